This design comes from an exercise in tuning for small area on the open sky130 flow, not from production work.
Only simulation tests tie the RTL to the original design; equivalence was not proved.
Runs are listed by start time; runs that overlapped did not see each other's results, and the first one shown may already differ from the original design.
The series may have gaps, and a smaller design here may also do less where the tests do not look.
No activity file was given, so power comes from the tool's default toggle rates.

==> design/flow/design.v <==
package aes_pkg;
    typedef logic [7:0] byte_t;
    localparam int LANE_MAX = 16;
    localparam logic [2047:0] SBOX_FWD = {
        8'h63, 8'h7c, 8'h77, 8'h7b, 8'hf2, 8'h6b, 8'h6f, 8'hc5, 8'h30, 8'h01, 8'h67, 8'h2b, 8'hfe, 8'hd7, 8'hab, 8'h76,
        8'hca, 8'h82, 8'hc9, 8'h7d, 8'hfa, 8'h59, 8'h47, 8'hf0, 8'had, 8'hd4, 8'ha2, 8'haf, 8'h9c, 8'ha4, 8'h72, 8'hc0,
        8'hb7, 8'hfd, 8'h93, 8'h26, 8'h36, 8'h3f, 8'hf7, 8'hcc, 8'h34, 8'ha5, 8'he5, 8'hf1, 8'h71, 8'hd8, 8'h31, 8'h15,
        8'h04, 8'hc7, 8'h23, 8'hc3, 8'h18, 8'h96, 8'h05, 8'h9a, 8'h07, 8'h12, 8'h80, 8'he2, 8'heb, 8'h27, 8'hb2, 8'h75,
        8'h09, 8'h83, 8'h2c, 8'h1a, 8'h1b, 8'h6e, 8'h5a, 8'ha0, 8'h52, 8'h3b, 8'hd6, 8'hb3, 8'h29, 8'he3, 8'h2f, 8'h84,
        8'h53, 8'hd1, 8'h00, 8'hed, 8'h20, 8'hfc, 8'hb1, 8'h5b, 8'h6a, 8'hcb, 8'hbe, 8'h39, 8'h4a, 8'h4c, 8'h58, 8'hcf,
        8'hd0, 8'hef, 8'haa, 8'hfb, 8'h43, 8'h4d, 8'h33, 8'h85, 8'h45, 8'hf9, 8'h02, 8'h7f, 8'h50, 8'h3c, 8'h9f, 8'ha8,
        8'h51, 8'ha3, 8'h40, 8'h8f, 8'h92, 8'h9d, 8'h38, 8'hf5, 8'hbc, 8'hb6, 8'hda, 8'h21, 8'h10, 8'hff, 8'hf3, 8'hd2,
        8'hcd, 8'h0c, 8'h13, 8'hec, 8'h5f, 8'h97, 8'h44, 8'h17, 8'hc4, 8'ha7, 8'h7e, 8'h3d, 8'h64, 8'h5d, 8'h19, 8'h73,
        8'h60, 8'h81, 8'h4f, 8'hdc, 8'h22, 8'h2a, 8'h90, 8'h88, 8'h46, 8'hee, 8'hb8, 8'h14, 8'hde, 8'h5e, 8'h0b, 8'hdb,
        8'he0, 8'h32, 8'h3a, 8'h0a, 8'h49, 8'h06, 8'h24, 8'h5c, 8'hc2, 8'hd3, 8'hac, 8'h62, 8'h91, 8'h95, 8'he4, 8'h79,
        8'he7, 8'hc8, 8'h37, 8'h6d, 8'h8d, 8'hd5, 8'h4e, 8'ha9, 8'h6c, 8'h56, 8'hf4, 8'hea, 8'h65, 8'h7a, 8'hae, 8'h08,
        8'hba, 8'h78, 8'h25, 8'h2e, 8'h1c, 8'ha6, 8'hb4, 8'hc6, 8'he8, 8'hdd, 8'h74, 8'h1f, 8'h4b, 8'hbd, 8'h8b, 8'h8a,
        8'h70, 8'h3e, 8'hb5, 8'h66, 8'h48, 8'h03, 8'hf6, 8'h0e, 8'h61, 8'h35, 8'h57, 8'hb9, 8'h86, 8'hc1, 8'h1d, 8'h9e,
        8'he1, 8'hf8, 8'h98, 8'h11, 8'h69, 8'hd9, 8'h8e, 8'h94, 8'h9b, 8'h1e, 8'h87, 8'he9, 8'hce, 8'h55, 8'h28, 8'hdf,
        8'h8c, 8'ha1, 8'h89, 8'h0d, 8'hbf, 8'he6, 8'h42, 8'h68, 8'h41, 8'h99, 8'h2d, 8'h0f, 8'hb0, 8'h54, 8'hbb, 8'h16
    };
    localparam logic [2047:0] SBOX_INV = {
        8'h52, 8'h09, 8'h6a, 8'hd5, 8'h30, 8'h36, 8'ha5, 8'h38, 8'hbf, 8'h40, 8'ha3, 8'h9e, 8'h81, 8'hf3, 8'hd7, 8'hfb,
        8'h7c, 8'he3, 8'h39, 8'h82, 8'h9b, 8'h2f, 8'hff, 8'h87, 8'h34, 8'h8e, 8'h43, 8'h44, 8'hc4, 8'hde, 8'he9, 8'hcb,
        8'h54, 8'h7b, 8'h94, 8'h32, 8'ha6, 8'hc2, 8'h23, 8'h3d, 8'hee, 8'h4c, 8'h95, 8'h0b, 8'h42, 8'hfa, 8'hc3, 8'h4e,
        8'h08, 8'h2e, 8'ha1, 8'h66, 8'h28, 8'hd9, 8'h24, 8'hb2, 8'h76, 8'h5b, 8'ha2, 8'h49, 8'h6d, 8'h8b, 8'hd1, 8'h25,
        8'h72, 8'hf8, 8'hf6, 8'h64, 8'h86, 8'h68, 8'h98, 8'h16, 8'hd4, 8'ha4, 8'h5c, 8'hcc, 8'h5d, 8'h65, 8'hb6, 8'h92,
        8'h6c, 8'h70, 8'h48, 8'h50, 8'hfd, 8'hed, 8'hb9, 8'hda, 8'h5e, 8'h15, 8'h46, 8'h57, 8'ha7, 8'h8d, 8'h9d, 8'h84,
        8'h90, 8'hd8, 8'hab, 8'h00, 8'h8c, 8'hbc, 8'hd3, 8'h0a, 8'hf7, 8'he4, 8'h58, 8'h05, 8'hb8, 8'hb3, 8'h45, 8'h06,
        8'hd0, 8'h2c, 8'h1e, 8'h8f, 8'hca, 8'h3f, 8'h0f, 8'h02, 8'hc1, 8'haf, 8'hbd, 8'h03, 8'h01, 8'h13, 8'h8a, 8'h6b,
        8'h3a, 8'h91, 8'h11, 8'h41, 8'h4f, 8'h67, 8'hdc, 8'hea, 8'h97, 8'hf2, 8'hcf, 8'hce, 8'hf0, 8'hb4, 8'he6, 8'h73,
        8'h96, 8'hac, 8'h74, 8'h22, 8'he7, 8'had, 8'h35, 8'h85, 8'he2, 8'hf9, 8'h37, 8'he8, 8'h1c, 8'h75, 8'hdf, 8'h6e,
        8'h47, 8'hf1, 8'h1a, 8'h71, 8'h1d, 8'h29, 8'hc5, 8'h89, 8'h6f, 8'hb7, 8'h62, 8'h0e, 8'haa, 8'h18, 8'hbe, 8'h1b,
        8'hfc, 8'h56, 8'h3e, 8'h4b, 8'hc6, 8'hd2, 8'h79, 8'h20, 8'h9a, 8'hdb, 8'hc0, 8'hfe, 8'h78, 8'hcd, 8'h5a, 8'hf4,
        8'h1f, 8'hdd, 8'ha8, 8'h33, 8'h88, 8'h07, 8'hc7, 8'h31, 8'hb1, 8'h12, 8'h10, 8'h59, 8'h27, 8'h80, 8'hec, 8'h5f,
        8'h60, 8'h51, 8'h7f, 8'ha9, 8'h19, 8'hb5, 8'h4a, 8'h0d, 8'h2d, 8'he5, 8'h7a, 8'h9f, 8'h93, 8'hc9, 8'h9c, 8'hef,
        8'ha0, 8'he0, 8'h3b, 8'h4d, 8'hae, 8'h2a, 8'hf5, 8'hb0, 8'hc8, 8'heb, 8'hbb, 8'h3c, 8'h83, 8'h53, 8'h99, 8'h61,
        8'h17, 8'h2b, 8'h04, 8'h7e, 8'hba, 8'h77, 8'hd6, 8'h26, 8'he1, 8'h69, 8'h14, 8'h63, 8'h55, 8'h21, 8'h0c, 8'h7d
    };
endpackage
module sbox_byte
(
    input  logic [7:0] x,
    input  logic       inv,
    output logic [7:0] y
);
    always_comb begin
        y = 8'h00;
        if (inv) begin
            y = aes_pkg::SBOX_INV[{~x, 3'b000} +: 8];
        end else begin
            y = aes_pkg::SBOX_FWD[{~x, 3'b000} +: 8];
        end
    end
endmodule
module sbox_sub_bytes_pipe
#(
    parameter int LANES = 16,
    parameter int CNT_W = 16
) (
    input  logic               clk,
    input  logic               rst_n,
    input  logic               flush,
    input  logic               in_valid,
    output logic               in_ready,
    input  logic               in_inv,
    input  logic [8*LANES-1:0] in_data,
    output logic               out_valid,
    input  logic               out_ready,
    output logic               out_inv,
    output logic [8*LANES-1:0] out_data,
    output logic               busy,
    output logic [CNT_W-1:0]   done_cnt
);
    logic               s1_valid_r;
    logic               s1_inv_r;
    logic [8*LANES-1:0] s1_data_r;
    logic               s2_valid_r;
    logic               s2_inv_r;
    logic [8*LANES-1:0] s2_data_r;
    logic               busy_r;
    logic [CNT_W-1:0]   done_cnt_r;
    logic               s1_adv_s;
    logic               s2_adv_s;
    logic               in_ready_s;
    logic               accept_s;
    logic               deliver_s;
    logic               s1_valid_nxt_s;
    logic               s2_valid_nxt_s;
    logic [8*LANES-1:0] sub_data_s;
    for (genvar g = 0; g < LANES; g++) begin : g_lane
        sbox_byte u_sbox (
            .x   (s1_data_r[8*g +: 8]),
            .inv (s1_inv_r),
            .y   (sub_data_s[8*g +: 8])
        );
    end
    always_comb begin
        s2_adv_s       = !s2_valid_r || out_ready;
        s1_adv_s       = s1_valid_r && s2_adv_s;
        in_ready_s     = 1'b0;
        s1_valid_nxt_s = s1_valid_r;
        s2_valid_nxt_s = s2_valid_r;
        if (!rst_n) begin
            in_ready_s = 1'b1;
        end else if (flush) begin
            in_ready_s = 1'b0;
        end else begin
            in_ready_s = !s1_valid_r || s1_adv_s;
        end
        accept_s  = in_valid && in_ready_s;
        deliver_s = s2_valid_r && out_ready;
        if (flush) begin
            s1_valid_nxt_s = 1'b0;
        end else if (accept_s) begin
            s1_valid_nxt_s = 1'b1;
        end else if (s1_adv_s) begin
            s1_valid_nxt_s = 1'b0;
        end else begin
            s1_valid_nxt_s = s1_valid_r;
        end
        if (flush) begin
            s2_valid_nxt_s = 1'b0;
        end else if (s2_adv_s) begin
            s2_valid_nxt_s = s1_valid_r;
        end else begin
            s2_valid_nxt_s = s2_valid_r;
        end
    end
    always_ff @(posedge clk or negedge rst_n) begin
        if (!rst_n) begin
            s1_valid_r <= 1'b0;
            s1_inv_r   <= 1'b0;
            s1_data_r  <= '0;
            s2_valid_r <= 1'b0;
            s2_inv_r   <= 1'b0;
            s2_data_r  <= '0;
            busy_r     <= 1'b0;
        end else begin
            s1_valid_r <= s1_valid_nxt_s;
            s2_valid_r <= s2_valid_nxt_s;
            busy_r     <= s1_valid_nxt_s || s2_valid_nxt_s;
            if (accept_s) begin
                s1_data_r <= in_data;
                s1_inv_r  <= in_inv;
            end
            if (s1_adv_s && !flush) begin
                s2_data_r <= sub_data_s;
                s2_inv_r  <= s1_inv_r;
            end
        end
    end
    always_ff @(posedge clk or negedge rst_n) begin
        if (!rst_n) begin
            done_cnt_r <= '0;
        end else if (deliver_s) begin
            done_cnt_r <= done_cnt_r + {{(CNT_W-1){1'b0}}, 1'b1};
        end
    end
    assign in_ready  = in_ready_s;
    assign out_valid = s2_valid_r;
    assign out_inv   = s2_inv_r;
    assign out_data  = s2_data_r;
    assign busy      = busy_r;
    assign done_cnt  = done_cnt_r;
endmodule
==> design/flow/run.sh <==
#!/bin/bash
# synth_recipe.tcl (not shown) runs the flow's synth.tcl, then flattens the netlist and writes it again
# the make line also repeats each setting of config.mk as NAME=value (left out here)
make -C /OpenROAD-flow-scripts/flow DESIGN_CONFIG=/design/flow/config.mk WORK_HOME=/design/flow/orfs CLKGATE_MAP_FILE= SYNTH_SCRIPT=/design/flow/synth_recipe.tcl finish
==> design/flow/config.mk <==
export PLATFORM = sky130hd
export DESIGN_NAME = sbox_sub_bytes_pipe
export DESIGN_NICKNAME = sbox_sub_bytes_pipe
export VERILOG_FILES = /design/flow/design.v
export SDC_FILE = /design/flow/constraint.sdc
export NUM_CORES = 8
export LEC_CHECK = 0
export CAP_MARGIN = 20
export CELL_PAD_IN_SITES_DETAIL_PLACEMENT = 1
export CELL_PAD_IN_SITES_GLOBAL_PLACEMENT = 2
export CORE_MARGIN = 2
export CORE_UTILIZATION = 35
export SLEW_MARGIN = 20
==> design/flow/constraint.sdc <==
create_clock -name core_clock -period 10.0 [get_ports {clk}]
set_input_delay 2.0000 -clock core_clock [delete_from_list [all_inputs] [get_ports {clk}]]
set_output_delay 2.0000 -clock core_clock [all_outputs]
set_load 0.01 [all_outputs]
==> qor.csv, run 1 <==
stage,metric,value,unit
route,drt total wl,780,mm
global_route,initial antenna violation count,31,
route,vias per cell,8.03,
setup_path,Worst Setup Start Kind,input pin,
sta,clock period minus worst slack,6.38,ns
placement,post-DP HPWL,526,mm
sta,Final Skew,0.0346,ns
power_and_ir_drop,P_sw,13.8,mW
sta,RSZ-0062 raised after global routing,no,
setup_path,crit path kind,in -> out,
setup_path,required time of the worst setup path,8.00,ns
sta,Worst Max-Slew Pin Slew,1.34,ns
sta,Fmax,0.157,GHz
logic_synthesis,post-synthesis simple-gate area fraction,25.9,%
setup_path,R2R setup slack,4.50,ns
setup_path,crit path from,out_ready,
power_and_ir_drop,Seq pwr share,10.6,%
route,DR vias,152054,
floorplanning,core area,0.303,mm²
layout,"most common cell after layout, fill and taps aside",o21ai_0,
power_and_ir_drop,Combinational Power Share,79.4,%
setup_path,Worst Setup EP,in_ready,
clock_tree,Sink Count,277,
clock_tree,depth of the CTS H-tree,2,
logic_synthesis,top_reg_cell synth,dfrtp_1,
layout,layout net count,15458,
clock_tree,Worst-Skew Late Latency,0.78,ns
setup_path,CP cell instances,"clkdlybuf4s50_1, nor2b_1, and2_1, o21ai_0, clkdlybuf4s50_1",
route,WL per Instance,41.2,µm
power_and_ir_drop,Sw Share,64.0,%
sta,setup TNS,0,ns
sta,Final Setup Violations,0,
sta,final slew viol count,0,
status,outcome,"complete, no violations",
sta,fin crit share,63.8,%
route,Initial DRC Count,30248,
power_and_ir_drop,power per cell area,195,mW/mm²
route,post-route ant nets,0,
logic_synthesis,Post-Syn Nets,16788,
power_and_ir_drop,Internal,7.76,mW
clock_tree,Worst-path clk slew,0.05,ns
logic_synthesis,post-synthesis xor/xnor area fraction,0.467,%
floorplanning,Horiz. Die Dim,556,µm
floorplanning,die height,556,µm
setup_path,CP arrival,4.38,ns
power_and_ir_drop,clock power share,10.0,%
clock_tree,setup repair bufs after CTS,0,
setup_path,worst r2r path cells,9,
clock_tree,Clk Tree Root Cell,clkbuf_16,
logic_synthesis,Post-synth EDFFs,0,
setup_path,Reg2Reg Launch Point,s1_inv_r,
logic_synthesis,"Async S/R FF share, synth",100,%
power_and_ir_drop,maximum vdd drop,0.131,mV
global_route,vias in the first global route,143597,
logic_synthesis,warnings from Yosys,2,
floorplanning,FP Rows,202,
floorplanning,Initial Util,35.2,%
logic_synthesis,Adder-Cell Fraction of Synth Area,5.09,%
setup_path,Critical-path top delay cell,clkdlybuf4s50_1,
clock_tree,CTS tree,done,
logic_synthesis,Compound-Gate Fraction of Synth Area,44.5,%
logic_synthesis,mux cell area share after synthesis,7.81,%
sta,relative slew slack,9.45,%
layout,post-layout util,36.5,%
logic_synthesis,main combinational cell family by area after synthesis,compound AO/OA/AOI/OAI gates,
setup_path,Crit. End Element,output port,
clock_tree,post-cts hold buffer count,0,
route,# DRC,0,
logic_synthesis,Synth Area per Inst,6.57,µm²
layout,Layout area overhead,3.83,%
clock_tree,cts repair resizes,0,
logic_synthesis,Synth Instances,16229,
setup_path,max incr delay on CP,0.68,ns
global_route,final global-route overflow total,0,
run,Max-cap violations,0,
placement,Placer Congestion,1.08,
min_path,HP Start,s2_data_r[117],
setup_path,Critical Path Fanout Max,4,
route,drt first pass iters,7,
power_and_ir_drop,total leakage power,37.7,nW
logic_synthesis,synthesis-stage register bit count,277,
setup_path,CP dominant cell by count,clkdlybuf4s50_1,
logic_synthesis,Synth Cell Area,0.107,mm²
logic_synthesis,post-synthesis sequential area ratio,6.50,%
clock_tree,clk buf depth,3,
setup_path,FF-to-FF End,s2_data_r[87],
global_route,largest net degree at the start of global routing,207,
layout,share of cells above drive strength 1,8.78,%
floorplanning,io pins,282,
min_path,Min-Delay Path Class,reg -> reg,
global_route,global-route wire length before repair,1100,mm
placement,Port Buf Inserts,281,
clock_tree,Num CTS Buffers,53,
sta,Hold Fails Final Rpt,0,
logic_synthesis,Netlist cell types,105,
floorplanning,die area,0.309,mm²
layout,most frequent cells in the layout,"o21ai_0 (1433), nand2_1 (1424), a21oi_1 (1390), nor2_1 (1286), nor3_1 (611)",
global_route,GRT Resource Usage Total,47.6,%
-- worst min-delay path by stage --
stage / endpoint / depth (start not counted)
final: s2_data_r[117] / 2
after floorplan: s2_valid_r / 2
after global placement: done_cnt_r[15] / 1
after detailed placement: s2_data_r[117] / 2
after global routing: s2_data_r[117] / 2
after CTS: s2_data_r[117] / 2
-- registers in the layout (all words and copies together) (netlist names) --
| signal | cells |
|---|---|
| s1_inv_r | 1 |
| s1_data_r | 128 |
| busy_r | 1 |
| s1_valid_r | 1 |
| s2_data_r | 128 |
| s2_valid_r | 1 |
| done_cnt_r | 16 |
| s2_inv_r | 1 |
-- power by group through the flow --
stage               registers, mW  logic, mW  clock network, mW
floorplan                    1.71       9.95                  0
global placement             2.26       15.8                  0
detailed placement           2.27       15.9                  0
CTS                          2.25       15.9               2.20
global route                 2.32       17.3               2.22
finish                       2.29       17.1               2.15
-- area by class of cell --
cell class	count	area, µm²
diodes	22	55.1
clock buffers	79	1590
clock inverters	20	268
fillers	38155	192000
inverters	219	830
multi-input cells	13621	89400
flip-flops and latches	277	7170
well taps	3978	4980
repair buffers	727	6380
-- per-stage QoR --
stage | cells | instance area, µm² | hold slack, ns | setup WS [ns] | power (mW)
finish | 18943 | 111000 | 0.490 | 3.62 | 21.5
global route | 18929 | 111000 | 0.503 | 3.61 | 21.9
CTS | 18921 | 111000 | 0.486 | 3.89 | 20.4
detailed placement | 18822 | 109000 | 0.474 | 3.89 | 18.1
global placement | 18821 | 109000 | 0.463 | 3.89 | 18.1
floorplan | 16229 | 107000 | 0.484 | 3.10 | 11.7
-- critical path, delay by kind of cell --
kind / cells / cell delay (ns)
AO/OA/AOI/OAI: 1 / 0.57
AND/OR/NAND/NOR: 2 / 0.45
buffers and inverters: 2 / 1.35
-- per-layer routing --
metal	track usage [%]	part of all wire, %
met3	15.6	14
met1	61.2	38
met4	30.1	8.0
met5	0	0.023
met2	67.7	40
-- cell families (layout without fill, tap and decap cells) --
| logic type | count (synthesis) | count (layout) |
|---|---|---|
| compound gates | 6904 | 6904 |
| xor+xnor | 56 | 56 |
| fa+ha+maj | 436 | 436 |
| buf+inv | 2331 | 1045 |
| flops | 277 | 277 |
| mux | 533 | 533 |
| other cells | 0 | 22 |
| simple gates | 5692 | 5692 |
-- synthesized netlist by cell type (all sizes together) (60+ instances only) --
| cell | n | area share, % |
|---|---|---|
| a22oi | 78 | 0.55 |
| inv | 187 | 0.66 |
| o311a | 95 | 0.89 |
| a32oi | 72 | 0.59 |
| o311ai | 360 | 3.0 |
| or2 | 133 | 0.78 |
| o21ai | 1448 | 6.8 |
| o31ai | 174 | 1.2 |
| o221ai | 167 | 1.4 |
| a221oi | 167 | 1.4 |
| o211ai | 390 | 2.7 |
| nor3 | 612 | 2.9 |
| a31oi | 404 | 2.4 |
| nor4 | 88 | 0.52 |
| nand3 | 562 | 2.6 |
| a221o | 70 | 0.66 |
| and3 | 117 | 0.69 |
| o32ai | 64 | 0.53 |
| a311oi | 378 | 3.1 |
| a311o | 86 | 0.81 |
| or3 | 106 | 0.62 |
| a211o | 97 | 0.80 |
| mux2i | 132 | 1.2 |
| ha | 425 | 5.0 |
| a21oi | 1392 | 6.5 |
| o22ai | 153 | 0.90 |
| clkbuf | 1073 | 3.8 |
| o21a | 82 | 0.58 |
| buf | 1039 | 5.1 |
| mux2 | 181 | 1.9 |
| a21o | 98 | 0.69 |
| nand2b | 520 | 3.1 |
| nor2b | 440 | 2.6 |
| nand2 | 1428 | 5.0 |
| a211oi | 420 | 3.0 |
| nand4 | 60 | 0.35 |
| dfrtp | 277 | 6.5 |
| mux4 | 220 | 4.6 |
| a2111oi | 132 | 1.1 |
| and2 | 162 | 0.95 |
| o2111ai | 96 | 0.79 |
| nor2 | 1297 | 4.6 |
==> run 2, diff against run 1 <==
==> design/flow/design.v (replaced) <==
package aes_pkg;
    typedef logic [7:0] byte_t;
    localparam int LANE_MAX = 16;
endpackage
module sbox_byte
(
    input  logic [7:0] x,
    input  logic       inv,
    output logic [7:0] y
);
    logic [7:0] lx, u, ly, t;
    assign lx[0] = ~(x[2] ^ x[5] ^ x[7]);
    assign lx[1] = x[0] ^ x[3] ^ x[6];
    assign lx[2] = ~(x[1] ^ x[4] ^ x[7]);
    assign lx[3] = x[0] ^ x[2] ^ x[5];
    assign lx[4] = x[1] ^ x[3] ^ x[6];
    assign lx[5] = x[2] ^ x[4] ^ x[7];
    assign lx[6] = x[0] ^ x[3] ^ x[5];
    assign lx[7] = x[1] ^ x[4] ^ x[6];
    assign u = inv ? lx : x;
    logic t0, t1, t10, t11, t12, t13, t14, t15, t16, t17, t18, t19, t2, t20, t21, t22, t23, t24, t25, t26, t27, t28, t29, t3, t30, t31, t32, t33, t34, t35, t36, t37, t38, t39, t4, t40, t41, t42, t43, t44, t45, t46, t47, t48, t49, t5, t50, t51, t52, t53, t54, t55, t56, t57, t58, t59, t6, t60, t61, t62, t63, t64, t65, t66, t67, t7, t8, t9, y1, y10, y11, y12, y13, y14, y15, y16, y17, y18, y19, y2, y20, y21, y3, y4, y5, y6, y7, y8, y9, z0, z1, z10, z11, z12, z13, z14, z15, z16, z17, z2, z3, z4, z5, z6, z7, z8, z9;
    assign y14 = u[4] ^ u[2];
    assign y13 = u[7] ^ u[1];
    assign y9 = u[7] ^ u[4];
    assign y8 = u[7] ^ u[2];
    assign t0 = u[6] ^ u[5];
    assign y1 = t0 ^ u[0];
    assign y4 = y1 ^ u[4];
    assign y12 = y13 ^ y14;
    assign y2 = y1 ^ u[7];
    assign y5 = y1 ^ u[1];
    assign y3 = y5 ^ y8;
    assign t1 = u[3] ^ y12;
    assign y15 = t1 ^ u[2];
    assign y20 = t1 ^ u[6];
    assign y6 = y15 ^ u[0];
    assign y10 = y15 ^ t0;
    assign y11 = y20 ^ y9;
    assign y7 = u[0] ^ y11;
    assign y17 = y10 ^ y11;
    assign y19 = y10 ^ y8;
    assign y16 = t0 ^ y11;
    assign y21 = y13 ^ y16;
    assign y18 = u[7] ^ y16;
    assign t2 = y12 & y15;
    assign t3 = y3 & y6;
    assign t4 = t3 ^ t2;
    assign t5 = y4 & u[0];
    assign t6 = t5 ^ t2;
    assign t7 = y13 & y16;
    assign t8 = y5 & y1;
    assign t9 = t8 ^ t7;
    assign t10 = y2 & y7;
    assign t11 = t10 ^ t7;
    assign t12 = y9 & y11;
    assign t13 = y14 & y17;
    assign t14 = t13 ^ t12;
    assign t15 = y8 & y10;
    assign t16 = t15 ^ t12;
    assign t17 = t4 ^ t14;
    assign t18 = t6 ^ t16;
    assign t19 = t9 ^ t14;
    assign t20 = t11 ^ t16;
    assign t21 = t17 ^ y20;
    assign t22 = t18 ^ y19;
    assign t23 = t19 ^ y21;
    assign t24 = t20 ^ y18;
    assign t25 = t21 ^ t22;
    assign t26 = t21 & t23;
    assign t27 = t24 ^ t26;
    assign t28 = t25 & t27;
    assign t29 = t28 ^ t22;
    assign t30 = t23 ^ t24;
    assign t31 = t22 ^ t26;
    assign t32 = t31 & t30;
    assign t33 = t32 ^ t24;
    assign t34 = t23 ^ t33;
    assign t35 = t27 ^ t33;
    assign t36 = t24 & t35;
    assign t37 = t36 ^ t34;
    assign t38 = t27 ^ t36;
    assign t39 = t29 & t38;
    assign t40 = t25 ^ t39;
    assign t41 = t40 ^ t37;
    assign t42 = t29 ^ t33;
    assign t43 = t29 ^ t40;
    assign t44 = t33 ^ t37;
    assign t45 = t42 ^ t41;
    assign z0 = t44 & y15;
    assign z1 = t37 & y6;
    assign z2 = t33 & u[0];
    assign z3 = t43 & y16;
    assign z4 = t40 & y1;
    assign z5 = t29 & y7;
    assign z6 = t42 & y11;
    assign z7 = t45 & y17;
    assign z8 = t41 & y10;
    assign z9 = t44 & y12;
    assign z10 = t37 & y3;
    assign z11 = t33 & y4;
    assign z12 = t43 & y13;
    assign z13 = t40 & y5;
    assign z14 = t29 & y2;
    assign z15 = t42 & y9;
    assign z16 = t45 & y14;
    assign z17 = t41 & y8;
    assign t46 = z15 ^ z16;
    assign t47 = z10 ^ z11;
    assign t48 = z5 ^ z13;
    assign t49 = z9 ^ z10;
    assign t50 = z2 ^ z12;
    assign t51 = z2 ^ z5;
    assign t52 = z7 ^ z8;
    assign t53 = z0 ^ z3;
    assign t54 = z6 ^ z7;
    assign t55 = z16 ^ z17;
    assign t56 = z12 ^ t48;
    assign t57 = t50 ^ t53;
    assign t58 = z4 ^ t46;
    assign t59 = z3 ^ t54;
    assign t60 = t46 ^ t57;
    assign t61 = z14 ^ t57;
    assign t62 = t52 ^ t58;
    assign t63 = t49 ^ t58;
    assign t64 = z4 ^ t59;
    assign t65 = t61 ^ t62;
    assign t66 = z1 ^ t63;
    assign t[7] = t59 ^ t63;
    assign t[1] = ~(t56 ^ t62);
    assign t[0] = ~(t48 ^ t60);
    assign t67 = t64 ^ t65;
    assign t[4] = t53 ^ t66;
    assign t[3] = t51 ^ t66;
    assign t[2] = t47 ^ t65;
    assign t[6] = ~(t64 ^ t[4]);
    assign t[5] = ~(t55 ^ t67);
    assign ly[0] = ~(t[2] ^ t[5] ^ t[7]);
    assign ly[1] = t[0] ^ t[3] ^ t[6];
    assign ly[2] = ~(t[1] ^ t[4] ^ t[7]);
    assign ly[3] = t[0] ^ t[2] ^ t[5];
    assign ly[4] = t[1] ^ t[3] ^ t[6];
    assign ly[5] = t[2] ^ t[4] ^ t[7];
    assign ly[6] = t[0] ^ t[3] ^ t[5];
    assign ly[7] = t[1] ^ t[4] ^ t[6];
    assign y = inv ? ly : t;
endmodule
module sbox_sub_bytes_pipe
#(
    parameter int LANES = 16,
    parameter int CNT_W = 16
) (
    input  logic               clk,
    input  logic               rst_n,
    input  logic               flush,
    input  logic               in_valid,
    output logic               in_ready,
    input  logic               in_inv,
    input  logic [8*LANES-1:0] in_data,
    output logic               out_valid,
    input  logic               out_ready,
    output logic               out_inv,
    output logic [8*LANES-1:0] out_data,
    output logic               busy,
    output logic [CNT_W-1:0]   done_cnt
);
    logic               s1_valid_r;
    logic               s1_inv_r;
    logic [8*LANES-1:0] s1_data_r;
    logic               s2_valid_r;
    logic               s2_inv_r;
    logic [8*LANES-1:0] s2_data_r;
    logic               busy_r;
    logic [CNT_W-1:0]   done_cnt_r;
    logic               s2_adv_s;
    logic               s1_ld_s;
    logic               accept_s;
    logic               s1_valid_nxt_s;
    logic               s2_valid_nxt_s;
    logic [8*LANES-1:0] sub_data_s;
    for (genvar g = 0; g < LANES; g++) begin : g_lane
        sbox_byte u_sbox (
            .x   (s1_data_r[8*g +: 8]),
            .inv (s1_inv_r),
            .y   (sub_data_s[8*g +: 8])
        );
    end
    assign s2_adv_s       = !s2_valid_r || out_ready;
    assign s1_ld_s        = !s1_valid_r || s2_adv_s;
    assign in_ready       = !rst_n || (!flush && s1_ld_s);
    assign accept_s       = in_valid && !flush && s1_ld_s;
    assign s1_valid_nxt_s = accept_s || (!flush && s1_valid_r && !s2_adv_s);
    assign s2_valid_nxt_s = !flush && (s2_adv_s ? s1_valid_r : s2_valid_r);
    always_ff @(posedge clk or negedge rst_n) begin
        if (!rst_n) begin
            s1_valid_r <= 1'b0;
            s2_valid_r <= 1'b0;
            busy_r     <= 1'b0;
        end else begin
            s1_valid_r <= s1_valid_nxt_s;
            s2_valid_r <= s2_valid_nxt_s;
            busy_r     <= s1_valid_nxt_s || s2_valid_nxt_s;
        end
    end
    always_ff @(posedge clk) begin
        if (s1_ld_s) begin
            s1_data_r <= in_data;
            s1_inv_r  <= in_inv;
        end
        if (s2_adv_s) begin
            s2_data_r <= sub_data_s;
            s2_inv_r  <= s1_inv_r;
        end
    end
    always_ff @(posedge clk or negedge rst_n) begin
        if (!rst_n) begin
            done_cnt_r <= '0;
        end else if (s2_valid_r && out_ready) begin
            done_cnt_r <= done_cnt_r + {{(CNT_W-1){1'b0}}, 1'b1};
        end
    end
    assign out_valid = s2_valid_r;
    assign out_inv   = s2_inv_r;
    assign out_data  = s2_data_r;
    assign busy      = busy_r;
    assign done_cnt  = done_cnt_r;
endmodule
==> run 2 against run 1 <==
Routed wire length down 81%. Synthesized area fell by 58%. Cell area decreased by 54%. Still clean.
==> qor.csv, run 2 <==
stage,metric,value,unit
logic_synthesis,Adder-Cell Fraction of Synth Area,1.84,%
clock_tree,Worst-Skew Late Latency,0.64,ns
logic_synthesis,top_reg_cell synth,edfxtp_1,
min_path,hold path depth,1,
sta,Fmax,0.114,GHz
min_path,Min-Delay Path Class,reg -> reg,
floorplanning,Horiz. Die Dim,360,µm
clock_tree,CTS tree,done,
global_route,GRT Resource Usage Total,22.5,%
logic_synthesis,dominant cell type by area after synthesis,edfxtp_1,
logic_synthesis,main combinational cell family by area after synthesis,XOR/XNOR gates,
clock_tree,setup repair bufs after CTS,0,
clock_tree,depth of the CTS H-tree,2,
clock_tree,Sink Count,277,
setup_path,Worst Setup Start Kind,flop,
route,drt total wl,151,mm
setup_path,FF-to-FF End,s2_data_r[118],
logic_synthesis,Post-Syn Nets,5285,
layout,Layout area overhead,13.8,%
logic_synthesis,mux cell area share after synthesis,5.67,%
floorplanning,FP Rows,130,
logic_synthesis,post-synthesis sequential area ratio,18.6,%
logic_synthesis,Netlist cell types,125,
logic_synthesis,Synth Instances,5086,
clock_tree,clk buf depth,3,
layout,"non-filler cells, final",6942,
sta,Hold Fails Final Rpt,0,
setup_path,worst r2r path cells,26,
placement,Placer Congestion,0.848,
min_path,HP Start,done_cnt_r[13],
global_route,initial antenna violation count,10,
logic_synthesis,Yosys top cell area share,17.5,%
logic_synthesis,most instantiated cells after synthesis,"xnor2_1 (752), nor2_1 (436), nand2_1 (398)",
logic_synthesis,synthesis-stage register bit count,277,
logic_synthesis,Compound-Gate Fraction of Synth Area,19.1,%
floorplanning,core area,0.126,mm²
layout,post-layout util,40.1,%
logic_synthesis,warnings from Yosys,1,
floorplanning,Initial Util,35.2,%
sta,relative slew slack,27.4,%
route,DR vias,38668,
layout,"most common cell after layout, fill and taps aside",xnor2_1,
logic_synthesis,Synth Area per Inst,8.70,µm²
setup_path,required time of the worst setup path,10.35,ns
clock_tree,Worst-path clk slew,0.06,ns
layout,most frequent cells in the layout,"xnor2_1 (750), nor2_1 (436), nand2_1 (398), xor2_1 (355), a21oi_1 (354)",
layout,share of cells above drive strength 1,8.49,%
global_route,vias in the first global route,38974,
min_path,Hold Path End,done_cnt_r[13],
logic_synthesis,post-synthesis xor/xnor area fraction,35.1,%
layout,biggest regs,"s1_data_r x128, s2_data_r x128, done_cnt_r x16",
floorplanning,die area,0.129,mm²
placement,post-DP HPWL,116,mm
layout,layout net count,5455,
route,post-route ant nets,0,
global_route,global-route wire length before repair,236,mm
setup_path,R2R setup slack,1.22,ns
route,drt first pass iters,8,
route,WL per Instance,21.7,µm
clock_tree,post-cts hold buffer count,0,
sta,Final Setup Violations,0,
status,outcome,"complete, no violations",
floorplanning,io pins,282,
logic_synthesis,post-synthesis simple-gate area fraction,15.7,%
setup_path,Reg2Reg Launch Point,s1_inv_r,
run,Max-cap violations,0,
logic_synthesis,most common cell in the netlist,xnor2_1,
clock_tree,cts repair resizes,0,
global_route,final global-route overflow total,0,
sta,Worst Max-Slew Pin Slew,1.09,ns
setup_path,Critical-path top delay cell,xnor3_1,
sta,final slew viol count,0,
route,# DRC,0,
placement,placed insts,6861,
setup_path,crit path kind,reg -> reg,
clock_tree,Num CTS Buffers,43,
sta,fin crit share,87.8,%
setup_path,CP dominant cell by count,xnor2_1,
setup_path,max incr delay on CP,0.61,ns
logic_synthesis,Post-synth EDFFs,258,
setup_path,Crit. End Element,flop,
floorplanning,die height,360,µm
logic_synthesis,Synth Cell Area,0.0443,mm²
sta,Final Skew,0.0353,ns
global_route,largest net degree at the start of global routing,78,
placement,Port Buf Inserts,281,
sta,clock period minus worst slack,8.78,ns
route,vias per cell,5.57,
logic_synthesis,"Async S/R FF share, synth",6.86,%
sta,setup TNS,0,ns
clock_tree,Clk Tree Root Cell,clkbuf_16,
setup_path,CP arrival,9.13,ns
setup_path,Critical Path Fanout Max,46,
route,Initial DRC Count,2305,
logic_synthesis,Area contributors post-synth,"edfxtp_1 (18%), xnor2_1 (15%), xor2_1 (7.0%), xnor3_1 (6.3%), xor3_1 (4.2%)",
sta,RSZ-0062 raised after global routing,no,
[run 2: worst max-delay path by stage]
| stage | startpoint | end | depth (start not counted) |
|---|---|---|---|
| 2_1_floorplan | s1_inv_r | s2_data_r[118] | 30 |
| 3_3_place_gp | s1_inv_r | s2_data_r[118] | 26 |
| 3_5_place_dp | s1_inv_r | s2_data_r[118] | 26 |
| 4_1_cts | s1_inv_r | s2_data_r[118] | 26 |
| 5_1_grt | s1_inv_r | s2_data_r[118] | 26 |
| 6_report | s1_inv_r | s2_data_r[118] | 26 |
[run 2: layer usage]
layer | GRT usage, % | vias up | routed length, µm | share of wire, %
li1 | - | 18777 | - | -
met1 | 31.3 | 19127 | 72200 | 48
met2 | 37.9 | 611 | 71300 | 47
met3 | 2.30 | 141 | 4510 | 3.0
met4 | 4.44 | 12 | 2590 | 1.7
met5 | 0 | - | 71 | 0.047
[run 2: cells by family (layout without fill, tap and decap cells)]
group | count (synthesis) | in the layout
simple gates | 1467 | 1467
other cells | 0 | 4
mux | 231 | 231
fa+ha+maj | 65 | 65
xor+xnor | 1377 | 1377
flops | 277 | 277
compound gates | 1278 | 1278
buf+inv | 391 | 593
[run 2: layout make-up]
cell class / count / area, µm²
fillers: 14607 / 75200
multi-input cells: 4418 / 34300
flip-flops and latches: 277 / 8220
repair buffers: 422 / 3920
well taps: 1650 / 2060
clock buffers: 55 / 1240
inverters: 94 / 365
clock inverters: 22 / 228
diodes: 4 / 10.0
[run 2: critical path, delay by kind of cell, from the launching register on]
kind	cells	cell delay [ns]
AND/OR/NAND/NOR	1	0.17
buffers and inverters	5	1.26
flip-flops	1	0.44
adder cells (fa/ha/maj)	2	0.86
XOR/XNOR	13	4.18
multiplexers	1	0.57
AO/OA/AOI/OAI	4	0.97
[run 2: per-stage QoR]
step | setup WS, ns | cell area, µm² | hold slack [ns]
after floorplan | 2.81 | 44300 | 0.451
after global placement | 1.31 | 48900 | 0.472
after detailed placement | 1.30 | 48900 | 0.484
after CTS | 1.21 | 50300 | 0.494
after global routing | 0.547 | 50400 | 0.500
final | 1.22 | 50400 | 0.489
Power of run 2 is not shown: default switching activity piles up to over one toggle a cycle in this logic, so the estimate is an artifact.
==> run 3, diff against run 2 <==
==> design/flow/design.v (replaced) <==
package aes_pkg;
    typedef logic [7:0] byte_t;
    localparam int LANE_MAX = 16;
endpackage
module sbox_in
(
    input  logic [7:0] x,
    output logic [7:0] f,
    output logic [7:0] g
);
    logic a8, a9, a10, a11, a12, a13, a14, a15, a16, a17, a18, a19, a20, a21;
    assign a8 = x[2] ^ x[7];
    assign a9 = x[5] ^ a8;
    assign a10 = x[4] ^ x[6];
    assign a11 = x[3] ^ x[4];
    assign a12 = x[0] ^ x[5];
    assign a13 = x[4] ^ a9;
    assign a14 = x[1] ^ x[2];
    assign a15 = a11 ^ a14;
    assign a16 = x[1] ^ x[6];
    assign a17 = a12 ^ a16;
    assign a18 = x[4] ^ x[7];
    assign a19 = x[3] ^ a9;
    assign a20 = a10 ^ a12;
    assign a21 = a10 ^ a18;
    assign f[0] = a18;
    assign f[1] = a19;
    assign f[2] = a17;
    assign f[3] = x[0];
    assign f[4] = a15;
    assign f[5] = a8;
    assign f[6] = a13;
    assign f[7] = a10;
    assign g[0] = a11;
    assign g[1] = ~a20;
    assign g[2] = ~a10;
    assign g[3] = ~a9;
    assign g[4] = ~a13;
    assign g[5] = ~a21;
    assign g[6] = ~a15;
    assign g[7] = a17;
endmodule
module sbox_core
(
    input  logic [7:0] v,
    output logic [7:0] yf,
    output logic [7:0] yi
);
    logic b8, b9, b10, b11, b12, b13, b14, b15, b16, b17, b18, b19, b20, b21, b22, b23;
    assign b8 = v[4] ^ v[5];
    assign b9 = v[6] ^ b8;
    assign b10 = v[4] ^ v[7];
    assign b11 = v[1] ^ b9;
    assign b12 = v[2] ^ b11;
    assign b13 = v[3] ^ b10;
    assign b14 = v[0] ^ v[5];
    assign b15 = v[2] ^ v[5];
    assign b16 = v[0] ^ b12;
    assign b17 = b12 ^ b13;
    assign b18 = b9 ^ b13;
    assign b19 = v[7] ^ b9;
    assign b20 = v[5] ^ b19;
    assign b21 = v[0] ^ b10;
    assign b22 = b18 ^ b20;
    assign b23 = b15 ^ b16;
    logic t2, t3, t4, t5, t6, t7, t8, t9, t10, t11, t12, t13, t14, t15, t16, t17, t18, t19, t20, t21, t22, t23, t24, t25, t26, t27, t28, t29, t30, t31, t32, t33, t34, t35, t36, t37, t38, t39, t40, t41, t42, t43, t44, t45, z0, z1, z2, z3, z4, z5, z6, z7, z8, z9, z10, z11, z12, z13, z14, z15, z16, z17;
    assign t2 = b23 & b8;
    assign t3 = b15 & b22;
    assign t4 = t3 ^ t2;
    assign t5 = b16 & v[3];
    assign t6 = t5 ^ t2;
    assign t7 = b11 & b9;
    assign t8 = v[2] & b18;
    assign t9 = t8 ^ t7;
    assign t10 = b12 & b13;
    assign t11 = t10 ^ t7;
    assign t12 = v[0] & b10;
    assign t13 = b14 & v[6];
    assign t14 = t13 ^ t12;
    assign t15 = v[5] & b20;
    assign t16 = t15 ^ t12;
    assign t17 = t4 ^ t14;
    assign t18 = t6 ^ t16;
    assign t19 = t9 ^ t14;
    assign t20 = t11 ^ t16;
    assign t21 = t17 ^ b21;
    assign t22 = t18 ^ b19;
    assign t23 = t19 ^ v[1];
    assign t24 = t20 ^ b17;
    assign t25 = t21 ^ t22;
    assign t26 = t21 & t23;
    assign t27 = t24 ^ t26;
    assign t28 = t25 & t27;
    assign t29 = t28 ^ t22;
    assign t30 = t23 ^ t24;
    assign t31 = t22 ^ t26;
    assign t32 = t31 & t30;
    assign t33 = t32 ^ t24;
    assign t34 = t23 ^ t33;
    assign t35 = t27 ^ t33;
    assign t36 = t24 & t35;
    assign t37 = t36 ^ t34;
    assign t38 = t27 ^ t36;
    assign t39 = t29 & t38;
    assign t40 = t25 ^ t39;
    assign t41 = t40 ^ t37;
    assign t42 = t29 ^ t33;
    assign t43 = t29 ^ t40;
    assign t44 = t33 ^ t37;
    assign t45 = t42 ^ t41;
    assign z0 = t44 & b8;
    assign z1 = t37 & b22;
    assign z2 = t33 & v[3];
    assign z3 = t43 & b9;
    assign z4 = t40 & b18;
    assign z5 = t29 & b13;
    assign z6 = t42 & b10;
    assign z7 = t45 & v[6];
    assign z8 = t41 & b20;
    assign z9 = t44 & b23;
    assign z10 = t37 & b15;
    assign z11 = t33 & b16;
    assign z12 = t43 & b11;
    assign z13 = t40 & v[2];
    assign z14 = t29 & b12;
    assign z15 = t42 & v[0];
    assign z16 = t45 & b14;
    assign z17 = t41 & v[5];
    logic [17:0] zz;
    assign zz = {z17, z16, z15, z14, z13, z12, z11, z10, z9, z8, z7, z6, z5, z4, z3, z2, z1, z0};
    logic c18, c19, c20, c21, c22, c23, c24, c25, c26, c27, c28, c29, c30, c31, c32, c33, c34, c35, c36, c37, c38, c39, c40, c41, c42, c43, c44, c45, c46, c47, c48, c49, c50, c51, c52, c53, c54, c55, c56, c57, c58;
    assign c18 = zz[15] ^ zz[16];
    assign c19 = zz[12] ^ c18;
    assign c20 = zz[13] ^ c19;
    assign c21 = zz[4] ^ zz[10];
    assign c22 = zz[6] ^ zz[8];
    assign c23 = zz[5] ^ c20;
    assign c24 = zz[0] ^ zz[2];
    assign c25 = zz[3] ^ c21;
    assign c26 = zz[9] ^ c18;
    assign c27 = zz[6] ^ zz[7];
    assign c28 = zz[1] ^ c26;
    assign c29 = zz[16] ^ zz[17];
    assign c30 = zz[14] ^ c22;
    assign c31 = c22 ^ c23;
    assign c32 = c25 ^ c27;
    assign c33 = c19 ^ c30;
    assign c34 = zz[0] ^ c28;
    assign c35 = c24 ^ c33;
    assign c36 = c25 ^ c34;
    assign c37 = zz[3] ^ c24;
    assign c38 = zz[10] ^ c32;
    assign c39 = zz[3] ^ c31;
    assign c40 = zz[5] ^ c37;
    assign c41 = c29 ^ c35;
    assign c42 = c20 ^ c40;
    assign c43 = zz[11] ^ c29;
    assign c44 = c32 ^ c43;
    assign c45 = c26 ^ c43;
    assign c46 = c36 ^ c41;
    assign c47 = c44 ^ c45;
    assign c48 = c38 ^ c39;
    assign c49 = c36 ^ c40;
    assign c50 = c41 ^ c44;
    assign c51 = c45 ^ c46;
    assign c52 = c42 ^ c44;
    assign c53 = c39 ^ c40;
    assign c54 = c36 ^ c38;
    assign c55 = c20 ^ c46;
    assign c56 = c20 ^ c38;
    assign c57 = c47 ^ c48;
    assign c58 = c36 ^ c57;
    assign yf[0] = ~c42;
    assign yf[1] = ~c48;
    assign yf[2] = c50;
    assign yf[3] = c49;
    assign yf[4] = c36;
    assign yf[5] = ~c41;
    assign yf[6] = ~c54;
    assign yf[7] = c47;
    assign yi[0] = c45;
    assign yi[1] = c56;
    assign yi[2] = c58;
    assign yi[3] = c52;
    assign yi[4] = c53;
    assign yi[5] = c51;
    assign yi[6] = c55;
    assign yi[7] = c39;
endmodule
module sbox_sub_bytes_pipe
#(
    parameter int LANES = 16,
    parameter int CNT_W = 16
) (
    input  logic               clk,
    input  logic               rst_n,
    input  logic               flush,
    input  logic               in_valid,
    output logic               in_ready,
    input  logic               in_inv,
    input  logic [8*LANES-1:0] in_data,
    output logic               out_valid,
    input  logic               out_ready,
    output logic               out_inv,
    output logic [8*LANES-1:0] out_data,
    output logic               busy,
    output logic [CNT_W-1:0]   done_cnt
);
    logic               s1_valid_r;
    logic               s1_inv_r;
    logic [8*LANES-1:0] s1_data_r;
    logic               s2_valid_r;
    logic               s2_inv_r;
    logic [8*LANES-1:0] s2_data_r;
    logic               busy_r;
    logic [CNT_W-1:0]   done_cnt_r;
    logic               s2_adv_s;
    logic               s1_ld_s;
    logic               accept_s;
    logic               s1_valid_nxt_s;
    logic               s2_valid_nxt_s;
    logic               s1_sel_f_s, s1_sel_i_s, s1_sel_h_s;
    logic               s2_sel_f_s, s2_sel_i_s, s2_sel_h_s;
    logic [8*LANES-1:0] in_f_s, in_g_s, s1_data_nxt_s;
    logic [8*LANES-1:0] sub_f_s, sub_i_s, s2_data_nxt_s;
    assign s2_adv_s       = !s2_valid_r || out_ready;
    assign s1_ld_s        = !s1_valid_r || s2_adv_s;
    assign in_ready       = !rst_n || (!flush && s1_ld_s);
    assign accept_s       = in_valid && !flush && s1_ld_s;
    assign s1_valid_nxt_s = accept_s || (!flush && s1_valid_r && !s2_adv_s);
    assign s2_valid_nxt_s = !flush && (s2_adv_s ? s1_valid_r : s2_valid_r);
    assign s1_sel_f_s = s1_ld_s && !in_inv;
    assign s1_sel_i_s = s1_ld_s && in_inv;
    assign s1_sel_h_s = !s1_ld_s;
    assign s2_sel_f_s = s2_adv_s && !s1_inv_r;
    assign s2_sel_i_s = s2_adv_s && s1_inv_r;
    assign s2_sel_h_s = !s2_adv_s;
    for (genvar g = 0; g < LANES; g++) begin : g_lane
        sbox_in u_in (
            .x (in_data[8*g +: 8]),
            .f (in_f_s[8*g +: 8]),
            .g (in_g_s[8*g +: 8])
        );
        sbox_core u_core (
            .v  (s1_data_r[8*g +: 8]),
            .yf (sub_f_s[8*g +: 8]),
            .yi (sub_i_s[8*g +: 8])
        );
    end
    assign s1_data_nxt_s = ({8*LANES{s1_sel_f_s}} & in_f_s)
                         | ({8*LANES{s1_sel_i_s}} & in_g_s)
                         | ({8*LANES{s1_sel_h_s}} & s1_data_r);
    assign s2_data_nxt_s = ({8*LANES{s2_sel_f_s}} & sub_f_s)
                         | ({8*LANES{s2_sel_i_s}} & sub_i_s)
                         | ({8*LANES{s2_sel_h_s}} & s2_data_r);
    always_ff @(posedge clk or negedge rst_n) begin
        if (!rst_n) begin
            s1_valid_r <= 1'b0;
            s2_valid_r <= 1'b0;
            busy_r     <= 1'b0;
        end else begin
            s1_valid_r <= s1_valid_nxt_s;
            s2_valid_r <= s2_valid_nxt_s;
            busy_r     <= s1_valid_nxt_s || s2_valid_nxt_s;
        end
    end
    always_ff @(posedge clk) begin
        s1_data_r <= s1_data_nxt_s;
        s2_data_r <= s2_data_nxt_s;
        if (s1_ld_s) begin
            s1_inv_r <= in_inv;
        end
        if (s2_adv_s) begin
            s2_inv_r <= s1_inv_r;
        end
    end
    always_ff @(posedge clk or negedge rst_n) begin
        if (!rst_n) begin
            done_cnt_r <= '0;
        end else if (s2_valid_r && out_ready) begin
            done_cnt_r <= done_cnt_r + {{(CNT_W-1){1'b0}}, 1'b1};
        end
    end
    assign out_valid = s2_valid_r;
    assign out_inv   = s2_inv_r;
    assign out_data  = s2_data_r;
    assign busy      = busy_r;
    assign done_cnt  = done_cnt_r;
endmodule
==> design/flow/flow/run.sh (new file) <==
#!/bin/bash
# Layout flow: the standard flow, except that ABC maps the logic for area instead of
# speed (the design has a lot of timing slack at the 10 ns clock). Synthesis is otherwise
# the standard flow's own script (synth_recipe.tcl), so the registers are the standard synthesis's.
set -euo pipefail
W=$(pwd)
{
  cat <<EOF
proc abc {args} {
  set i [lsearch -exact \$args -script]
  if {\$i >= 0} { lset args [expr {\$i+1}] $W/flow/area.abc }
  puts "abc with the area script: \$args"
  yosys abc {*}\$args
}
EOF
  cat synth_recipe.tcl
} > my_synth.tcl
sed "s#SYNTH_SCRIPT=[^ ]*#SYNTH_SCRIPT=$W/my_synth.tcl#" standard.sh > my_standard.sh
bash my_standard.sh synth > synth.log 2>&1
bash my_standard.sh finish > layout.log 2>&1
test -f out/final.def
==> design/flow/flow/area.abc (new file) <==
&get -n
&dch -f
&nf -R 1000 -p -C 32
&put
==> design/flow/standard.sh (new file) <==
#!/bin/bash
# synth_recipe.tcl (not shown) runs the flow's synth.tcl, then flattens the netlist and writes it again
# the make line also repeats each setting of config.mk as NAME=value (left out here)
make -C /OpenROAD-flow-scripts/flow DESIGN_CONFIG=/design/flow/config.mk WORK_HOME=/design/flow/orfs CLKGATE_MAP_FILE= SYNTH_SCRIPT=/design/flow/synth_recipe.tcl "${@:-finish}"
removed: design/flow/run.sh
==> run 3 against run 2 <==
Critical path depth fell by 4. Critical path type unchanged. Largest cell class unchanged. Flip-flop and latch count did not move. Synthesized area down 44%. Non-clock buffer count is 131 lower. Highest routed layer is now met4.
==> qor.csv, run 3 <==
stage,metric,value,unit
setup_path,crit path kind,reg -> reg,
logic_synthesis,Netlist cell types,27,
logic_synthesis,post-synthesis sequential area ratio,22.7,%
global_route,largest net degree at the start of global routing,132,
sta,Worst Max-Slew Pin Slew,0.943,ns
logic_synthesis,Synth Area per Inst,8.51,µm²
clock_tree,post-cts hold buffer count,0,
setup_path,Crit. End Element,flop,
sta,RSZ-0062 raised after global routing,no,
setup_path,max incr delay on CP,0.51,ns
global_route,final global-route overflow total,0,
run,Max-cap violations,0,
route,drt total wl,78.0,mm
logic_synthesis,most common cell in the netlist,xnor2_1,
floorplanning,Horiz. Die Dim,271,µm
layout,"most common cell after layout, fill and taps aside",xnor2_1,
setup_path,CP arrival,6.88,ns
logic_synthesis,dominant cell type by area after synthesis,xnor2_1,
setup_path,R2R setup slack,3.52,ns
status,outcome,"complete, no violations",
layout,share of cells above drive strength 1,2.43,%
route,WL per Instance,18.5,µm
layout,Final Cell Area,0.0304,mm²
setup_path,Crit path max-delay family,XOR/XNOR gates,
sta,setup TNS,0,ns
sta,fin crit share,64.8,%
global_route,GR peak layer,met2,
clock_tree,depth of the CTS H-tree,2,
global_route,met2 usage,36.5,%
route,drt first pass iters,5,
placement,Post-DP Area,0.0291,mm²
sta,Fmax,0.154,GHz
placement,post-DP HPWL,59.8,mm
route,post-route ant nets,0,
floorplanning,die area,0.0734,mm²
setup_path,Critical-path top delay cell,dfxtp_1,
logic_synthesis,Yosys top cell area share,27.7,%
min_path,hold path depth,2,
setup_path,Reg2Reg Launch Point,s1_data_r[5],
sta,relative slew slack,36.9,%
route,vias per cell,5.02,
min_path,Hold Path End,s2_data_r[45],
sta,Hold Fails Final Rpt,0,
logic_synthesis,most instantiated cells after synthesis,"xnor2_1 (787), xor2_1 (595), nand2_1 (390)",
setup_path,CP cell instances,"xor2_1, xnor2_1, clkinv_1, ha_1, xnor2_1, ha_1, xor2_1, xnor2_1, xor2_1, xor2_1, nor2_1, a21oi_1, xnor2_1, xnor2_1, nand2_1, xor2_1, xor2_1, xor2_1, xnor2_1, xor2_1, a22oi_1, o21ai_0",
clock_tree,clk buf depth,3,
route,Initial DRC Count,940,
route,# DRC,0,
logic_synthesis,warnings from Yosys,1,
layout,layout net count,3459,
setup_path,required time of the worst setup path,10.40,ns
setup_path,Worst Setup Start Kind,flop,
min_path,HP Start,s2_data_r[45],
clock_tree,Sink Count,277,
setup_path,worst r2r path cells,22,
floorplanning,core area,0.0703,mm²
floorplanning,FP Rows,97,
floorplanning,io pins,282,
global_route,met1 Usage GRT,26.7,%
route,DR vias,21224,
global_route,vias in the first global route,22799,
global_route,GRT Resource Usage Total,20.7,%
setup_path,WP buf/inv,1,
setup_path,CP dominant cell by count,xor2_1,
clock_tree,Worst-path clk slew,0.06,ns
layout,most frequent cells in the layout,"xnor2_1 (787), xor2_1 (595), nand2_1 (388), clkdlybuf4s50_1 (281), dfxtp_1 (256)",
placement,Port Buf Inserts,281,
sta,Final Skew,0.0380,ns
min_path,Min-Delay Path Class,reg -> reg,
logic_synthesis,"Async S/R FF share, synth",6.86,%
clock_tree,CTS tree,done,
placement,placed insts,4159,
layout,Layout area overhead,21.9,%
global_route,initial antenna violation count,2,
setup_path,FF-to-FF End,s2_data_r[1],
layout,biggest regs,"s1_data_r x128, s2_data_r x128, done_cnt_r x16",
sta,Final Setup Violations,0,
logic_synthesis,Post-synth EDFFs,2,
clock_tree,Worst-Skew Late Latency,0.58,ns
logic_synthesis,top_reg_cell synth,dfxtp_1,
logic_synthesis,Post-Syn Nets,3127,
logic_synthesis,synthesis-stage register bit count,277,
sta,final slew viol count,0,
logic_synthesis,Synth Cell Area,0.0249,mm²
global_route,global-route wire length before repair,124,mm
clock_tree,Num CTS Buffers,39,
floorplanning,Initial Util,35.5,%
global_route,grt met3 use,2.59,%
placement,Placer Congestion,0.851,
sta,clock period minus worst slack,6.48,ns
setup_path,Critical Path Fanout Max,7,
layout,Fillers,8219,
clock_tree,Clk Tree Root Cell,clkbuf_16,
floorplanning,die height,271,µm
clock_tree,cts repair resizes,0,
layout,"non-filler cells, final",4229,
logic_synthesis,Area contributors post-synth,"xnor2_1 (28%), xor2_1 (21%), dfxtp_1 (21%), nand2_1 (5.9%), a22oi_1 (3.3%)",
logic_synthesis,Synth Instances,2928,
clock_tree,setup repair bufs after CTS,0,
[run 3: cell types whose count changed after synthesis, moves of 124 or more]
cell,change
a21oi_1,-295
clkbuf_1,-199
dfxtp_1,+256
edfxtp_1,-256
mux2i_1,-169
nor2_1,-327
o21ai_0,-162
xnor3_1,-124
xor2_1,+240
[run 3: routing by layer]
layer | part of all wire (%) | wire, µm
met1 | 46 | 36100
met2 | 48 | 37700
met3 | 3.4 | 2650
met4 | 2.1 | 1630
met5 | 0 | 0
[run 3: cell families after synthesis]
group	share of synthesized area, %
flops	22.7
xor+xnor	48.6
fa+ha+maj	3.26
simple gates	10.8
buf+inv	1.73
compound gates	12.9
mux	0.0452
[run 3: layout make-up]
| cell class | instances | area [µm²] | share of cell area [%] |
|---|---|---|---|
| Inverter | 115 | 432 | 1.42 |
| Tap cell | 940 | 1180 | 3.87 |
| Clock inverter | 20 | 265 | 0.873 |
| Clock buffer | 48 | 1040 | 3.42 |
| Multi-Input combinational cell | 2536 | 18900 | 62.2 |
| Timing Repair Buffer | 291 | 2920 | 9.61 |
| Antenna cell | 2 | 5.00 | 0.0165 |
| Sequential cell | 277 | 5660 | 18.6 |
[run 3: through the flow]
stage / util [%] / setup slack, ns / hold WS [ns]
after floorplan: - / 0.482 / 0.454
after global placement: 41.3 / 3.70 / 0.453
after detailed placement: 41.4 / 3.53 / 0.449
after CTS: 43.2 / 3.47 / 0.464
after global routing: 43.2 / 2.91 / 0.489
final: 43.2 / 3.52 / 0.464
[run 3: worst max path at each step]
| stage | to | depth (start not counted) | slack (ns) | start |
|---|---|---|---|---|
| floorplan | s1_data_r[123] | 6 | 0.48 | out_ready |
| global placement | s2_data_r[2] | 22 | 3.70 | s1_data_r[5] |
| detailed placement | s2_data_r[2] | 22 | 3.53 | s1_data_r[5] |
| CTS | s2_data_r[1] | 22 | 3.47 | s1_data_r[5] |
| global route | s2_data_r[2] | 22 | 2.91 | s1_data_r[5] |
| finish | s2_data_r[1] | 22 | 3.52 | s1_data_r[5] |
[run 3: worst reg2reg max path, stage by stage, from the launching register on]
cell and delay [ns]:
dfxtp_1 0.51, xor2_1 0.20, xnor2_1 0.47, clkinv_1 0.15, ha_1 0.38, xnor2_1 0.38
ha_1 0.32, xor2_1 0.17, xnor2_1 0.18, xor2_1 0.50, xor2_1 0.24, nor2_1 0.07
a21oi_1 0.38, xnor2_1 0.19, xnor2_1 0.24, nand2_1 0.12, xor2_1 0.29, xor2_1 0.28
xor2_1 0.49, xnor2_1 0.25, xor2_1 0.23, a22oi_1 0.18, o21ai_0 0.11
Power of run 3 is left out for the same reason.
==> run 4, diff against run 3 <==
--- a/design/flow/flow/run.sh
+++ b/design/flow/flow/run.sh
@@ -17,5 +17,5 @@
 } > my_synth.tcl
 sed "s#SYNTH_SCRIPT=[^ ]*#SYNTH_SCRIPT=$W/my_synth.tcl#" standard.sh > my_standard.sh
 bash my_standard.sh synth > synth.log 2>&1
-bash my_standard.sh finish > layout.log 2>&1
+bash my_standard.sh "BUFFER_PORTS_ARGS=-buffer_cell sky130_fd_sc_hd__buf_1" finish > layout.log 2>&1
 test -f out/final.def
--- a/design/flow/config.mk
+++ b/design/flow/config.mk
@@ -10,4 +10,5 @@
 export CELL_PAD_IN_SITES_GLOBAL_PLACEMENT = 2
 export CORE_MARGIN = 2
 export CORE_UTILIZATION = 35
+export CTS_BUF_LIST = sky130_fd_sc_hd__clkbuf_4
 export SLEW_MARGIN = 20
==> run 4 against run 3 <==
Still clean. Worst hold slack lost 0.0019 ns. Cell area fell by 6.6%. Maximum frequency rose by 0.73%. Non-clock buffer count rose by 1. Sequential share of layout area rose by 1.3 points. Die area unchanged. Synthesized cell count stayed put. Flip-flop and latch count did not move. Routed wire length rose by 1.7%. Core utilization fell by 2.9 points. Worst setup slack gained 0.047 ns. Critical endpoint is now s2_data_r[2]. Largest cell class unchanged.
==> qor.csv, run 4 <==
stage,metric,value,unit
logic_synthesis,Synth Instances,2928,
logic_synthesis,Post-synth EDFFs,2,
logic_synthesis,"Async S/R FF share, synth",6.86,%
layout,storage element area,0.00566,mm²
floorplanning,Initial Util,35.5,%
clock_tree,post-cts hold buffer count,0,
sta,Fmax,0.155,GHz
status,outcome,"complete, no violations",
logic_synthesis,top_reg_cell synth,dfxtp_1,
logic_synthesis,dominant cell type by area after synthesis,xnor2_1,
setup_path,Crit. End Element,flop,
route,DR vias,21528,
sta,Final Setup Violations,0,
floorplanning,core area,0.0703,mm²
logic_synthesis,Synth Cell Area,0.0249,mm²
layout,biggest regs,"s1_data_r x128, s2_data_r x128, done_cnt_r x16",
layout,post-layout util,40.4,%
route,post-route ant nets,0,
run,Max-cap violations,0,
route,drt total wl,79.4,mm
layout,Fillers,8582,
logic_synthesis,most common cell in the netlist,xnor2_1,
route,drt first pass iters,5,
clock_tree,Sink Count,277,
layout,footprint of the multi-input gates,0.0189,mm²
sta,Final Skew,0.0590,ns
logic_synthesis,post-synthesis sequential area ratio,22.7,%
global_route,global-route wire length before repair,127,mm
logic_synthesis,Synth Area per Inst,8.51,µm²
setup_path,Worst Setup Start Kind,flop,
layout,"most common cell after layout, fill and taps aside",xnor2_1,
clock_tree,cts repair resizes,0,
sta,clock period minus worst slack,6.43,ns
setup_path,required time of the worst setup path,10.68,ns
logic_synthesis,Yosys top cell area share,27.7,%
global_route,largest net degree at the start of global routing,133,
logic_synthesis,synthesis-stage register bit count,277,
sta,hold_ws,0.462,ns
setup_path,CP arrival,7.11,ns
sta,RSZ-0062 raised after global routing,no,
sta,relative slew slack,43.8,%
sta,final slew viol count,0,
placement,Placer Congestion,0.867,
route,# DRC,0,
global_route,GRT Resource Usage Total,21.3,%
clock_tree,Clk Tree Root Cell,clkbuf_4,
min_path,Min-Delay Path Class,reg -> reg,
sta,Worst Max-Slew Pin Slew,0.844,ns
clock_tree,Num CTS Buffers,89,
clock_tree,depth of the CTS H-tree,3,
sta,setup TNS,0,ns
floorplanning,Horiz. Die Dim,271,µm
sta,Hold Fails Final Rpt,0,
clock_tree,CTS tree,done,
sta,fin crit share,64.3,%
placement,post-DP HPWL,61.3,mm
clock_tree,clk buf depth,3,
clock_tree,setup repair bufs after CTS,0,
route,Initial DRC Count,923,
layout,Layout area overhead,13.8,%
layout,most frequent cells in the layout,"xnor2_1 (787), xor2_1 (595), nand2_1 (388), buf_1 (281), dfxtp_1 (256)",
setup_path,Critical Path Fanout Max,7,
floorplanning,io pins,282,
logic_synthesis,Area contributors post-synth,"xnor2_1 (28%), xor2_1 (21%), dfxtp_1 (21%), nand2_1 (5.9%), a22oi_1 (3.3%)",
logic_synthesis,most instantiated cells after synthesis,"xnor2_1 (787), xor2_1 (595), nand2_1 (390)",
route,WL per Instance,18.4,µm
placement,Port Buf Inserts,281,
global_route,vias in the first global route,23348,
clock_tree,Worst-Skew Late Latency,0.87,ns
setup_path,crit path kind,reg -> reg,
layout,share of cells above drive strength 1,4.51,%
global_route,initial antenna violation count,6,
logic_synthesis,Post-Syn Nets,3127,
floorplanning,FP Rows,97,
floorplanning,die area,0.0734,mm²
floorplanning,die height,271,µm
logic_synthesis,Netlist cell types,27,
clock_tree,Worst-path clk slew,0.06,ns
layout,layout net count,3510,
global_route,final global-route overflow total,0,
route,vias per cell,4.99,
logic_synthesis,warnings from Yosys,1,
[run 4: cell types whose count changed in the layout (fill, tap and decap cells not counted), sizes merged]
cell / delta
buf: +282
clkdlybuf4s50: -281
clkbuf: +69
clkinv: +21
bufinv: -6
diode: +4
inv: -1
[run 4: worst max-delay path: stages, from the launching register on]
cell      delay, ns
dfxtp_1        0.49
xor2_1         0.19
xnor2_1        0.46
clkinv_1       0.16
ha_1           0.38
xnor2_1        0.33
ha_1           0.32
xor2_1         0.18
xnor2_1        0.22
xor2_1         0.45
xor2_1         0.22
nor2_1         0.06
a21oi_1        0.40
xnor2_1        0.21
xnor2_1        0.24
nand2_1        0.12
xor2_1         0.28
xor2_1         0.28
xor2_1         0.50
xnor2_1        0.31
xor2_1         0.27
xnor2_1        0.15
o21ai_0        0.09
[run 4: through the flow]
step                      instance area [µm²]  std cells  setup slack, ns
final                                   28400       4317             3.57
after global routing                    28400       4317             2.96
after CTS                               28400       4311             3.53
after detailed placement                27300       4160             3.57
after global placement                  27300       4160             3.66
after floorplan                         24900       2928            0.482
[run 4: kinds of logic after synthesis]
group | count (synthesis) | synth area share, %
muxes | 1 | 0.0452
DFF | 277 | 22.7
xor gates and xnor gates | 1382 | 48.6
AOI/OAI and AO/OA | 454 | 12.9
adders and majority gates | 65 | 3.26
buffers and inverters | 115 | 1.73
and+or+nand+nor | 634 | 10.8
[run 4: layout make-up]
class / count / share of cell area [%]
Multi-Input combinational cell: 2536 / 66.6
Inverter: 115 / 1.52
Tap cell: 940 / 4.14
Antenna cell: 6 / 0.0529
Sequential cell: 277 / 19.9
Clock inverter: 34 / 0.608
Timing Repair Buffer: 292 / 4.05
Clock buffer: 117 / 3.10
[run 4: worst paths after layout]
kind / end / startpoint / cells after the start / slack, ns
min in group asynchronous: done_cnt_r[10] / rst_n / 2 / 1.11
max in group asynchronous: done_cnt_r[13] / rst_n / 2 / 8.66
setup / recovery: s2_data_r[2] / s1_data_r[5] / 22 / 3.57
hold reg to reg: done_cnt_r[15] / done_cnt_r[15] / 1 / 0.46
setup reg to reg: s2_data_r[2] / s1_data_r[5] / 22 / 3.57
hold / removal: done_cnt_r[15] / done_cnt_r[15] / 1 / 0.46
[run 4: layer usage]
| metal | GRT usage, % | wire (µm) | part of all wire [%] | vias up |
|---|---|---|---|---|
| li1 | - | - | - | 10659 |
| met1 | 26.6 | 36100 | 45 | 10376 |
| met2 | 37.2 | 38600 | 49 | 378 |
| met3 | 3.51 | 2850 | 3.6 | 113 |
| met4 | 6.56 | 1840 | 2.3 | 2 |
| met5 | 0 | 13 | 0.016 | - |
Power of run 4 is left out for the same reason.
==> run 5, diff against run 4 <==
--- a/design/flow/config.mk
+++ b/design/flow/config.mk
@@ -10,5 +10,7 @@
 export CELL_PAD_IN_SITES_GLOBAL_PLACEMENT = 2
 export CORE_MARGIN = 2
 export CORE_UTILIZATION = 35
-export CTS_BUF_LIST = sky130_fd_sc_hd__clkbuf_4
+export CTS_BUF_LIST = sky130_fd_sc_hd__clkbuf_16
+export CTS_CLUSTER_DIAMETER = 100
+export CTS_CLUSTER_SIZE = 30
 export SLEW_MARGIN = 20
==> run 5 against run 4 <==
Still clean on timing, DRC and antenna. First-iteration DRC count down 6.2%. Count of clock-buffer cells in the layout down 94. Cell area is 0.77% lower. Critical path type unchanged. Largest cell class unchanged.
==> qor.csv, run 5 <==
stage,metric,value,unit
setup_path,Reg2Reg Launch Point,s1_data_r[5],
logic_synthesis,Synth Instances,2928,
sta,RSZ-0062 raised after global routing,no,
sta,relative slew slack,39.0,%
sta,Hold Fails Final Rpt,0,
setup_path,Worst Setup Start Kind,flop,
logic_synthesis,Post-synth EDFFs,2,
route,# DRC,0,
floorplanning,core area,0.0703,mm²
min_path,hold path depth,1,
setup_path,worst r2r path cells,22,
global_route,largest net degree at the start of global routing,133,
status,outcome,"complete, no violations",
logic_synthesis,post-synthesis sequential area ratio,22.7,%
route,post-route ant nets,0,
logic_synthesis,dominant cell type by area after synthesis,xnor2_1,
route,vias per cell,5.01,
placement,post-DP HPWL,61.3,mm
logic_synthesis,Synth Cell Area,0.0249,mm²
setup_path,FF-to-FF End,s2_data_r[1],
clock_tree,cts repair resizes,0,
logic_synthesis,most common cell in the netlist,xnor2_1,
floorplanning,die area,0.0734,mm²
floorplanning,FP Rows,97,
setup_path,crit path kind,reg -> reg,
logic_synthesis,Yosys top cell area share,27.7,%
clock_tree,setup repair bufs after CTS,0,
sta,clock period minus worst slack,6.39,ns
logic_synthesis,Post-Syn Nets,3127,
sta,Fmax,0.156,GHz
logic_synthesis,synthesis-stage register bit count,277,
clock_tree,Num CTS Buffers,23,
layout,share of cells above drive strength 1,1.90,%
clock_tree,Sink Count,277,
route,WL per Instance,18.7,µm
setup_path,required time of the worst setup path,10.45,ns
route,wire length on met2,38.7,mm
global_route,final global-route overflow total,0,
run,Max-cap violations,0,
route,drt total wl,78.7,mm
floorplanning,Initial Util,35.5,%
floorplanning,die height,271,µm
sta,setup TNS,0,ns
route,drt first pass iters,5,
placement,Placer Congestion,0.867,
placement,Port Buf Inserts,281,
global_route,vias in the first global route,22808,
layout,most frequent cells in the layout,"xnor2_1 (787), xor2_1 (595), nand2_1 (388), buf_1 (281), dfxtp_1 (256)",
clock_tree,CTS tree,done,
clock_tree,Clk Tree Root Cell,clkbuf_16,
route,Initial DRC Count,866,
sta,Final Skew,0.0255,ns
layout,"most common cell after layout, fill and taps aside",xnor2_1,
global_route,global-route wire length before repair,126,mm
logic_synthesis,Netlist cell types,27,
clock_tree,post-cts hold buffer count,0,
setup_path,Critical Path Fanout Max,7,
route,metal3 WL,2.11,mm
setup_path,Crit. End Element,flop,
logic_synthesis,top_reg_cell synth,dfxtp_1,
sta,Worst Max-Slew Pin Slew,0.914,ns
clock_tree,depth of the CTS H-tree,1,
clock_tree,clk buf depth,3,
setup_path,R2R setup slack,3.61,ns
floorplanning,Horiz. Die Dim,271,µm
route,top sig layer,met4,
layout,layout net count,3444,
floorplanning,io pins,282,
route,met1 WL,36.4,mm
logic_synthesis,most instantiated cells after synthesis,"xnor2_1 (787), xor2_1 (595), nand2_1 (390)",
clock_tree,Worst-Skew Late Latency,0.59,ns
sta,Final Setup Violations,0,
logic_synthesis,Area contributors post-synth,"xnor2_1 (28%), xor2_1 (21%), dfxtp_1 (21%), nand2_1 (5.9%), a22oi_1 (3.3%)",
setup_path,CP arrival,6.84,ns
logic_synthesis,Synth Area per Inst,8.51,µm²
logic_synthesis,"Async S/R FF share, synth",6.86,%
min_path,Min-Delay Path Class,reg -> reg,
layout,Layout area overhead,13.0,%
min_path,HP Start,done_cnt_r[15],
sta,final slew viol count,0,
min_path,Hold Path End,done_cnt_r[15],
sta,fin crit share,63.9,%
layout,biggest regs,"s1_data_r x128, s2_data_r x128, done_cnt_r x16",
clock_tree,Worst-path clk slew,0.10,ns
global_route,GRT Resource Usage Total,20.9,%
route,DR vias,21054,
logic_synthesis,warnings from Yosys,1,
global_route,initial antenna violation count,3,
[run 5: changes by cell type in the layout (fill, tap and decap cells not counted), sizes merged]
cell	before	now
diode	6	3
bufinv	0	1
clkbuf	117	23
inv	3	12
clkinv	145	121
clkinvlp	1	0
[run 5: layer usage]
layer | GRT usage (%) | vias up
met5 | 0 | -
met4 | 4.86 | 0
met3 | 1.78 | 74
met2 | 37.7 | 286
met1 | 26.9 | 10226
li1 | - | 10468
[run 5: area by class of cell]
cell class	instances	area, µm²
Sequential cell	277	5660
Clock buffer	23	576
Antenna cell	3	7.51
Timing Repair Buffer	292	1150
Tap cell	940	1180
Clock inverter	19	264
Fill cell	8496	42100
Inverter	115	432
Multi-Input combinational cell	2536	18900
[run 5: worst max path at each step]
stage	startpoint	end	slack, ns
after floorplan	out_ready	s1_data_r[123]	0.48
after CTS	s1_data_r[5]	s2_data_r[2]	3.54
after global routing	s1_data_r[5]	s2_data_r[1]	2.97
after detailed placement	s1_data_r[5]	s2_data_r[2]	3.57
after global placement	s1_data_r[5]	s2_data_r[2]	3.66
final	s1_data_r[5]	s2_data_r[1]	3.61
[run 5: critical path: stages (launching register included)]
cell      delay [ns]
dfxtp_1         0.50
xor2_1          0.19
xnor2_1         0.44
clkinv_1        0.15
ha_1            0.38
xnor2_1         0.33
ha_1            0.32
xor2_1          0.18
xnor2_1         0.22
xor2_1          0.45
xor2_1          0.22
nor2_1          0.06
a21oi_1         0.39
xnor2_1         0.21
xnor2_1         0.24
nand2_1         0.12
xor2_1          0.28
xor2_1          0.28
xor2_1          0.50
xnor2_1         0.27
xor2_1          0.24
a22oi_1         0.18
o21ai_0         0.12
[run 5: kinds of logic (layout without fill, tap and decap cells)]
group	Yosys count	count (layout)	synth area share [%]
AO/OA/AOI/OAI	454	454	12.9
XOR/XNOR	1382	1382	48.6
adder cells (fa/ha/maj)	65	65	3.26
buffers and inverters	115	449	1.73
flip-flops	277	277	22.7
multiplexers	1	1	0.0452
other	0	3	0
AND/OR/NAND/NOR	634	634	10.8
[run 5: through the flow]
stage          setup slack, ns  hold WS, ns  area (µm²)  utilization (%)  cells
2_1_floorplan            0.482        0.454       24900                -   2928
3_3_place_gp              3.66        0.456       27300             38.9   4160
3_5_place_dp              3.57        0.450       27300             38.9   4160
4_1_cts                   3.54        0.476       28100             40.1   4202
5_1_grt                   2.97        0.479       28200             40.1   4205
6_report                  3.61        0.467       28200             40.1   4205
Power of run 5 is left out for the same reason.
==> run 6, diff against run 5 <==
==> design/flow/config.mk (replaced) <==
export PLATFORM = sky130hd
export DESIGN_NAME = sbox_sub_bytes_pipe
export DESIGN_NICKNAME = sbox_sub_bytes_pipe
export VERILOG_FILES = /design/flow/design.v
export SDC_FILE = /design/flow/constraint.sdc
export NUM_CORES = 8
export LEC_CHECK = 0
export CAP_MARGIN = 20
export CELL_PAD_IN_SITES_DETAIL_PLACEMENT = 0
export CELL_PAD_IN_SITES_GLOBAL_PLACEMENT = 0
export CORE_MARGIN = 2
export CORE_UTILIZATION = 62
export CTS_BUF_LIST = sky130_fd_sc_hd__clkbuf_16
export CTS_CLUSTER_DIAMETER = 100
export CTS_CLUSTER_SIZE = 30
export PLACE_DENSITY = 0.75
export SLEW_MARGIN = 20
==> run 6 against run 5 <==
Count of clock-buffer cells in the layout shrank 8. Flip-flop and latch count is the same. Non-clock buffer count shrank 1. Core utilization grew 29 points. Synthesized area is the same. Die area shrank 43%. Final cell count shrank 10%. Routed wire length shrank 20%.
==> qor.csv, run 6 <==
stage,metric,value,unit
status,outcome,"complete, no violations",
route,post-route ant nets,0,
logic_synthesis,Netlist cell types,27,
logic_synthesis,dominant cell type by area after synthesis,xnor2_1,
route,DR vias,21127,
logic_synthesis,"Async S/R FF share, synth",6.86,%
logic_synthesis,most common cell in the netlist,xnor2_1,
logic_synthesis,Post-Syn Nets,3127,
route,# DRC,0,
floorplanning,FP Rows,73,
floorplanning,die area,0.0418,mm²
clock_tree,depth of the CTS H-tree,1,
floorplanning,Horiz. Die Dim,205,µm
route,drt first pass iters,7,
setup_path,crit path kind,reg -> reg,
min_path,hold path depth,1,
setup_path,CP arrival,6.68,ns
floorplanning,io pins,282,
logic_synthesis,Synth Instances,2928,
clock_tree,CTS tree,done,
route,drt total wl,63.2,mm
layout,"most common cell after layout, fill and taps aside",xnor2_1,
setup_path,Reg2Reg Launch Point,s1_data_r[77],
logic_synthesis,Post-synth EDFFs,2,
logic_synthesis,Synth Area per Inst,8.51,µm²
layout,layout net count,3435,
setup_path,worst r2r path cells,21,
logic_synthesis,warnings from Yosys,1,
setup_path,required time of the worst setup path,10.39,ns
floorplanning,core area,0.0397,mm²
layout,biggest regs,"s1_data_r x128, s2_data_r x128, done_cnt_r x16",
clock_tree,clk buf depth,3,
setup_path,Critical Path Fanout Max,6,
sta,relative slew slack,24.5,%
global_route,final global-route overflow total,0,
clock_tree,setup repair bufs after CTS,0,
min_path,Hold Path End,done_cnt_r[15],
clock_tree,cts repair resizes,0,
clock_tree,Clk Tree Root Cell,clkbuf_16,
clock_tree,Sink Count,277,
clock_tree,Worst-Skew Late Latency,0.54,ns
logic_synthesis,Yosys top cell area share,27.7,%
sta,Hold Fails Final Rpt,0,
sta,fin crit share,62.9,%
placement,Port Buf Inserts,281,
sta,Worst Max-Slew Pin Slew,1.13,ns
setup_path,Worst Setup Start Kind,flop,
sta,setup TNS,0,ns
logic_synthesis,top_reg_cell synth,dfxtp_1,
logic_synthesis,most instantiated cells after synthesis,"xnor2_1 (787), xor2_1 (595), nand2_1 (390)",
sta,clock period minus worst slack,6.29,ns
run,Max-cap violations,0,
sta,RSZ-0062 raised after global routing,no,
clock_tree,Worst-path clk slew,0.11,ns
sta,final slew viol count,0,
min_path,Min-Delay Path Class,reg -> reg,
layout,Fillers,3383,
setup_path,R2R setup slack,3.71,ns
sta,Final Setup Violations,0,
logic_synthesis,post-synthesis sequential area ratio,22.7,%
sta,Final Skew,0.0382,ns
logic_synthesis,Synth Cell Area,0.0249,mm²
layout,storage element area,0.00566,mm²
layout,share of cells above drive strength 1,1.36,%
route,Initial DRC Count,1551,
placement,Placer Congestion,0.989,
global_route,vias in the first global route,21285,
global_route,initial antenna violation count,12,
setup_path,FF-to-FF End,s2_data_r[74],
logic_synthesis,synthesis-stage register bit count,277,
layout,footprint of the multi-input gates,0.0189,mm²
sta,Fmax,0.159,GHz
global_route,GRT Resource Usage Total,29.6,%
setup_path,Crit. End Element,flop,
floorplanning,die height,205,µm
placement,post-DP HPWL,48.2,mm
logic_synthesis,Area contributors post-synth,"xnor2_1 (28%), xor2_1 (21%), dfxtp_1 (21%), nand2_1 (5.9%), a22oi_1 (3.3%)",
clock_tree,Num CTS Buffers,15,
min_path,HP Start,done_cnt_r[15],
layout,Layout area overhead,9.48,%
route,WL per Instance,16.7,µm
floorplanning,Initial Util,62.7,%
global_route,global-route wire length before repair,103,mm
clock_tree,post-cts hold buffer count,0,
route,vias per cell,5.60,
global_route,largest net degree at the start of global routing,97,
layout,most frequent cells in the layout,"xnor2_1 (787), xor2_1 (595), nand2_1 (388), buf_1 (281), dfxtp_1 (256)",
==> run 6: cell counts after synthesis <==
Identical to the previous run, type by type.
==> run 6: logic make-up after synthesis <==
logic type / after synthesis / share of synthesized area, %
compound gates: 454 / 12.9
xor+xnor: 1382 / 48.6
fa+ha+maj: 65 / 3.26
buf+inv: 115 / 1.73
flops: 277 / 22.7
mux: 1 / 0.0452
simple gates: 634 / 10.8
==> run 6: metrics by stage <==
stage	hold slack [ns]	cell area [µm²]	setup slack [ns]	utilization (%)	instances
floorplan	0.454	24900	0.482	-	2928
global placement	0.450	26800	3.99	67.4	3744
detailed placement	0.447	26800	3.85	67.4	3744
CTS	0.476	27300	3.79	68.6	3769
global route	0.495	27300	3.25	68.7	3773
finish	0.472	27300	3.71	68.7	3776
==> run 6: area by class of cell <==
| type | count | share of cell area [%] |
|---|---|---|
| antenna | 7 | 0.0642 |
| clock buffer | 15 | 1.38 |
| clock inverter | 10 | 0.495 |
| inverter | 115 | 1.58 |
| multi-input combinational | 2536 | 69.2 |
| sequential | 277 | 20.7 |
| tap | 525 | 2.41 |
| timing repair buffer | 291 | 4.14 |
==> run 6: worst max-delay path by stage <==
stage / cells after the start / slack [ns] / start / to
2_1_floorplan: 6 / 0.48 / out_ready / s1_data_r[123]
3_3_place_gp: 6 / 3.99 / out_ready / in_ready
3_5_place_dp: 21 / 3.85 / s1_data_r[77] / s2_data_r[74]
4_1_cts: 21 / 3.79 / s1_data_r[77] / s2_data_r[74]
5_1_grt: 21 / 3.25 / s1_data_r[77] / s2_data_r[74]
6_report: 21 / 3.71 / s1_data_r[77] / s2_data_r[74]
==> run 6: worst max-delay path, stage by stage (launching register included) <==
cell and delay (ns):
dfxtp_1 0.56, xor2_1 0.19, xnor2_1 0.47, clkinv_1 0.15, ha_1 0.37, xnor2_1 0.33
ha_1 0.31, xor2_1 0.17, xnor2_1 0.14, xnor2_1 0.34, nand2_1 0.15, o21ai_0 0.50
xor2_1 0.37, xor2_1 0.13, and2_0 0.22, xnor2_1 0.28, xor2_1 0.27, xor2_1 0.43
xnor2_1 0.28, xor2_1 0.26, xnor2_1 0.14, o21ai_0 0.08
==> run 6: layer usage <==
metal	vias to the layer above	GRT usage, %	share of wire, %
met5	-	0	0.10
met4	10	7.79	2.2
met3	102	4.23	5.8
met2	577	52.6	48
met1	9987	37.3	43
li1	10451	-	-
Power of run 6 is left out for the same reason.
==> run 7, diff against run 6 <==
==> design/flow/design.v (replaced) <==
package aes_pkg;
    typedef logic [7:0] byte_t;
    localparam int LANE_MAX = 16;
endpackage
module sbox_in
(
    input  logic [7:0] x,
    output logic [7:0] f,
    output logic [7:0] g
);
    logic a8, a9, a10, a11, a12, a13, a14, a15, a16, a17, a18, a19;
    assign a8 = x[2] ^ x[3];
    assign a9 = x[7] ^ a8;
    assign a10 = x[4] ^ a9;
    assign a11 = x[3] ^ x[6];
    assign a12 = x[5] ^ a11;
    assign a13 = x[0] ^ x[1];
    assign a14 = x[5] ^ a10;
    assign a15 = a10 ^ a13;
    assign a16 = a8 ^ a15;
    assign a17 = x[1] ^ x[3];
    assign a18 = a8 ^ a12;
    assign a19 = x[0] ^ a18;
    assign f[0] = a9;
    assign f[1] = x[7];
    assign f[2] = x[6];
    assign f[3] = a12;
    assign f[4] = a10;
    assign f[5] = a15;
    assign f[6] = a19;
    assign f[7] = a14;
    assign g[0] = ~a17;
    assign g[1] = x[7];
    assign g[2] = ~x[6];
    assign g[3] = a16;
    assign g[4] = ~a11;
    assign g[5] = a13;
    assign g[6] = ~a14;
    assign g[7] = a12;
endmodule
module sbox_core
(
    input  logic [7:0] v,
    output logic [7:0] yf,
    output logic [7:0] yi
);
    logic b8, b9, b10, b11, b12, b13, b14, b15, b16, b17, b18, b19, b20, b21, b22, b23, b24;
    assign b8 = v[3] ^ v[4];
    assign b9 = v[1] ^ v[5];
    assign b10 = v[0] ^ b8;
    assign b11 = v[6] ^ b8;
    assign b12 = v[2] ^ b9;
    assign b13 = v[4] ^ b12;
    assign b14 = v[7] ^ b11;
    assign b15 = v[3] ^ v[5];
    assign b16 = b9 ^ b10;
    assign b17 = b10 ^ b14;
    assign b18 = v[5] ^ b13;
    assign b19 = b9 ^ b11;
    assign b20 = b13 ^ b17;
    assign b21 = v[7] ^ b16;
    assign b22 = v[1] ^ b15;
    assign b23 = b8 ^ b18;
    assign b24 = v[1] ^ b16;
    logic t2, t3, t4, t5, t6, t7, t8, t9, t10, t11, t12, t13, t14, t15, t16, t17, t18, t19, t20, t21, t22, t23, t24, t25, t26, t27, t28, t29, t30, t31, t32, t33, t34, t35, t36, t37, t38, t39, t40, t41, t42, t43, t44, t45, z0, z1, z2, z3, z4, z5, z6, z7, z8, z9, z10, z11, z12, z13, z14, z15, z16, z17;
    assign t2 = b23 & v[7];
    assign t3 = b12 & b21;
    assign t4 = t3 ^ t2;
    assign t5 = b15 & b16;
    assign t6 = t5 ^ t2;
    assign t7 = b8 & b11;
    assign t8 = v[4] & b19;
    assign t9 = t8 ^ t7;
    assign t10 = v[3] & b9;
    assign t11 = t10 ^ t7;
    assign t12 = v[5] & b10;
    assign t13 = b18 & b14;
    assign t14 = t13 ^ t12;
    assign t15 = b13 & b17;
    assign t16 = t15 ^ t12;
    assign t17 = t4 ^ t14;
    assign t18 = t6 ^ t16;
    assign t19 = t9 ^ t14;
    assign t20 = t11 ^ t16;
    assign t21 = t17 ^ b24;
    assign t22 = t18 ^ b20;
    assign t23 = t19 ^ v[6];
    assign t24 = t20 ^ b22;
    assign t25 = t21 ^ t22;
    assign t26 = t21 & t23;
    assign t27 = t24 ^ t26;
    assign t28 = t25 & t27;
    assign t29 = t28 ^ t22;
    assign t30 = t23 ^ t24;
    assign t31 = t22 ^ t26;
    assign t32 = t31 & t30;
    assign t33 = t32 ^ t24;
    assign t34 = t23 ^ t33;
    assign t35 = t27 ^ t33;
    assign t36 = t24 & t35;
    assign t37 = t36 ^ t34;
    assign t38 = t27 ^ t36;
    assign t39 = t29 & t38;
    assign t40 = t25 ^ t39;
    assign t41 = t40 ^ t37;
    assign t42 = t29 ^ t33;
    assign t43 = t29 ^ t40;
    assign t44 = t33 ^ t37;
    assign t45 = t42 ^ t41;
    assign z0 = t44 & v[7];
    assign z1 = t37 & b21;
    assign z2 = t33 & b16;
    assign z3 = t43 & b11;
    assign z4 = t40 & b19;
    assign z5 = t29 & b9;
    assign z6 = t42 & b10;
    assign z7 = t45 & b14;
    assign z8 = t41 & b17;
    assign z9 = t44 & b23;
    assign z10 = t37 & b12;
    assign z11 = t33 & b15;
    assign z12 = t43 & b8;
    assign z13 = t40 & v[4];
    assign z14 = t29 & v[3];
    assign z15 = t42 & v[5];
    assign z16 = t45 & b18;
    assign z17 = t41 & b13;
    logic [17:0] zz;
    assign zz = {z17, z16, z15, z14, z13, z12, z11, z10, z9, z8, z7, z6, z5, z4, z3, z2, z1, z0};
    logic c18, c19, c20, c21, c22, c23, c24, c25, c26, c27, c28, c29, c30, c31, c32, c33, c34, c35, c36, c37, c38, c39, c40, c41, c42, c43, c44, c45, c46, c47, c48, c49, c50, c51, c52;
    assign c18 = zz[15] ^ zz[16];
    assign c19 = zz[0] ^ zz[3];
    assign c20 = zz[13] ^ c18;
    assign c21 = zz[2] ^ zz[5];
    assign c22 = c19 ^ c21;
    assign c23 = zz[4] ^ zz[6];
    assign c24 = zz[12] ^ c20;
    assign c25 = zz[3] ^ c23;
    assign c26 = zz[9] ^ zz[10];
    assign c27 = zz[2] ^ zz[8];
    assign c28 = zz[7] ^ c25;
    assign c29 = c18 ^ c26;
    assign c30 = c22 ^ c24;
    assign c31 = zz[16] ^ zz[17];
    assign c32 = zz[10] ^ zz[11];
    assign c33 = zz[13] ^ zz[14];
    assign c34 = c31 ^ c32;
    assign c35 = zz[1] ^ c27;
    assign c36 = c22 ^ c34;
    assign c37 = c28 ^ c29;
    assign c38 = c24 ^ c35;
    assign c39 = c31 ^ c33;
    assign c40 = c38 ^ c39;
    assign c41 = c25 ^ c40;
    assign c42 = zz[1] ^ zz[4];
    assign c43 = c19 ^ c42;
    assign c44 = c29 ^ c43;
    assign c45 = c36 ^ c41;
    assign c46 = c22 ^ c29;
    assign c47 = zz[7] ^ c38;
    assign c48 = c30 ^ c44;
    assign c49 = c39 ^ c44;
    assign c50 = c45 ^ c48;
    assign c51 = c34 ^ c47;
    assign c52 = c48 ^ c51;
    assign yf[0] = ~c28;
    assign yf[1] = ~c41;
    assign yf[2] = c46;
    assign yf[3] = c49;
    assign yf[4] = c50;
    assign yf[5] = ~c30;
    assign yf[6] = ~c36;
    assign yf[7] = c37;
    assign yi[0] = c24;
    assign yi[1] = c52;
    assign yi[2] = c47;
    assign yi[3] = c43;
    assign yi[4] = c45;
    assign yi[5] = c30;
    assign yi[6] = c36;
    assign yi[7] = c37;
endmodule
module sbox_sub_bytes_pipe
#(
    parameter int LANES = 16,
    parameter int CNT_W = 16
) (
    input  logic               clk,
    input  logic               rst_n,
    input  logic               flush,
    input  logic               in_valid,
    output logic               in_ready,
    input  logic               in_inv,
    input  logic [8*LANES-1:0] in_data,
    output logic               out_valid,
    input  logic               out_ready,
    output logic               out_inv,
    output logic [8*LANES-1:0] out_data,
    output logic               busy,
    output logic [CNT_W-1:0]   done_cnt
);
    logic               s1_valid_r;
    logic               s1_inv_r;
    logic [8*LANES-1:0] s1_data_r;
    logic               s2_valid_r;
    logic               s2_inv_r;
    logic [8*LANES-1:0] s2_data_r;
    logic               busy_r;
    logic [CNT_W-1:0]   done_cnt_r;
    logic               s2_adv_s;
    logic               s1_ld_s;
    logic               accept_s;
    logic               s1_valid_nxt_s;
    logic               s2_valid_nxt_s;
    logic               s1_sel_f_s, s1_sel_i_s, s1_sel_h_s;
    logic               s2_sel_f_s, s2_sel_i_s, s2_sel_h_s;
    logic [8*LANES-1:0] in_f_s, in_g_s, s1_data_nxt_s;
    logic [8*LANES-1:0] sub_f_s, sub_i_s, s2_data_nxt_s;
    assign s2_adv_s       = !s2_valid_r || out_ready;
    assign s1_ld_s        = !s1_valid_r || s2_adv_s;
    assign in_ready       = !rst_n || (!flush && s1_ld_s);
    assign accept_s       = in_valid && !flush && s1_ld_s;
    assign s1_valid_nxt_s = accept_s || (!flush && s1_valid_r && !s2_adv_s);
    assign s2_valid_nxt_s = !flush && (s2_adv_s ? s1_valid_r : s2_valid_r);
    assign s1_sel_f_s = s1_ld_s && !in_inv;
    assign s1_sel_i_s = s1_ld_s && in_inv;
    assign s1_sel_h_s = !s1_ld_s;
    assign s2_sel_f_s = s2_adv_s && !s1_inv_r;
    assign s2_sel_i_s = s2_adv_s && s1_inv_r;
    assign s2_sel_h_s = !s2_adv_s;
    for (genvar g = 0; g < LANES; g++) begin : g_lane
        sbox_in u_in (
            .x (in_data[8*g +: 8]),
            .f (in_f_s[8*g +: 8]),
            .g (in_g_s[8*g +: 8])
        );
        sbox_core u_core (
            .v  (s1_data_r[8*g +: 8]),
            .yf (sub_f_s[8*g +: 8]),
            .yi (sub_i_s[8*g +: 8])
        );
    end
    assign s1_data_nxt_s = ({8*LANES{s1_sel_f_s}} & in_f_s)
                         | ({8*LANES{s1_sel_i_s}} & in_g_s)
                         | ({8*LANES{s1_sel_h_s}} & s1_data_r);
    assign s2_data_nxt_s = ({8*LANES{s2_sel_f_s}} & sub_f_s)
                         | ({8*LANES{s2_sel_i_s}} & sub_i_s)
                         | ({8*LANES{s2_sel_h_s}} & s2_data_r);
    always_ff @(posedge clk or negedge rst_n) begin
        if (!rst_n) begin
            s1_valid_r <= 1'b0;
            s2_valid_r <= 1'b0;
            busy_r     <= 1'b0;
        end else begin
            s1_valid_r <= s1_valid_nxt_s;
            s2_valid_r <= s2_valid_nxt_s;
            busy_r     <= s1_valid_nxt_s || s2_valid_nxt_s;
        end
    end
    always_ff @(posedge clk) begin
        s1_data_r <= s1_data_nxt_s;
        s2_data_r <= s2_data_nxt_s;
        if (s1_ld_s) begin
            s1_inv_r <= in_inv;
        end
        if (s2_adv_s) begin
            s2_inv_r <= s1_inv_r;
        end
    end
    always_ff @(posedge clk or negedge rst_n) begin
        if (!rst_n) begin
            done_cnt_r <= '0;
        end else if (s2_valid_r && out_ready) begin
            done_cnt_r <= done_cnt_r + {{(CNT_W-1){1'b0}}, 1'b1};
        end
    end
    assign out_valid = s2_valid_r;
    assign out_inv   = s2_inv_r;
    assign out_data  = s2_data_r;
    assign busy      = busy_r;
    assign done_cnt  = done_cnt_r;
endmodule
==> run 7 against run 6 <==
Worst hold slack improved by 0.0096 ns. Global-route usage up 0.83 points. Sequential share of layout area grew 0.90 points. Synthesized cell count is 3.5% lower. Clock skew decreased by 0.017 ns. Flip-flop and latch count unchanged. Via count decreased by 4.2%.
==> qor.csv, run 7 <==
stage,metric,value,unit
status,outcome,"complete, no violations",
floorplanning,die area,0.0400,mm²
clock_tree,Worst-path clk slew,0.12,ns
floorplanning,FP Rows,71,
setup_path,max incr delay on CP,0.45,ns
placement,Placer Congestion,0.978,
min_path,HP Start,s2_data_r[123],
global_route,GRT Resource Usage Total,30.4,%
clock_tree,Clk Tree Root Cell,clkbuf_16,
logic_synthesis,Post-Syn Nets,2992,
clock_tree,depth of the CTS H-tree,1,
min_path,Hold Path End,s2_data_r[123],
sta,hold_ws,0.482,ns
layout,biggest regs,"s1_data_r x128, s2_data_r x128, done_cnt_r x16",
logic_synthesis,Synth Area per Inst,8.44,µm²
route,# DRC,0,
floorplanning,Horiz. Die Dim,200,µm
layout,Final Cell Area,0.0262,mm²
logic_synthesis,most instantiated cells after synthesis,"xnor2_1 (818), xor2_1 (486), nor2_1 (318)",
clock_tree,Sink Count,277,
sta,Worst Max-Slew Pin Slew,1.11,ns
logic_synthesis,dominant cell type by area after synthesis,xnor2_1,
global_route,vias in the first global route,20271,
sta,relative slew slack,26.1,%
setup_path,crit path kind,reg -> reg,
setup_path,Crit. End Element,flop,
setup_path,Critical Path Fanout Max,5,
logic_synthesis,top_reg_cell synth,dfxtp_1,
global_route,initial antenna violation count,2,
logic_synthesis,Synth Cell Area,0.0238,mm²
clock_tree,cts repair resizes,0,
route,Initial DRC Count,1076,
setup_path,Reg2Reg Launch Point,s1_data_r[123],
clock_tree,Worst-Skew Late Latency,0.53,ns
sta,fin crit share,60.9,%
logic_synthesis,Yosys top cell area share,30.0,%
logic_synthesis,warnings from Yosys,1,
layout,"most common cell after layout, fill and taps aside",xnor2_1,
logic_synthesis,most common cell in the netlist,xnor2_1,
min_path,hold path depth,2,
logic_synthesis,"Async S/R FF share, synth",6.86,%
run,Max-cap violations,0,
setup_path,FF-to-FF End,s2_data_r[121],
setup_path,CP dominant cell by count,xnor2_1,
setup_path,Critical-path top delay cell,dfxtp_1,
route,WL per Instance,17.0,µm
clock_tree,Num CTS Buffers,15,
sta,setup TNS,0,ns
layout,share of cells above drive strength 1,1.49,%
logic_synthesis,post-synthesis sequential area ratio,23.7,%
placement,Port Buf Inserts,281,
sta,Final Skew,0.0214,ns
logic_synthesis,Post-synth EDFFs,2,
setup_path,required time of the worst setup path,10.41,ns
clock_tree,CTS tree,done,
route,post-route ant nets,0,
placement,post-DP HPWL,47.1,mm
floorplanning,io pins,282,
route,drt first pass iters,7,
setup_path,Worst Setup Start Kind,flop,
clock_tree,clk buf depth,3,
setup_path,worst r2r path cells,24,
floorplanning,Initial Util,63.1,%
logic_synthesis,Area contributors post-synth,"xnor2_1 (30%), dfxtp_1 (21%), xor2_1 (18%), nor2_1 (5.0%), nand2_1 (3.7%)",
layout,layout net count,3303,
placement,Post-DP Area,0.0257,mm²
sta,Fmax,0.164,GHz
clock_tree,post-cts hold buffer count,0,
layout,most frequent cells in the layout,"xnor2_1 (818), xor2_1 (486), nor2_1 (316), buf_1 (281), dfxtp_1 (256)",
logic_synthesis,Netlist cell types,30,
route,DR vias,20239,
global_route,global-route wire length before repair,99.2,mm
logic_synthesis,synthesis-stage register bit count,277,
setup_path,CP arrival,6.51,ns
min_path,Min-Delay Path Class,reg -> reg,
route,drt total wl,62.2,mm
floorplanning,core area,0.0378,mm²
sta,RSZ-0062 raised after global routing,no,
floorplanning,die height,200,µm
route,vias per cell,5.54,
global_route,largest net degree at the start of global routing,73,
layout,Layout area overhead,9.72,%
sta,Final Setup Violations,0,
logic_synthesis,Synth Instances,2825,
setup_path,CP cell instances,"xor2_1, ha_1, xnor2_1, xnor2_1, ha_1, xor2_1, xor2_1, xnor2_1, xnor2_1, clkinv_1, o21ai_0, xor2_1, xnor2_1, xor2_1, nor2_1, xnor2_1, xor2_1, xnor2_1, xor2_1, xor2_1, xnor2_1, xnor2_1, nor2_1, a221o_1",
sta,clock period minus worst slack,6.09,ns
clock_tree,setup repair bufs after CTS,0,
global_route,final global-route overflow total,0,
sta,final slew viol count,0,
sta,Hold Fails Final Rpt,0,
setup_path,R2R setup slack,3.91,ns
run 7: cell types whose count changed after synthesis, moves of 26 or more:
| cell | before | now |
|---|---|---|
| a221o_1 | 20 | 47 |
| a22oi_1 | 109 | 83 |
| nor2b_1 | 34 | 66 |
| nand2b_1 | 39 | 86 |
| nand2_1 | 390 | 235 |
| clkinv_1 | 115 | 74 |
| ha_1 | 65 | 33 |
| nor2_1 | 109 | 318 |
| o221ai_1 | 73 | 32 |
| xor2_1 | 595 | 486 |
| xnor2_1 | 787 | 818 |
run 7: metrics by stage:
step | instances | setup WS, ns | util (%)
global route | 3656 | 3.32 | 69.3
global placement | 3630 | 4.21 | 68.0
detailed placement | 3630 | 4.03 | 68.0
CTS | 3655 | 3.96 | 69.3
finish | 3656 | 3.91 | 69.3
floorplan | 2825 | 0.611 | -
run 7: per-layer routing:
metal	part of all wire, %	wire (µm)	vias to the layer above	track usage [%]
li1	-	-	9985	-
met1	43	26700	9530	38.0
met2	48	29700	615	54.1
met3	6.7	4200	107	5.02
met4	2.5	1570	2	8.26
met5	0.021	13	-	0
run 7: cells by family (layout without fill, tap and decap cells):
kind of cell	Yosys count	count (layout)	share of synthesized area, %
AOI/OAI and AO/OA	404	404	11.9
adders and majority gates	33	33	1.73
other	0	1	0
DFF	277	277	23.7
muxes	6	6	0.257
xor gates and xnor gates	1305	1305	48.0
buffers and inverters	74	393	1.17
and+or+nand+nor	726	726	13.2
run 7: worst max path at each step:
stage,startpoint,to,depth (start not counted)
2_1_floorplan,out_ready,s1_data_r[124],5
3_3_place_gp,s1_data_r[124],s2_data_r[121],23
3_5_place_dp,s1_data_r[123],s2_data_r[121],24
4_1_cts,s1_data_r[123],s2_data_r[121],24
5_1_grt,s1_data_r[125],s2_data_r[121],23
6_report,s1_data_r[123],s2_data_r[121],24
run 7: final cells by class:
cell class / instances / area [µm²]
antenna: 1 / 2.50
clock buffer: 15 / 375
clock inverter: 10 / 106
fill: 3235 / 11600
inverter: 74 / 278
multi-input combinational: 2474 / 17900
sequential: 277 / 5660
tap: 511 / 639
timing repair buffer: 294 / 1150
run 7: critical path, delay by kind of cell, from the launching register on:
| kind | cells | cell delay (ns) |
|---|---|---|
| flops | 1 | 0.45 |
| simple gates | 2 | 0.16 |
| compound gates | 2 | 0.42 |
| xor+xnor | 17 | 4.20 |
| buf+inv | 1 | 0.15 |
| fa+ha+maj | 2 | 0.60 |
Power of run 7 is left out for the same reason.
==> run 8, diff against run 7 <==
==> design/flow/flow/run.sh (replaced) <==
#!/bin/bash
# Layout flow: the standard flow (standard.sh) with three changes, none of which touches
# the design's constraints:
#  - synthesis is the standard flow's own script (synth_recipe.tcl), so the registers are the standard
#    synthesis's, but ABC maps the logic for area (flow/area.abc) instead of speed: the
#    design has several ns of slack at the 10 ns clock;
#  - every input and output port still gets a buffer, but the smallest one (buf_1);
#  - clock tree synthesis without dummy loads, with clkbuf_16 at the leaves.
set -euo pipefail
W=$(pwd)
{
  cat <<EOF
proc abc {args} {
  set i [lsearch -exact \$args -script]
  if {\$i >= 0} { lset args [expr {\$i+1}] $W/flow/area.abc }
  puts "abc with the area script: \$args"
  yosys abc {*}\$args
}
EOF
  cat synth_recipe.tcl
} > my_synth.tcl
sed "s#SYNTH_SCRIPT=[^ ]*#SYNTH_SCRIPT=$W/my_synth.tcl#" standard.sh > my_standard.sh
bash my_standard.sh synth > synth.log 2>&1
CTS="-sink_clustering_enable -repair_clock_nets -dont_use_dummy_load"
CTS="$CTS -sink_clustering_size 30 -sink_clustering_max_diameter 100"
CTS="$CTS -buf_list sky130_fd_sc_hd__clkbuf_16 -root_buf sky130_fd_sc_hd__clkbuf_8 -tree_buf sky130_fd_sc_hd__clkbuf_8"
bash my_standard.sh "BUFFER_PORTS_ARGS=-buffer_cell sky130_fd_sc_hd__buf_1" "CTS_ARGS=$CTS" finish > layout.log 2>&1
test -f out/final.def
==> design/flow/flow/area.abc (replaced) <==
&get -n
&dch -f
&nf -R 1000 -p -C 32
&put
&get -n
&dch -f
&nf -R 1000 -p -C 32
&put
==> run 8 against run 7 <==
Count of clock-buffer cells in the layout unchanged. Flip-flop and latch count unchanged. Worst hold slack lost 0.035 ns. Die area fell by 0.42%. Via count increased by 0.42%. Routed wire length is 0.34% lower. Global-route usage is 0.31 points lower. Highest routed layer is now met4. Largest cell class unchanged. Core utilization down 0.41 points. Still clean on timing, DRC and antenna. Critical endpoint is now s2_data_r[33]. First-iteration DRC count rose by 18%. Sequential share of layout area up 0.18 points.
==> qor.csv, run 8 <==
stage,metric,value,unit
global_route,vias in the first global route,19627,
placement,Port Buf Inserts,281,
route,DR vias,20325,
floorplanning,FP Rows,71,
layout,layout net count,3320,
placement,Placer Congestion,0.957,
layout,Layout area overhead,9.28,%
floorplanning,die height,200,µm
clock_tree,Worst-Skew Late Latency,0.61,ns
logic_synthesis,Area contributors post-synth,"xnor2_1 (31%), dfxtp_1 (22%), xor2_1 (16%), nand2_1 (4.8%), a22oi_1 (4.5%)",
global_route,final global-route overflow total,0,
floorplanning,Initial Util,63.0,%
sta,relative slew slack,26.8,%
global_route,largest net degree at the start of global routing,105,
logic_synthesis,Yosys top cell area share,31.0,%
route,drt total wl,62.0,mm
layout,Fillers,3249,
logic_synthesis,Post-Syn Nets,3010,
status,outcome,"complete, no violations",
sta,Fmax,0.166,GHz
logic_synthesis,Post-synth EDFFs,2,
sta,Worst Max-Slew Pin Slew,1.09,ns
global_route,GRT Resource Usage Total,30.1,%
floorplanning,core area,0.0377,mm²
sta,Final Setup Violations,0,
layout,"most common cell after layout, fill and taps aside",xnor2_1,
logic_synthesis,Synth Area per Inst,8.35,µm²
logic_synthesis,Synth Instances,2843,
floorplanning,Horiz. Die Dim,200,µm
min_path,Min-Delay Path Class,reg -> reg,
run,Max-cap violations,0,
sta,Hold Fails Final Rpt,0,
route,vias per cell,5.55,
clock_tree,Sink Count,277,
clock_tree,Clk Tree Root Cell,clkbuf_8,
clock_tree,clk buf depth,3,
sta,RSZ-0062 raised after global routing,no,
logic_synthesis,top_reg_cell synth,dfxtp_1,
floorplanning,io pins,282,
clock_tree,Worst-path clk slew,0.11,ns
clock_tree,setup repair bufs after CTS,0,
clock_tree,depth of the CTS H-tree,1,
route,WL per Instance,16.9,µm
setup_path,Worst Setup Start Kind,flop,
setup_path,Critical Path Fanout Max,5,
clock_tree,Num CTS Buffers,15,
logic_synthesis,most instantiated cells after synthesis,"xnor2_1 (841), xor2_1 (435), nand2_1 (305)",
sta,Final Skew,0.0648,ns
placement,Post-DP Area,0.0256,mm²
clock_tree,CTS tree,done,
logic_synthesis,"Async S/R FF share, synth",6.86,%
layout,share of cells above drive strength 1,1.24,%
clock_tree,cts repair resizes,0,
layout,Final Cell Area,0.0259,mm²
layout,most frequent cells in the layout,"xnor2_1 (841), xor2_1 (435), nand2_1 (303), buf_1 (281), dfxtp_1 (256)",
sta,final slew viol count,0,
logic_synthesis,Netlist cell types,36,
logic_synthesis,most common cell in the netlist,xnor2_1,
logic_synthesis,dominant cell type by area after synthesis,xnor2_1,
setup_path,required time of the worst setup path,10.49,ns
route,Initial DRC Count,1274,
layout,biggest regs,"s1_data_r x128, s2_data_r x128, done_cnt_r x16",
route,post-route ant nets,0,
setup_path,Crit. End Element,flop,
sta,setup TNS,0,ns
route,drt first pass iters,9,
floorplanning,die area,0.0399,mm²
placement,post-DP HPWL,46.9,mm
logic_synthesis,synthesis-stage register bit count,277,
sta,fin crit share,60.3,%
setup_path,CP arrival,6.52,ns
layout,post-layout util,68.9,%
logic_synthesis,post-synthesis sequential area ratio,23.8,%
logic_synthesis,Synth Cell Area,0.0237,mm²
setup_path,crit path kind,reg -> reg,
sta,clock period minus worst slack,6.03,ns
route,# DRC,0,
global_route,global-route wire length before repair,97.7,mm
global_route,initial antenna violation count,3,
logic_synthesis,warnings from Yosys,1,
clock_tree,post-cts hold buffer count,0,
run 8: critical path, cell delays in order (launching register included):
cell and delay (ns):
dfxtp_1 0.38, xnor2_1 0.34, clkinv_1 0.18, ha_1 0.38, xor2_1 0.28, xnor2_1 0.14
ha_1 0.23, xor2_1 0.27, xor2_1 0.23, xnor2_1 0.11, xnor2_1 0.31, clkinv_1 0.14
nor2_1 0.11, nor2_1 0.05, o21ai_0 0.39, xnor2_1 0.20, xnor2_1 0.23, nor2_1 0.10
xor2_1 0.21, xnor2_1 0.38, xor2_1 0.32, xnor2_1 0.22, xnor3_1 0.38, a221o_1 0.32
run 8: metrics by stage:
stage               setup slack, ns  instances  hold slack, ns
floorplan                     0.595       2843           0.429
detailed placement             4.07       3647           0.438
global placement               4.27       3646           0.429
CTS                            4.03       3662           0.454
finish                         3.97       3665           0.447
global route                   3.37       3663           0.476
run 8: routing by layer:
metal	vias to the layer above	GRT usage (%)	part of all wire, %
met1	9588	38.2	44
met4	0	8.48	2.8
met5	-	0	0
li1	10049	-	-
met2	590	53.4	48
met3	98	3.63	5.8
run 8: final cells by class:
cell class	instances	area (µm²)	share of cell area, %
inverters	80	300	1.16
repair buffers	293	1180	4.54
diodes	3	7.51	0.0289
flip-flops and latches	277	5660	21.8
well taps	511	639	2.46
clock buffers	15	342	1.32
multi-input cells	2486	17800	68.7
run 8: cells by family after synthesis:
kind of cell / Yosys count / share of synthesized area (%)
buffers and inverters: 80 / 1.26
adder cells (fa/ha/maj): 33 / 1.74
AND/OR/NAND/NOR: 691 / 12.5
AO/OA/AOI/OAI: 482 / 13.2
XOR/XNOR: 1279 / 47.4
multiplexers: 1 / 0.0474
flip-flops: 277 / 23.8
run 8: final timing paths:
check	startpoint	to	slack [ns]	cells after the start
worst max-delay path	s1_data_r[35]	s2_data_r[33]	3.97	23
worst min-delay path	s2_data_r[47]	s2_data_r[47]	0.45	2
worst max register to register	s1_data_r[35]	s2_data_r[33]	3.97	23
worst min register to register	s2_data_r[47]	s2_data_r[47]	0.45	2
max in group asynchronous	rst_n	s1_valid_r	8.45	2
min in group asynchronous	rst_n	done_cnt_r[10]	1.34	2
Power of run 8 is left out for the same reason.
==> run 9, diff against run 8 <==
==> design/flow/design.v (replaced) <==
package aes_pkg;
    typedef logic [7:0] byte_t;
    localparam int LANE_MAX = 16;
endpackage
module sbox_in
(
    input  logic [7:0] x,
    output logic [7:0] f,
    output logic [7:0] g
);
    logic a8, a9, a10, a11, a12, a13, a14, a15, a16, a17, a18, a19, a20, a21, a22, a23, a24;
    assign a8 = x[3] ^ x[6];
    assign a9 = x[4] ^ x[7];
    assign a10 = x[1] ^ a9;
    assign a11 = x[2] ^ x[7];
    assign a12 = a8 ^ a10;
    assign a13 = x[2] ^ a8;
    assign a14 = x[3] ^ a11;
    assign a15 = x[4] ^ a11;
    assign a16 = x[0] ^ a8;
    assign a17 = a12 ^ a16;
    assign a18 = a10 ^ a14;
    assign a19 = x[5] ^ a8;
    assign a20 = x[3] ^ a10;
    assign a21 = x[7] ^ a16;
    assign a22 = x[4] ^ a17;
    assign a23 = a11 ^ a17;
    assign a24 = x[5] ^ a15;
    assign f[0] = a15;
    assign f[1] = x[7];
    assign f[2] = a12;
    assign f[3] = a24;
    assign f[4] = a20;
    assign f[5] = a23;
    assign f[6] = a13;
    assign f[7] = a16;
    assign g[0] = a21;
    assign g[1] = a22;
    assign g[2] = a19;
    assign g[3] = ~a13;
    assign g[4] = a12;
    assign g[5] = a14;
    assign g[6] = a11;
    assign g[7] = ~a18;
endmodule
module sbox_core
(
    input  logic [7:0] v,
    output logic [7:0] yf,
    output logic [7:0] yi
);
    logic [21:0] y;
    logic b8, b9, b10, b11, b12, b13, b14, b15, b16, b17, b18, b19, b20, b21, b22;
    assign b8 = v[2] ^ v[5];
    assign b9 = v[1] ^ b8;
    assign b10 = v[3] ^ v[7];
    assign b11 = v[0] ^ v[2];
    assign b12 = v[6] ^ b9;
    assign b13 = v[4] ^ b12;
    assign b14 = v[2] ^ b10;
    assign b15 = v[3] ^ b11;
    assign b16 = v[3] ^ v[4];
    assign b17 = v[1] ^ b13;
    assign b18 = b11 ^ b12;
    assign b19 = b9 ^ b10;
    assign b20 = v[6] ^ b13;
    assign b21 = v[5] ^ b19;
    assign b22 = b13 ^ b15;
    assign y[0] = b12;
    assign y[1] = b13;
    assign y[2] = v[4];
    assign y[3] = b18;
    assign y[4] = b22;
    assign y[5] = b16;
    assign y[6] = b11;
    assign y[7] = b15;
    assign y[8] = v[3];
    assign y[9] = b8;
    assign y[10] = v[1];
    assign y[11] = b9;
    assign y[12] = v[5];
    assign y[13] = b21;
    assign y[14] = b19;
    assign y[15] = v[2];
    assign y[16] = b14;
    assign y[17] = b10;
    assign y[18] = v[7];
    assign y[19] = v[0];
    assign y[20] = b17;
    assign y[21] = b20;
    logic [8:0] p;
    logic [12:0] pl;
    logic [3:0] th, d;
    assign p[0] = y[0] & y[9];
    assign p[1] = y[1] & y[10];
    assign p[2] = y[2] & y[11];
    assign p[3] = y[3] & y[12];
    assign p[4] = y[4] & y[13];
    assign p[5] = y[5] & y[14];
    assign p[6] = y[6] & y[15];
    assign p[7] = y[7] & y[16];
    assign p[8] = y[8] & y[17];
    assign pl = {y[21:18], p};
    logic e13, e14, e15, e16, e17, e18, e19, e20, e21, e22, e23, e24, e25, e26;
    assign e13 = pl[5] ^ pl[6];
    assign e14 = pl[2] ^ pl[6];
    assign e15 = pl[0] ^ pl[7];
    assign e16 = pl[12] ^ e14;
    assign e17 = e15 ^ e16;
    assign e18 = pl[8] ^ e13;
    assign e19 = pl[4] ^ pl[9];
    assign e20 = e18 ^ e19;
    assign e21 = pl[8] ^ e14;
    assign e22 = pl[1] ^ pl[11];
    assign e23 = e21 ^ e22;
    assign e24 = pl[3] ^ pl[10];
    assign e25 = pl[7] ^ e13;
    assign e26 = e24 ^ e25;
    assign th[0] = e20;
    assign th[1] = e26;
    assign th[2] = e23;
    assign th[3] = e17;
    logic n25, n26, n27, n28, n30, n31, n32, n34, n35, n36, n38, n39;
    assign n25 = th[0] ^ th[1];
    assign n26 = th[0] & th[2];
    assign n27 = th[3] ^ n26;
    assign n28 = n25 & n27;
    assign d[3] = n28 ^ th[1];
    assign n30 = th[2] ^ th[3];
    assign n31 = th[1] ^ n26;
    assign n32 = n31 & n30;
    assign d[1] = n32 ^ th[3];
    assign n34 = th[2] ^ d[1];
    assign n35 = n27 ^ d[1];
    assign n36 = th[3] & n35;
    assign d[0] = n36 ^ n34;
    assign n38 = n27 ^ n36;
    assign n39 = d[3] & n38;
    assign d[2] = n25 ^ n39;
    logic [8:0] kd;
    logic h4, h5, h6, h7, h8;
    assign h4 = d[0] ^ d[1];
    assign h5 = d[2] ^ d[3];
    assign h6 = h4 ^ h5;
    assign h7 = d[0] ^ d[2];
    assign h8 = h6 ^ h7;
    assign kd[0] = d[3];
    assign kd[1] = d[2];
    assign kd[2] = h5;
    assign kd[3] = d[1];
    assign kd[4] = d[0];
    assign kd[5] = h4;
    assign kd[6] = h8;
    assign kd[7] = h7;
    assign kd[8] = h6;
    logic [17:0] zz;
    assign zz[0] = kd[0] & y[9];
    assign zz[1] = kd[1] & y[10];
    assign zz[2] = kd[2] & y[11];
    assign zz[3] = kd[3] & y[12];
    assign zz[4] = kd[4] & y[13];
    assign zz[5] = kd[5] & y[14];
    assign zz[6] = kd[6] & y[15];
    assign zz[7] = kd[7] & y[16];
    assign zz[8] = kd[8] & y[17];
    assign zz[9] = kd[0] & y[0];
    assign zz[10] = kd[1] & y[1];
    assign zz[11] = kd[2] & y[2];
    assign zz[12] = kd[3] & y[3];
    assign zz[13] = kd[4] & y[4];
    assign zz[14] = kd[5] & y[5];
    assign zz[15] = kd[6] & y[6];
    assign zz[16] = kd[7] & y[7];
    assign zz[17] = kd[8] & y[8];
    logic c18, c19, c20, c21, c22, c23, c24, c25, c26, c27, c28, c29, c30, c31, c32, c33, c34, c35, c36, c37, c38, c39, c40, c41, c42, c43, c44, c45, c46, c47, c48, c49;
    assign c18 = zz[6] ^ zz[8];
    assign c19 = zz[4] ^ zz[5];
    assign c20 = zz[12] ^ zz[14];
    assign c21 = zz[9] ^ zz[11];
    assign c22 = zz[1] ^ zz[2];
    assign c23 = c20 ^ c21;
    assign c24 = c18 ^ c22;
    assign c25 = c18 ^ c19;
    assign c26 = zz[16] ^ c24;
    assign c27 = c23 ^ c25;
    assign c28 = zz[7] ^ zz[8];
    assign c29 = zz[3] ^ zz[4];
    assign c30 = c27 ^ c28;
    assign c31 = zz[15] ^ c26;
    assign c32 = zz[12] ^ zz[13];
    assign c33 = c21 ^ c31;
    assign c34 = zz[17] ^ c32;
    assign c35 = c29 ^ c30;
    assign c36 = c26 ^ c34;
    assign c37 = c27 ^ c33;
    assign c38 = zz[0] ^ zz[1];
    assign c39 = c36 ^ c37;
    assign c40 = zz[9] ^ zz[10];
    assign c41 = c32 ^ c40;
    assign c42 = c24 ^ c39;
    assign c43 = c30 ^ c38;
    assign c44 = c23 ^ c24;
    assign c45 = c33 ^ c41;
    assign c46 = c29 ^ c38;
    assign c47 = c25 ^ c46;
    assign c48 = c35 ^ c41;
    assign c49 = c39 ^ c48;
    assign yf[0] = ~c27;
    assign yf[1] = ~c25;
    assign yf[2] = c47;
    assign yf[3] = c45;
    assign yf[4] = c44;
    assign yf[5] = ~c35;
    assign yf[6] = ~c36;
    assign yf[7] = c33;
    assign yi[0] = c27;
    assign yi[1] = c37;
    assign yi[2] = c43;
    assign yi[3] = c25;
    assign yi[4] = c49;
    assign yi[5] = c35;
    assign yi[6] = c42;
    assign yi[7] = c36;
endmodule
module sbox_sub_bytes_pipe
#(
    parameter int LANES = 16,
    parameter int CNT_W = 16
) (
    input  logic               clk,
    input  logic               rst_n,
    input  logic               flush,
    input  logic               in_valid,
    output logic               in_ready,
    input  logic               in_inv,
    input  logic [8*LANES-1:0] in_data,
    output logic               out_valid,
    input  logic               out_ready,
    output logic               out_inv,
    output logic [8*LANES-1:0] out_data,
    output logic               busy,
    output logic [CNT_W-1:0]   done_cnt
);
    logic               s1_valid_r;
    logic               s1_inv_r;
    logic [8*LANES-1:0] s1_data_r;
    logic               s2_valid_r;
    logic               s2_inv_r;
    logic [8*LANES-1:0] s2_data_r;
    logic               busy_r;
    logic [CNT_W-1:0]   done_cnt_r;
    logic               s2_adv_s;
    logic               s1_ld_s;
    logic               accept_s;
    logic               s1_valid_nxt_s;
    logic               s2_valid_nxt_s;
    logic               s1_sel_f_s, s1_sel_i_s, s1_sel_h_s;
    logic               s2_sel_f_s, s2_sel_i_s, s2_sel_h_s;
    logic [8*LANES-1:0] in_f_s, in_g_s, s1_data_nxt_s;
    logic [8*LANES-1:0] sub_f_s, sub_i_s, s2_data_nxt_s;
    assign s2_adv_s       = !s2_valid_r || out_ready;
    assign s1_ld_s        = !s1_valid_r || s2_adv_s;
    assign in_ready       = !rst_n || (!flush && s1_ld_s);
    assign accept_s       = in_valid && !flush && s1_ld_s;
    assign s1_valid_nxt_s = accept_s || (!flush && s1_valid_r && !s2_adv_s);
    assign s2_valid_nxt_s = !flush && (s2_adv_s ? s1_valid_r : s2_valid_r);
    assign s1_sel_f_s = s1_ld_s && !in_inv;
    assign s1_sel_i_s = s1_ld_s && in_inv;
    assign s1_sel_h_s = !s1_ld_s;
    assign s2_sel_f_s = s2_adv_s && !s1_inv_r;
    assign s2_sel_i_s = s2_adv_s && s1_inv_r;
    assign s2_sel_h_s = !s2_adv_s;
    for (genvar g = 0; g < LANES; g++) begin : g_lane
        sbox_in u_in (
            .x (in_data[8*g +: 8]),
            .f (in_f_s[8*g +: 8]),
            .g (in_g_s[8*g +: 8])
        );
        sbox_core u_core (
            .v  (s1_data_r[8*g +: 8]),
            .yf (sub_f_s[8*g +: 8]),
            .yi (sub_i_s[8*g +: 8])
        );
    end
    assign s1_data_nxt_s = ({8*LANES{s1_sel_f_s}} & in_f_s)
                         | ({8*LANES{s1_sel_i_s}} & in_g_s)
                         | ({8*LANES{s1_sel_h_s}} & s1_data_r);
    assign s2_data_nxt_s = ({8*LANES{s2_sel_f_s}} & sub_f_s)
                         | ({8*LANES{s2_sel_i_s}} & sub_i_s)
                         | ({8*LANES{s2_sel_h_s}} & s2_data_r);
    always_ff @(posedge clk or negedge rst_n) begin
        if (!rst_n) begin
            s1_valid_r <= 1'b0;
            s2_valid_r <= 1'b0;
            busy_r     <= 1'b0;
        end else begin
            s1_valid_r <= s1_valid_nxt_s;
            s2_valid_r <= s2_valid_nxt_s;
            busy_r     <= s1_valid_nxt_s || s2_valid_nxt_s;
        end
    end
    always_ff @(posedge clk) begin
        s1_data_r <= s1_data_nxt_s;
        s2_data_r <= s2_data_nxt_s;
        if (s1_ld_s) begin
            s1_inv_r <= in_inv;
        end
        if (s2_adv_s) begin
            s2_inv_r <= s1_inv_r;
        end
    end
    always_ff @(posedge clk or negedge rst_n) begin
        if (!rst_n) begin
            done_cnt_r <= '0;
        end else if (s2_valid_r && out_ready) begin
            done_cnt_r <= done_cnt_r + {{(CNT_W-1){1'b0}}, 1'b1};
        end
    end
    assign out_valid = s2_valid_r;
    assign out_inv   = s2_inv_r;
    assign out_data  = s2_data_r;
    assign busy      = busy_r;
    assign done_cnt  = done_cnt_r;
endmodule
==> run 9 against run 8 <==
Still clean on timing, DRC and antenna. Highest routed layer is now met5. Cell area fell by 0.82%. Die area down 0.76%. Worst setup slack got worse by 0.45 ns.
==> qor.csv, run 9 <==
stage,metric,value,unit
status,outcome,"complete, no violations",
layout,"most common cell after layout, fill and taps aside",xnor2_1,
sta,setup TNS,0,ns
route,drt first pass iters,7,
logic_synthesis,top_reg_cell synth,dfxtp_1,
sta,Final Setup Violations,0,
route,drt total wl,60.2,mm
clock_tree,depth of the CTS H-tree,1,
setup_path,Reg2Reg Launch Point,s1_data_r[90],
route,post-route ant nets,0,
route,DR vias,20210,
logic_synthesis,"Async S/R FF share, synth",6.86,%
logic_synthesis,Yosys top cell area share,28.0,%
clock_tree,Clk Tree Root Cell,clkbuf_8,
logic_synthesis,Synth Area per Inst,8.49,µm²
setup_path,Crit. End Element,flop,
min_path,Min-Delay Path Class,reg -> reg,
sta,Worst Max-Slew Pin Slew,1.03,ns
layout,layout net count,3248,
global_route,global-route wire length before repair,97.6,mm
floorplanning,Horiz. Die Dim,199,µm
logic_synthesis,most common cell in the netlist,xnor2_1,
logic_synthesis,post-synthesis sequential area ratio,24.0,%
setup_path,R2R setup slack,3.52,ns
sta,clock period minus worst slack,6.48,ns
sta,final slew viol count,0,
layout,footprint of the multi-input gates,0.0177,mm²
clock_tree,Sink Count,277,
global_route,GRT Resource Usage Total,29.7,%
clock_tree,post-cts hold buffer count,0,
setup_path,FF-to-FF End,s2_data_r[94],
min_path,HP Start,s2_data_r[89],
layout,storage element area,0.00566,mm²
setup_path,Critical Path Fanout Max,5,
route,Initial DRC Count,1244,
clock_tree,Worst-Skew Late Latency,0.58,ns
logic_synthesis,Netlist cell types,40,
route,# DRC,0,
logic_synthesis,Post-Syn Nets,2940,
clock_tree,CTS tree,done,
clock_tree,Worst-path clk slew,0.10,ns
setup_path,required time of the worst setup path,10.42,ns
logic_synthesis,Synth Instances,2773,
floorplanning,die area,0.0396,mm²
logic_synthesis,Area contributors post-synth,"xnor2_1 (28%), dfxtp_1 (22%), xor2_1 (17%), nand2_1 (5.0%), a22oi_1 (4.4%)",
sta,relative slew slack,31.5,%
global_route,vias in the first global route,19987,
clock_tree,Num CTS Buffers,15,
layout,most frequent cells in the layout,"xnor2_1 (753), xor2_1 (465), nand2_1 (314), buf_1 (281), dfxtp_1 (256)",
logic_synthesis,Synth Cell Area,0.0236,mm²
floorplanning,FP Rows,71,
placement,Placer Congestion,0.946,
logic_synthesis,warnings from Yosys,1,
clock_tree,clk buf depth,3,
setup_path,crit path kind,reg -> reg,
setup_path,Worst Setup Start Kind,flop,
global_route,initial antenna violation count,4,
sta,fin crit share,64.8,%
clock_tree,setup repair bufs after CTS,0,
sta,Final Skew,0.0302,ns
setup_path,worst r2r path cells,21,
sta,Fmax,0.154,GHz
placement,post-DP HPWL,45.2,mm
layout,Fillers,3173,
logic_synthesis,synthesis-stage register bit count,277,
floorplanning,die height,199,µm
floorplanning,Initial Util,62.7,%
sta,RSZ-0062 raised after global routing,no,
logic_synthesis,most instantiated cells after synthesis,"xnor2_1 (753), xor2_1 (465), nand2_1 (316)",
layout,share of cells above drive strength 1,1.14,%
global_route,largest net degree at the start of global routing,133,
run,Max-cap violations,0,
clock_tree,cts repair resizes,0,
route,WL per Instance,16.7,µm
floorplanning,io pins,282,
setup_path,crit path from,s1_data_r[90],
layout,biggest regs,"s1_data_r x128, s2_data_r x128, done_cnt_r x16",
floorplanning,core area,0.0376,mm²
placement,Port Buf Inserts,281,
logic_synthesis,dominant cell type by area after synthesis,xnor2_1,
setup_path,Worst Setup EP,s2_data_r[94],
route,vias per cell,5.63,
global_route,final global-route overflow total,0,
logic_synthesis,Post-synth EDFFs,2,
setup_path,CP arrival,6.89,ns
layout,Layout area overhead,9.24,%
sta,Hold Fails Final Rpt,0,
==> run 9: cell types whose count changed after synthesis, moves of 10 or more <==
cell,before,now
nand2_1,305,316
nor2_1,230,180
a222oi_1,35,25
a221o_1,12,27
a21oi_1,81,53
o221ai_1,23,73
o21ai_0,172,184
xnor2_1,841,753
xor2_1,435,465
and2_0,16,6
==> run 9: cell type report <==
cell class              instances  share of cell area (%)
diodes                          2                  0.0195
clock buffers                  15                    1.33
inverters                      74                    1.08
multi-input cells            2422                    68.7
flip-flops and latches        277                    22.0
well taps                     511                    2.48
repair buffers                291                    4.44
==> run 9: metrics by stage <==
stage                     hold slack [ns]  instances  worst slack [ns]  area (µm²)  util (%)
after floorplan                     0.441       2773             0.578       23600         -
after CTS                           0.476       3590              3.62       25700      68.5
after global placement              0.446       3575              4.04       25400      67.6
final                               0.475       3592              3.52       25700      68.5
after detailed placement            0.451       3575              3.76       25400      67.6
after global routing                0.497       3590              2.90       25700      68.5
==> run 9: cells by family after synthesis <==
kind of cell | Yosys count | share of synthesized area [%]
AND/OR/NAND/NOR | 637 | 11.6
flip-flops | 277 | 24.0
AO/OA/AOI/OAI | 522 | 15.1
buffers and inverters | 74 | 1.18
multiplexers | 2 | 0.0903
adder cells (fa/ha/maj) | 33 | 1.75
XOR/XNOR | 1228 | 46.2
==> run 9: routing by layer <==
layer	vias to the layer above	track usage [%]	wire, µm
met5	-	0	24
met4	4	8.35	1290
met3	84	4.14	3800
met2	594	52.7	29100
met1	9553	37.5	26000
li1	9975	-	-
==> run 9: critical path, stage by stage (launching register included) <==
cell and delay [ns]:
dfxtp_1 0.45, xnor2_1 0.16, xnor2_1 0.44, xnor2_1 0.29
xor2_1 0.28, nor2b_1 0.19, xor2_1 0.34, clkinv_1 0.15
o211ai_1 0.22, a21boi_0 0.64, o21ai_0 0.36, xor2_1 0.34
xnor2_1 0.14, nor2_1 0.24, xor2_1 0.29, xnor2_1 0.25
xor2_1 0.28, xnor3_1 0.52, xnor2_1 0.27, xnor2_1 0.21
xor2_1 0.17, o21ai_0 0.09
==> run 9: worst min-delay path by stage <==
| stage | endpoint | slack (ns) | cells past startpoint |
|---|---|---|---|
| 6_report | s2_data_r[89] | 0.48 | 2 |
| 3_5_place_dp | s2_data_r[102] | 0.45 | 2 |
| 4_1_cts | s2_data_r[102] | 0.48 | 2 |
| 2_1_floorplan | s1_data_r[0] | 0.44 | 2 |
| 5_1_grt | s1_data_r[7] | 0.50 | 2 |
| 3_3_place_gp | s2_data_r[89] | 0.45 | 2 |
Power of run 9 is left out for the same reason.
==> run 10, diff against run 9 <==
--- a/design/flow/config.mk
+++ b/design/flow/config.mk
@@ -9,9 +9,9 @@
 export CELL_PAD_IN_SITES_DETAIL_PLACEMENT = 0
 export CELL_PAD_IN_SITES_GLOBAL_PLACEMENT = 0
 export CORE_MARGIN = 2
-export CORE_UTILIZATION = 62
+export CORE_UTILIZATION = 76
 export CTS_BUF_LIST = sky130_fd_sc_hd__clkbuf_16
 export CTS_CLUSTER_DIAMETER = 100
 export CTS_CLUSTER_SIZE = 30
-export PLACE_DENSITY = 0.75
+export PLACE_DENSITY = 0.89
 export SLEW_MARGIN = 20
==> run 10 against run 9 <==
Non-clock buffer count is 1 lower. Sequential share of layout area up 0.19 points. Critical path type unchanged. Global-route usage is 5.6 points higher. Synthesized cell count is the same. Core utilization rose by 15 points. Routed wire length decreased by 0.92%. Highest routed layer is now met4. Worst setup slack worse by 0.0076 ns. First-iteration DRC count up 25%. Largest cell class unchanged. Final cell count shrank 3.3%. Critical path depth unchanged.
==> qor.csv, run 10 <==
stage,metric,value,unit
sta,hold_ws,0.479,ns
global_route,final global-route overflow total,0,
global_route,largest net degree at the start of global routing,89,
global_route,global-route wire length before repair,98.2,mm
global_route,initial antenna violation count,0,
route,Initial DRC Count,1560,
clock_tree,CTS tree,done,
sta,relative slew slack,24.9,%
sta,Hold Fails Final Rpt,0,
clock_tree,Num CTS Buffers,13,
route,WL per Instance,17.2,µm
layout,footprint of the multi-input gates,0.0177,mm²
logic_synthesis,Post-synth EDFFs,2,
setup_path,crit path from,s1_data_r[2],
placement,Port Buf Inserts,281,
sta,Worst Max-Slew Pin Slew,1.13,ns
sta,Final Setup Violations,0,
setup_path,CP arrival,6.88,ns
placement,Placer Congestion,0.998,
logic_synthesis,dominant cell type by area after synthesis,xnor2_1,
status,outcome,"complete, no violations",
setup_path,crit path kind,reg -> reg,
setup_path,Reg2Reg Launch Point,s1_data_r[2],
logic_synthesis,most common cell in the netlist,xnor2_1,
setup_path,Worst Setup EP,s2_data_r[6],
clock_tree,post-cts hold buffer count,0,
layout,biggest regs,"s1_data_r x128, s2_data_r x128, done_cnt_r x16",
route,drt first pass iters,6,
logic_synthesis,Area contributors post-synth,"xnor2_1 (28%), dfxtp_1 (22%), xor2_1 (17%), nand2_1 (5.0%), a22oi_1 (4.4%)",
layout,Layout area overhead,8.31,%
logic_synthesis,top_reg_cell synth,dfxtp_1,
logic_synthesis,"Async S/R FF share, synth",6.86,%
layout,ANT cells,0,
layout,Fillers,2023,
logic_synthesis,synthesis-stage register bit count,277,
clock_tree,Worst-Skew Late Latency,0.57,ns
floorplanning,io pins,282,
setup_path,R2R setup slack,3.52,ns
global_route,GRT Resource Usage Total,35.3,%
logic_synthesis,Synth Instances,2773,
layout,"most common cell after layout, fill and taps aside",xnor2_1,
sta,fin crit share,64.8,%
min_path,Min-Delay Path Class,reg -> reg,
sta,RSZ-0062 raised after global routing,no,
placement,"worst slack, placed",3.69,ns
sta,final slew viol count,0,
route,post-route ant nets,0,
route,DR vias,20688,
logic_synthesis,Netlist cell types,40,
logic_synthesis,Yosys top cell area share,28.0,%
floorplanning,Initial Util,77.0,%
layout,layout net count,3245,
run,Max-cap violations,0,
route,vias per cell,5.96,
clock_tree,cts repair resizes,0,
logic_synthesis,most instantiated cells after synthesis,"xnor2_1 (753), xor2_1 (465), nand2_1 (316)",
clock_tree,Clk Tree Root Cell,clkbuf_8,
layout,storage element area,0.00566,mm²
logic_synthesis,Synth Cell Area,0.0236,mm²
setup_path,worst r2r path cells,21,
setup_path,FF-to-FF End,s2_data_r[6],
logic_synthesis,post-synthesis sequential area ratio,24.0,%
floorplanning,Horiz. Die Dim,180,µm
route,drt total wl,59.6,mm
sta,setup TNS,0,ns
floorplanning,FP Rows,64,
sta,clock period minus worst slack,6.48,ns
floorplanning,core area,0.0306,mm²
placement,Post-DP Area,0.0252,mm²
placement,post-DP HPWL,45.3,mm
sta,min setup slack post-route,3.52,ns
clock_tree,depth of the CTS H-tree,1,
logic_synthesis,Synth Area per Inst,8.49,µm²
layout,Final Cell Area,0.0255,mm²
setup_path,required time of the worst setup path,10.40,ns
route,# DRC,0,
clock_tree,Worst-path clk slew,0.12,ns
floorplanning,die height,180,µm
logic_synthesis,Post-Syn Nets,2940,
clock_tree,setup repair bufs after CTS,0,
clock_tree,clk buf depth,3,
logic_synthesis,warnings from Yosys,1,
clock_tree,Sink Count,277,
layout,share of cells above drive strength 1,1.04,%
sta,Final Skew,0.0475,ns
setup_path,Worst Setup Start Kind,flop,
layout,most frequent cells in the layout,"xnor2_1 (753), xor2_1 (465), nand2_1 (314), buf_1 (281), dfxtp_1 (256)",
global_route,vias in the first global route,20650,
setup_path,Crit. End Element,flop,
sta,Fmax,0.154,GHz
floorplanning,die area,0.0324,mm²
setup_path,Critical Path Fanout Max,5,
-- run 10: cell counts after synthesis --
No cell type changed its count.
-- run 10: through the flow --
stage | instances | utilization [%]
CTS | 3472 | 83.4
global route | 3472 | 83.4
finish | 3472 | 83.4
detailed placement | 3459 | 82.4
global placement | 3459 | 82.4
floorplan | 2773 | -
-- run 10: worst min-delay path by stage --
| stage | depth (start not counted) | end | start | slack [ns] |
|---|---|---|---|---|
| after floorplan | 2 | s1_data_r[0] | s1_data_r[0] | 0.44 |
| after global placement | 2 | s2_data_r[126] | s2_data_r[126] | 0.45 |
| after detailed placement | 2 | s2_data_r[105] | s2_data_r[105] | 0.45 |
| after CTS | 2 | s2_data_r[105] | s2_data_r[105] | 0.48 |
| after global routing | 2 | s2_data_r[97] | s2_data_r[97] | 0.50 |
| final | 2 | s2_data_r[105] | s2_data_r[105] | 0.48 |
-- run 10: critical path, cell delays in order, from the launching register on --
cell,delay [ns]
dfxtp_1,0.47
xnor2_1,0.17
xnor2_1,0.43
xnor2_1,0.29
xor2_1,0.34
nor2b_1,0.20
xor2_1,0.35
clkinv_1,0.15
o211ai_1,0.24
a21boi_0,0.60
o21ai_0,0.36
xor2_1,0.35
xnor2_1,0.19
nor2_1,0.10
xor2_1,0.20
xnor2_1,0.36
xor2_1,0.25
xnor3_1,0.50
xnor2_1,0.27
xnor2_1,0.22
xor2_1,0.18
o21ai_0,0.10
-- run 10: cell type report --
class / instances / area share [%]
clock buffer: 13 / 1.14
inverter: 74 / 1.09
multi-input combinational: 2422 / 69.2
sequential: 277 / 22.2
tap: 396 / 1.94
timing repair buffer: 290 / 4.40
-- run 10: metal layers --
layer	GRT usage (%)	part of all wire (%)
met5	0	0
met4	11.8	2.9
met3	3.72	6.6
met2	64.0	49
met1	43.8	41
-- run 10: cells by family after synthesis --
group	Yosys count	synth area share [%]
XOR/XNOR	1228	46.2
AND/OR/NAND/NOR	637	11.6
AO/OA/AOI/OAI	522	15.1
multiplexers	2	0.0903
flip-flops	277	24.0
adder cells (fa/ha/maj)	33	1.75
buffers and inverters	74	1.18
Power of run 10 is left out for the same reason.

## separate check: timing with driven ports
No port has a modelled driver above. Below, the same layouts with a new extraction and two added sets of constraints. Step 1 assumes that a clkbuf_16 drives the clock port and a buf_2 every other input. Step 2 adds t to the input delays and takes it off the output delays; t is the mean of the earliest and latest rising clock arrival at the registers after step 1. Input paths then give back, and output paths get back, about the clock's delay inside the block. a / b / c = ideal ports / drivers / drivers and shift; a / b = the first two.
| run | shift t [ns] | setup WS [ns] | worst setup path at the end |
|---|---|---|---|
| run 1 | 0.889 | 3.619 / 3.590 / 3.590 | input to output |
| run 2 | 0.694 | 1.220 / 1.220 / 1.220 | register to register |
| run 3 | 0.632 | 3.519 / 3.519 / 3.519 | register to register |
| run 4 | 0.905 | 3.566 / 3.566 / 3.566 | register to register |
| run 5 | 0.645 | 3.607 / 3.607 / 3.607 | register to register |
| run 6 | 0.579 | 3.708 / 3.708 / 3.708 | register to register |
| run 7 | 0.570 | 3.908 / 3.908 / 3.908 | register to register |
| run 8 | 0.627 | 3.969 / 3.969 / 3.969 | register to register |
| run 9 | 0.625 | 3.523 / 3.523 / 3.523 | register to register |
| run 10 | 0.600 | 3.515 / 3.515 / 3.515 | register to register |
After both steps setup and hold are still met in every run listed. The setup slack of run 1, which loses most, moves by -0.029 ns with the drivers and by -0.029 ns with both steps.
